Context: an optimization exercise on an open-source flow, tuned for small area. The choices shown serve that exercise and are no tape-out recipe.
At most, simulation tests tie the RTL to the original design; equivalence was not proved.
The runs stand in the order in which they began. Some may have run side by side, so a run need not build on the results above it, and the first need not be the original design.
Not every run is shown, and edits may drop behaviour that the tests do not exercise.
Function not checked in runs 3 and 4: the RTL went through the layout flow alone.
Power and IR drop assume default switching activity.

**flow/design.v**
```verilog
module dmem_responder #(
   parameter int          DEPTH = 64,
   parameter int          AW    = 6,
   parameter logic [31:0] BASE  = 32'h0000_0000
) (
   input  logic        clock,
   input  logic        reset,
   input  logic        dmemwena,
   input  logic        dmemrena,
   input  logic [31:0] aluout,
   input  logic [31:0] dmemdata,
   input  logic [1:0]  wbh,
   input  logic        wbh_fh,
   input  logic        err_clr,
   output logic [31:0] dmemout,
   output logic        err,
   output logic [31:0] err_addr,
   output logic [1:0]  err_code,
   output logic [15:0] st_count
);
   localparam logic [31:0] SPAN = 32'(DEPTH * 4);
   localparam logic [1:0] SZ_WORD = 2'b00;
   localparam logic [1:0] SZ_HALF = 2'b01;
   localparam logic [1:0] SZ_BYTE = 2'b10;
   localparam logic [1:0] SZ_RSVD = 2'b11;
   localparam logic [1:0] FLT_NONE  = 2'b00;
   localparam logic [1:0] FLT_ALIGN = 2'b01;
   localparam logic [1:0] FLT_RANGE = 2'b10;
   localparam logic [1:0] FLT_SIZE  = 2'b11;
   function automatic logic [31:0] ext_half(input logic [15:0] h, input logic sx);
      ext_half = {{16{sx & h[15]}}, h};
   endfunction
   function automatic logic [31:0] ext_byte(input logic [7:0] b, input logic sx);
      ext_byte = {{24{sx & b[7]}}, b};
   endfunction
   function automatic logic [15:0] sat_inc(input logic [15:0] c);
      sat_inc = (c == 16'hFFFF) ? c : c + 16'd1;
   endfunction
   logic [31:0] mem [DEPTH];
   logic [31:0] off;
   logic        in_range;
   logic [AW-1:0] idx;
   logic [1:0]  lane;
   logic        misaligned;
   logic [1:0]  fault;
   logic [31:0] word_rd;
   logic [15:0] half_sel;
   logic [7:0]  byte_sel;
   logic [31:0] load_data;
   logic [3:0]  lane_mask;
   logic [31:0] wdata;
   logic        commit;
   logic        capture;
   logic        err_flag;
   logic [31:0] err_addr_reg;
   logic [1:0]  err_code_reg;
   logic [15:0] st_count_reg;
   always_comb begin
      off        = aluout - BASE;
      in_range   = (off < SPAN);
      idx        = off[AW+1:2];
      lane       = aluout[1:0];
      misaligned = ((wbh == SZ_WORD) && (lane != 2'b00)) ||
                   ((wbh == SZ_HALF) && lane[0]);
      if (wbh == SZ_RSVD)
         fault = FLT_SIZE;
      else if (!in_range)
         fault = FLT_RANGE;
      else if (misaligned)
         fault = FLT_ALIGN;
      else
         fault = FLT_NONE;
   end
   always_comb begin
      word_rd   = mem[idx];
      half_sel  = lane[1] ? word_rd[31:16] : word_rd[15:0];
      byte_sel  = word_rd[8*lane +: 8];
      load_data = 32'h0;
      if (fault == FLT_NONE) begin
         case (wbh)
            SZ_WORD: load_data = word_rd;
            SZ_HALF: load_data = ext_half(half_sel, wbh_fh);
            SZ_BYTE: load_data = ext_byte(byte_sel, wbh_fh);
            default: load_data = 32'h0;
         endcase
      end
   end
   always_comb begin
      case (wbh)
         SZ_WORD: begin
            lane_mask = 4'b1111;
            wdata     = dmemdata;
         end
         SZ_HALF: begin
            lane_mask = lane[1] ? 4'b1100 : 4'b0011;
            wdata     = {2{dmemdata[15:0]}};
         end
         SZ_BYTE: begin
            lane_mask = 4'b0001 << lane;
            wdata     = {4{dmemdata[7:0]}};
         end
         default: begin
            lane_mask = 4'b0000;
            wdata     = 32'h0;
         end
      endcase
      commit  = dmemwena && (fault == FLT_NONE);
      capture = (dmemwena || dmemrena) && (fault != FLT_NONE) &&
                (!err_flag || err_clr);
   end
   always_ff @(posedge clock or posedge reset) begin
      if (reset) begin
         for (int w = 0; w < DEPTH; w++)
            mem[w] <= 32'h0;
      end else if (commit) begin
         for (int b = 0; b < 4; b++)
            if (lane_mask[b])
               mem[idx][8*b +: 8] <= wdata[8*b +: 8];
      end
   end
   always_ff @(posedge clock or posedge reset) begin
      if (reset) begin
         st_count_reg <= 16'h0;
         err_flag     <= 1'b0;
         err_addr_reg <= 32'h0;
         err_code_reg <= 2'b00;
      end else begin
         if (commit)
            st_count_reg <= sat_inc(st_count_reg);
         if (capture) begin
            err_flag     <= 1'b1;
            err_addr_reg <= aluout;
            err_code_reg <= fault;
         end else if (err_clr) begin
            err_flag     <= 1'b0;
            err_addr_reg <= 32'h0;
            err_code_reg <= 2'b00;
         end
      end
   end
   assign dmemout  = load_data;
   assign err      = err_flag;
   assign err_addr = err_addr_reg;
   assign err_code = err_code_reg;
   assign st_count = st_count_reg;
endmodule
```
**flow/run.sh**
```bash
#!/bin/bash
# synth_recipe.tcl (not shown) runs the flow's synth.tcl, then flattens the netlist and writes it again
# the make line also repeats each setting of config.mk as NAME=value (left out here)
make -C /OpenROAD-flow-scripts/flow DESIGN_CONFIG=/design/flow/config.mk WORK_HOME=/design/flow/orfs CLKGATE_MAP_FILE= SYNTH_SCRIPT=/design/flow/synth_recipe.tcl finish
```
**flow/config.mk**
```make
export PLATFORM = sky130hd
export DESIGN_NAME = dmem_responder
export DESIGN_NICKNAME = dmem_responder
export VERILOG_FILES = /design/flow/design.v
export SDC_FILE = /design/flow/constraint.sdc
export NUM_CORES = 4
export LEC_CHECK = 0
export CAP_MARGIN = 20
export CORE_MARGIN = 2
export CORE_UTILIZATION = 35
export PLACE_DENSITY = 0.45
export SLEW_MARGIN = 20
```
**flow/constraint.sdc**
```tcl
create_clock -name core_clock -period 10.0 [get_ports {clock}]
set_input_delay 2.0000 -clock core_clock [delete_from_list [all_inputs] [get_ports {clock}]]
set_output_delay 2.0000 -clock core_clock [all_outputs]
set_load 0.01 [all_outputs]
```
==> parameters.txt, run 1 <==
Parameter                              Value

Final layout
  Sequential Area    around 53000 sq um
  Layout cell share with drive strength beyond 1    around a tenth
  Combined area of the multi-input logic cells    between 30000 and 40000 sq um
  Flip-flop count of the largest register, all copies and words added    approximately 2000
  Commonest non-fill, non-tap cell in the layout    dfrtp_1
  Count of nets after finishing    roughly 9600
  Area growth from synthesis to layout    16.8%
  Layout Cell Area excl Fill    roughly 100000 sq um
  Count of fill cells added during filler insertion    around 25000
  Post-layout util    between 40 and 50%
  Commonest cells after routing, fill and taps aside    dfrtp_1, nor2_1, a21oi_1, nand2_1, a22oi_1

Drt
  Number of design-rule violations left by the first detailed-router iteration    10600
  Total number of vias    about 80000
  Antenna Violating Nets Remaining    0
  Post-route DRC violation count    0
  Detail-routed via count per cell    around 6.1
  Per-cell routed wire length    roughly 37 microns
  Sum of routed wire length over all layers    481000 microns
  First-pass DRT Iterations    6

Timing
  Number of pins with negative max-slew slack in the final report    0
  Post-layout minimum cycle time    9.47 ns
  Share of the clock period used by the worst path after layout    about 95%
  Headroom to the max-slew limit    between 10% and 20%
  Number of endpoints failing setup at the final stage    0
  Setup Skew    0.0265 ns
  Final count of hold timing violations    0
  Slew at the pin closest to its max-slew limit    1.31 ns
  FMAX    around 0.11 GHz
  RSZ-0062 raised after global routing    no
  Setup Total Neg Slack    0 ns

Status
  Result of the run    complete, no violations

CTS
  Number of buffers created by CTS    230
  H-Tree Depth    4
  Clock tree from TritonCTS    built
  Clk pin slew, worst setup/hold paths    ~0.06 ns
  CTS Hold Buffers Added    0
  Post CTS Setup Buffer Count    0
  Count of instances resized after the clock tree is built    0
  Clock Sink Count    around 2100
  Skew-Pair Late Insertion Delay    around 0.88 ns
  Clock root buffer master    clkbuf_16
  Clock Path Buffers    3

Synthesis
  Gate count after technology mapping    ~9400
  #FFs+latches synth    roughly 2100
  Number of enable-type register cells in the synthesized netlist    0
  Sequential cell area fraction in the yosys report    around three fifths
  Most used flip-flop cell after synthesis    dfrtp_1
  Portion of synthesized cell area occupied by the leading cell type    58.9%
  Leading cell types by total area after synthesis    dfrtp_1, a21oi_1, nor2_1, a22oi_1, nand2_1
  Cell accounting for the most synthesized area    dfrtp_1
  Syn Nets    9520
  Post-synth cell types    82
  Average cell area after synthesis    around 9.4 sq um
  Summed instance area of the synthesized netlist    approximately 90000 sq um
  Fraction of registers with async set/reset    100%
  Count of warnings emitted by yosys    2

Worst setup path
  Reg2Reg Depth    8
  Worst path required time    about 8.0 ns
  Top fanout value on the critical path    26
  Critical Path End Type    output port
  Arrival time at the worst endpoint    approximately 7.5 ns
  Critical Setup Path Class    in2out
  Critical Path Source Type    input port

Die
  Die area    about 260000 sq um
  Number of standard-cell rows in the floorplan    around 190
  Core box area    ~250000 sq um
  Die span in y    approximately 500 microns
  Die outline width    just over 500 microns
  Starting density of the core    a little over a third
  I/O pins    155

GRT
  Most Crowded Layer GR    met2
  Sum of overflow across all layers after global routing    0
  Vias in the first global route    between 70000 and 80000
  Initial antenna violation count    39
  Met1 layer usage reported by global route    ~49%
  Largest net degree at the start of global routing    approximately 170
  Global-route wire length before repair    roughly 650000 microns
  Global-route track usage on met2    a little over half
  Met3 Use GR    between 10% and 20%
  Global routing usage summed across all routing layers    about 37%

Power
  Worst-case vdd ir drop    roughly 180 uV
  Total power per unit cell area    ~180 nW/um^2
  Leak    around 0.048 uW

Placed design
  Final HPWL DP    about 320000 microns
  Port Buf Inserts    between 150 and 200
  Area after DPL    roughly 96000 sq um
  Routability-driven placement congestion ratio    0.966

Flow run
  Max Cap Violations    0

Min path
  Class of the tightest hold or removal check    reg2reg
  Hold Path Cell Cnt    2
## critical path: stages
cell and delay (ns):
buf_2 0.62, nand2b_1 0.56, buf_4 0.36, nor2_4 0.71
buf_4 0.48, a22oi_1 0.22, nand4_1 0.20, or4_1 0.40
o22ai_1 0.38, buf_4 0.28, mux2_2 0.26, o22ai_1 0.27
clkdlybuf4s50_1 0.61
## cell type report
class / instances / area share [%]
diodes: 18 / 0.0433
clock buffers: 354 / 6.73
clock inverters: 78 / 0.957
inverters: 7 / 0.0288
multi-input cells: 6564 / 32.8
flip-flops and latches: 2099 / 50.5
well taps: 3366 / 4.05
repair buffers: 588 / 4.94
## synth_stat cells, types with 23 or more instances
cell type and n:
a2111oi_0 40, or4_1 26, o21ai_0 558, nor4_1 48, a21oi_1 1577, buf_2 117
nor2_1 1812, nand4_1 188, clkbuf_1 592, mux2i_1 23, buf_1 29, a22oi_1 754
buf_6 29, and3_1 140, dfrtp_1 2099, nand3_1 272, nand2_1 825
## worst paths after layout
kind / startpoint / endpoint / slack [ns]
max in group asynchronous: reset / mem[46][22] / 6.00
min in group asynchronous: reset / mem[17][9] / 1.78
worst max register to register: st_count_reg[10] / st_count_reg[10] / 7.69
worst max-delay path: aluout[3] / dmemout[3] / 0.53
worst min register to register: mem[39][0] / mem[39][0] / 0.48
worst min-delay path: mem[39][0] / mem[39][0] / 0.48
## layer usage
metal / vias to the layer above / routed length, microns / share of wire (%)
met5: - / 262 / 0.054
met4: 26 / 32700 / 6.8
met3: 1182 / 50400 / 10
met2: 4623 / 205000 / 43
met1: 40700 / 193000 / 40
li1: 33300 / - / -
## where the power goes
group | internal (uW) | switching [uW]
logic | 139 | 738
clock network | 5320 | 3760
registers | 8510 | 7.07
## logic make-up (layout without fill, tap and decap cells)
kind of cell / after synthesis / in the layout / share of synthesized area [%]
DFF: 2099 / 2099 / 58.9
AOI/OAI and AO/OA: 3047 / 3047 / 20.0
other: 0 / 18 / 0
muxes: 39 / 39 / 0.460
and+or+nand+nor: 3461 / 3461 / 16.7
adders and majority gates: 1 / 1 / 0.0140
xor gates and xnor gates: 16 / 16 / 0.157
buffers and inverters: 784 / 1027 / 3.77
## through the flow
step / setup slack [ns] / instances / power [uW] / hold slack (ns)
after floorplan: -21.15 / 9447 / 9130 / 0.442
after global placement: 0.686 / 12600 / 9530 / 0.455
after detailed placement: 0.709 / 12600 / 9530 / 0.462
after CTS: 0.691 / 13100 / 18500 / 0.476
after global routing: 0.634 / 13100 / 18900 / 0.491
final: 0.534 / 13100 / 18500 / 0.480
==> run 2, diff against run 1 <==
==> flow/design.v (replaced) <==
module dmem_bit_next (
   input  logic q,
   input  logic wen,
   input  logic dn,
   output logic d
);
   assign d = wen ? q : ~dn;
endmodule
module dmem_rd_aoi3 (
   input  logic a0, s0, a1, s1, a2, s2,
   output logic y
);
   assign y = ~((a0 & s0) | (a1 & s1) | (a2 & s2));
endmodule
module dmem_responder #(
   parameter int          DEPTH = 64,
   parameter int          AW    = 6,
   parameter logic [31:0] BASE  = 32'h0000_0000
) (
   input  logic        clock,
   input  logic        reset,
   input  logic        dmemwena,
   input  logic        dmemrena,
   input  logic [31:0] aluout,
   input  logic [31:0] dmemdata,
   input  logic [1:0]  wbh,
   input  logic        wbh_fh,
   input  logic        err_clr,
   output logic [31:0] dmemout,
   output logic        err,
   output logic [31:0] err_addr,
   output logic [1:0]  err_code,
   output logic [15:0] st_count
);
   localparam logic [31:0] SPAN = 32'(DEPTH * 4);
   localparam int          NG   = (DEPTH + 2) / 3;    
   localparam logic [1:0] SZ_WORD = 2'b00;
   localparam logic [1:0] SZ_HALF = 2'b01;
   localparam logic [1:0] SZ_BYTE = 2'b10;
   localparam logic [1:0] SZ_RSVD = 2'b11;
   localparam logic [1:0] FLT_NONE  = 2'b00;
   localparam logic [1:0] FLT_ALIGN = 2'b01;
   localparam logic [1:0] FLT_RANGE = 2'b10;
   localparam logic [1:0] FLT_SIZE  = 2'b11;
   logic [31:0]   off;
   logic          in_range;
   logic [AW-1:0] idx;
   logic [1:0]    lane;
   logic          misaligned;
   logic [1:0]    fault;
   logic [3:0]    lane_mask;
   logic [31:0]   wdata_n;
   logic          commit;
   logic          capture;
   logic [31:0]      mem [DEPTH];    
   logic [DEPTH-1:0] valid;          
   logic          err_flag;
   logic [31:0]   err_addr_reg;
   logic [1:0]    err_code_reg;
   logic [15:0]   st_count_reg;
   always_comb begin
      off        = aluout - BASE;
      in_range   = (off < SPAN);
      idx        = off[AW+1:2];
      lane       = aluout[1:0];
      misaligned = ((wbh == SZ_WORD) && (lane != 2'b00)) ||
                   ((wbh == SZ_HALF) && lane[0]);
      if (wbh == SZ_RSVD)
         fault = FLT_SIZE;
      else if (!in_range)
         fault = FLT_RANGE;
      else if (misaligned)
         fault = FLT_ALIGN;
      else
         fault = FLT_NONE;
   end
   always_comb begin
      case (wbh)
         SZ_WORD: lane_mask = 4'b1111;
         SZ_HALF: lane_mask = lane[1] ? 4'b1100 : 4'b0011;
         SZ_BYTE: lane_mask = 4'b0001 << lane;
         default: lane_mask = 4'b0000;
      endcase
      wdata_n[7:0]   = ~(lane_mask[0] ? dmemdata[7:0] : 8'h00);
      wdata_n[15:8]  = ~(lane_mask[1] ? (wbh == SZ_BYTE ? dmemdata[7:0] : dmemdata[15:8]) : 8'h00);
      wdata_n[23:16] = ~(lane_mask[2] ? (wbh == SZ_WORD ? dmemdata[23:16] : dmemdata[7:0]) : 8'h00);
      wdata_n[31:24] = ~(lane_mask[3] ? (wbh == SZ_WORD ? dmemdata[31:24] :
                                         wbh == SZ_HALF ? dmemdata[15:8] : dmemdata[7:0]) : 8'h00);
      commit  = dmemwena && (fault == FLT_NONE);
      capture = (dmemwena || dmemrena) && (fault != FLT_NONE) &&
                (!err_flag || err_clr);
   end
   genvar w, b, k;
   generate
      for (w = 0; w < DEPTH; w++) begin : g_word
         logic wsel;
         assign wsel = commit && (idx == w);
         always_ff @(posedge clock or posedge reset) begin
            if (reset)
               valid[w] <= 1'b0;
            else if (wsel)
               valid[w] <= 1'b1;
         end
         for (b = 0; b < 4; b++) begin : g_lane
            logic        wen;
            logic [7:0]  nxt;
            assign wen = !(wsel && (lane_mask[b] || !valid[w]));
            for (k = 0; k < 8; k++) begin : g_bit
               dmem_bit_next u_nxt (.q(mem[w][8*b+k]), .wen(wen), .dn(wdata_n[8*b+k]), .d(nxt[k]));
            end
            always_ff @(posedge clock)
               mem[w][8*b +: 8] <= nxt;
         end
      end
   endgenerate
   logic [DEPTH-1:0] rsel;
   logic [31:0] word_rd;
   always_comb
      for (int i = 0; i < DEPTH; i++)
         rsel[i] = (idx == i) && valid[i];
   generate
      for (b = 0; b < 32; b++) begin : g_rd
         logic [NG-1:0] part_n;
         for (k = 0; k < NG; k++) begin : g_slice
            if (3*k + 2 < DEPTH) begin : g_full
               dmem_rd_aoi3 u_aoi (
                  .a0(mem[3*k][b]),   .s0(rsel[3*k]),
                  .a1(mem[3*k+1][b]), .s1(rsel[3*k+1]),
                  .a2(mem[3*k+2][b]), .s2(rsel[3*k+2]),
                  .y(part_n[k]));
            end else if (3*k + 1 < DEPTH) begin : g_two
               assign part_n[k] = ~((mem[3*k][b] & rsel[3*k]) | (mem[3*k+1][b] & rsel[3*k+1]));
            end else begin : g_one
               assign part_n[k] = ~(mem[3*k][b] & rsel[3*k]);
            end
         end
         assign word_rd[b] = ~&part_n;
      end
   endgenerate
   logic [15:0] half_sel;
   logic [7:0]  byte_sel;
   logic [31:0] load_data;
   always_comb begin
      half_sel  = lane[1] ? word_rd[31:16] : word_rd[15:0];
      byte_sel  = word_rd[8*lane +: 8];
      load_data = 32'h0;
      if (fault == FLT_NONE) begin
         case (wbh)
            SZ_WORD: load_data = word_rd;
            SZ_HALF: load_data = {{16{wbh_fh & half_sel[15]}}, half_sel};
            SZ_BYTE: load_data = {{24{wbh_fh & byte_sel[7]}}, byte_sel};
            default: load_data = 32'h0;
         endcase
      end
   end
   always_ff @(posedge clock or posedge reset) begin
      if (reset) begin
         st_count_reg <= 16'h0;
         err_flag     <= 1'b0;
         err_addr_reg <= 32'h0;
         err_code_reg <= 2'b00;
      end else begin
         if (commit && st_count_reg != 16'hFFFF)
            st_count_reg <= st_count_reg + 16'd1;
         if (capture) begin
            err_flag     <= 1'b1;
            err_addr_reg <= aluout;
            err_code_reg <= fault;
         end else if (err_clr) begin
            err_flag     <= 1'b0;
            err_addr_reg <= 32'h0;
            err_code_reg <= 2'b00;
         end
      end
   end
   assign dmemout  = load_data;
   assign err      = err_flag;
   assign err_addr = err_addr_reg;
   assign err_code = err_code_reg;
   assign st_count = st_count_reg;
endmodule
--- a/flow/config.mk
+++ b/flow/config.mk
@@ -12 +12,3 @@
 export SLEW_MARGIN = 20
+export SYNTH_HIERARCHICAL = 1
+export SYNTH_MINIMUM_KEEP_SIZE = 0
==> run 2 against run 1 <==
  * Still clean on timing, DRC and antenna
  * Synthesized cell count fell by 13%
  * Combinational power fell by 38%
  * Worst setup slack worse by 0.30 ns
  * Sequential share of layout area down 2.4 points
  * Global-route usage fell by 9.8 points
  * Clock skew increased by 0.017 ns
  * Fmax down 3.1%
  * First-iteration DRC count shrank 19%
  * Final cell count decreased by 9.9%
  * Sequential cell count rose by 64
  * Total power decreased by 1.6%
  * Largest power group unchanged
==> parameters.txt, run 2 <==
Parameter                              Value

Synthesis
  Portion of synthesized cell area occupied by the leading cell type    53.7%
  #FFs+latches synth    ~2200
  Post-synth cell types    58
  Syn Nets    around 8300
  Average cell area after synthesis    9.29 sq um
  Summed instance area of the synthesized netlist    between 70000 and 80000 sq um
  Gate count after technology mapping    8221
  Fraction of registers with async set/reset    between 5 and 6%
  Cell accounting for the most synthesized area    dfxtp_1
  Number of enable-type register cells in the synthesized netlist    0
  Most used flip-flop cell after synthesis    dfxtp_1
  Top cells by instance count after synthesis    nand2_1, o21ai_1, dfxtp_1
  Most used standard cell by instance count after synthesis    nand2_1
  Sequential cell area fraction in the yosys report    57.5%
  Count of warnings emitted by yosys    9
  Leading cell types by total area after synthesis    dfxtp_1, o21ai_1, nand2_1, a222oi_1, dfrtp_1

Worst setup path
  Critical Path Source Type    input port
  Arrival time at the worst endpoint    around 7.8 ns
  Top fanout value on the critical path    16
  Critical Path End Type    output port
  Gate family responsible for the most delay along the worst path    simple AND/OR/NAND/NOR gates
  Most common cell on crit path    buf_4
  Library cell contributing the largest single delay on the critical path    clkdlybuf4s50_1
  Delay of the slowest cell on the worst path    between 0.7 and 0.8 ns
  Buffers & Inverters on Critical Path    6
  Worst path required time    approximately 8.0 ns
  Critical Setup Path Class    in2out
  Chain of cells forming the critical path    clkdlybuf4s50_1 -> nor2b_1 -> nand2_1 -> buf_4 -> nor2_4 -> buf_4 -> a222oi_1 -> nand4_1 -> nor4_1 -> buf_4 -> nor3b_1 -> nand2_1 -> a22oi_1 -> buf_4 -> a21oi_1 -> clkdlybuf4s50_1

Status
  Result of the run    complete, no violations

Placed design
  Cell count after placement    11300
  Routability-driven placement congestion ratio    a little under 0.9
  Area after DPL    approximately 83000 sq um
  Final HPWL DP    215000 microns
  Port Buf Inserts    roughly 150

Final layout
  Combined area of the multi-input logic cells    roughly 32000 sq um
  Post-layout util    around 42%
  Area growth from synthesis to layout    19.5%
  Layout cell share with drive strength beyond 1    under 10%
  Commonest non-fill, non-tap cell in the layout    nand2_1
  Commonest cells after routing, fill and taps aside    nand2_1, o21ai_1, dfxtp_1, a222oi_1, buf_4
  Layout Cell Area excl Fill    between 90000 and 100000 sq um
  Count of fill cells added during filler insertion    21500
  Sequential Area    43900 sq um
  Flip-flop count of the largest register, all copies and words added    between 2000 and 2500
  Count of nets after finishing    8794
  Number of standard cells in the final layout excluding fillers    11800

Power
  Power Total    approximately 18000 uW
  Worst-case vdd ir drop    about 150 uV
  Leak    about 0.031 uW
  Total power per unit cell area    ~200 nW/um^2

Die
  Die span in y    approximately 470 microns
  Number of standard-cell rows in the floorplan    between 150 and 200
  Die area    around 220000 sq um
  Starting density of the core    between 30% and 40%
  I/O pins    155
  Core box area    about 220000 sq um
  Die outline width    471 microns

Drt
  Post-route DRC violation count    0
  Total number of vias    roughly 67000
  Sum of routed wire length over all layers    307000 microns
  First-pass DRT Iterations    11
  Number of design-rule violations left by the first detailed-router iteration    approximately 8600
  Antenna Violating Nets Remaining    0
  Per-cell routed wire length    between 20 and 30 microns
  Detail-routed via count per cell    5.73

CTS
  H-Tree Depth    4
  Clk pin slew, worst setup/hold paths    roughly 0.060 ns
  Clock Sink Count    ~2200
  Clock root buffer master    clkbuf_16
  Count of instances resized after the clock tree is built    0
  CTS Hold Buffers Added    0
  Skew-Pair Late Insertion Delay    between 0.8 and 0.9 ns
  Post CTS Setup Buffer Count    0
  Clock Path Buffers    3
  Clock tree from TritonCTS    built
  Number of buffers created by CTS    between 200 and 250

Timing
  Headroom to the max-slew limit    between 15 and 20%
  FMAX    ~0.10 GHz
  Number of endpoints failing setup at the final stage    0
  Setup Skew    roughly 0.043 ns
  RSZ-0062 raised after global routing    no
  Number of pins with negative max-slew slack in the final report    0
  Slew at the pin closest to its max-slew limit    1.22 ns
  Post-layout minimum cycle time    roughly 9.8 ns
  Setup Total Neg Slack    0 ns
  Final count of hold timing violations    0
  Share of the clock period used by the worst path after layout    between 90% and 100%

GRT
  Initial antenna violation count    10
  Global routing usage summed across all routing layers    between 20% and 30%
  Largest net degree at the start of global routing    76
  Vias in the first global route    61800
  Global-route wire length before repair    ~440000 microns
  Sum of overflow across all layers after global routing    0

Min path
  Class of the tightest hold or removal check    reg2reg

Flow run
  Max Cap Violations    0
## run 2: cell types whose count changed after synthesis, moves of 240 or more
cell,before,now
nand2_1,825,2288
dfxtp_1,0,2048
clkbuf_1,592,99
dfrtp_1,2099,115
a211o_1,1,241
o21ai_0,558,44
a222oi_1,3,672
a21oi_1,1577,34
a22oi_1,754,16
nor2_1,1812,72
o21ai_1,1,2050
## run 2: where the power goes
group / internal, uW / switching (uW)
sequential: 8640 / 6.93
combinational: 96.0 / 450
clock: 5290 / 3690
total: 14000 / 4140
## run 2: stage by stage
stage,hold WS (ns),setup WS [ns]
6_report,0.446,0.232
5_1_grt,0.458,0.186
4_1_cts,0.448,0.296
3_5_place_dp,0.440,0.318
3_3_place_gp,0.434,0.192
2_1_floorplan,0.424,2.59
## run 2: path summary, 6_finish.rpt
kind / from / end / slack (ns) / cells after the start
worst max-delay path: aluout[3] / dmemout[12] / 0.23 / 16
worst min-delay path: mem[1][10] / mem[1][10] / 0.45 / 2
worst max register to register: st_count_reg[3] / st_count_reg[5] / 7.77 / 6
worst min register to register: mem[1][10] / mem[1][10] / 0.45 / 2
max in group asynchronous: reset / valid[2] / 6.84 / 4
min in group asynchronous: reset / st_count_reg[11] / 1.54 / 2
## run 2: per-module statistics from Yosys, one instance, submodules excluded
module / cell area [sq um] / cells inside / copies in the design / flops+latches
dmem_responder: 51700 / 3453 / 1 / 2163
dmem_rd_aoi3: 10.0 / 1 / 672 / 0
dmem_bit_next: 8.76 / 2 / 2048 / 0
## run 2: worst min-delay path, delay by kind of cell (launching register included)
family / cells / cell delay, ns
AO/OA/AOI/OAI: 1 / 0.05
flip-flops: 1 / 0.31
AND/OR/NAND/NOR: 1 / 0.05
## run 2: layout make-up
| class | count | area share, % |
|---|---|---|
| clock buffers | 356 | 7.73 |
| inverters | 6 | 0.0302 |
| diodes | 4 | 0.0110 |
| multi-input cells | 5917 | 35.4 |
| flip-flops and latches | 2163 | 48.1 |
| clock inverters | 81 | 1.07 |
| repair buffers | 401 | 3.75 |
| well taps | 2854 | 3.91 |
## run 2: cells by family (layout without fill, tap and decap cells)
logic type / count (synthesis) / after routing / synth area share [%]
adder cells (fa/ha/maj): 1 / 1 / 0.0164
multiplexers: 25 / 25 / 0.354
buffers and inverters: 141 / 844 / 0.755
other: 0 / 4 / 0
flip-flops: 2163 / 2163 / 57.5
AND/OR/NAND/NOR: 2720 / 2720 / 14.5
AO/OA/AOI/OAI: 3157 / 3157 / 26.7
XOR/XNOR: 14 / 14 / 0.170
## run 2: layer usage
layer | GRT usage (%) | wire [microns] | part of all wire [%] | vias to the layer above
met3 | 3.66 | 19600 | 6.4 | 374
met2 | 41.0 | 134000 | 44 | 2290
li1 | - | - | - | 32700
met1 | 39.2 | 145000 | 47 | 32200
met4 | 7.43 | 7910 | 2.6 | 4
met5 | 0 | 32 | 0.010 | -
==> run 3, diff against run 2 <==
--- a/flow/design.v
+++ b/flow/design.v
@@ -36,2 +36,5 @@
    localparam int          NG   = (DEPTH + 2) / 3;    
+   localparam int          VG   = 4;                  
+   localparam int          VB   = $clog2(VG);
+   localparam int          NV   = DEPTH / VG;
    localparam logic [1:0] SZ_WORD = 2'b00;
@@ -51,3 +54,5 @@
    logic [3:0]    lane_mask;
-   logic [31:0]   wdata_n;
+   logic [31:0]   wdata_n [VG];    
+   logic [3:0]    lane_wr;         
+   logic          grp_valid;       
    logic          commit;
@@ -55,3 +60,3 @@
    logic [31:0]      mem [DEPTH];    
-   logic [DEPTH-1:0] valid;          
+   logic [NV-1:0]    valid;          
    logic          err_flag;
@@ -76,2 +81,3 @@
    end
+   logic [31:0] st_data;
    always_comb begin
@@ -83,7 +89,13 @@
       endcase
-      wdata_n[7:0]   = ~(lane_mask[0] ? dmemdata[7:0] : 8'h00);
-      wdata_n[15:8]  = ~(lane_mask[1] ? (wbh == SZ_BYTE ? dmemdata[7:0] : dmemdata[15:8]) : 8'h00);
-      wdata_n[23:16] = ~(lane_mask[2] ? (wbh == SZ_WORD ? dmemdata[23:16] : dmemdata[7:0]) : 8'h00);
-      wdata_n[31:24] = ~(lane_mask[3] ? (wbh == SZ_WORD ? dmemdata[31:24] :
-                                         wbh == SZ_HALF ? dmemdata[15:8] : dmemdata[7:0]) : 8'h00);
+      st_data[7:0]   = dmemdata[7:0];
+      st_data[15:8]  = (wbh == SZ_BYTE) ? dmemdata[7:0] : dmemdata[15:8];
+      st_data[23:16] = (wbh == SZ_WORD) ? dmemdata[23:16] : dmemdata[7:0];
+      st_data[31:24] = (wbh == SZ_WORD) ? dmemdata[31:24] :
+                       (wbh == SZ_HALF) ? dmemdata[15:8] : dmemdata[7:0];
+      grp_valid = valid[idx[AW-1:VB]];
+      lane_wr   = lane_mask | {4{!grp_valid}};
+      for (int j = 0; j < VG; j++)
+         for (int l = 0; l < 4; l++)
+            wdata_n[j][8*l +: 8] = ~(st_data[8*l +: 8] &
+                                     {8{lane_mask[l] && (idx[VB-1:0] == j)}});
       commit  = dmemwena && (fault == FLT_NONE);
@@ -94,5 +106,3 @@
    generate
-      for (w = 0; w < DEPTH; w++) begin : g_word
-         logic wsel;
-         assign wsel = commit && (idx == w);
+      for (w = 0; w < NV; w++) begin : g_grp
          always_ff @(posedge clock or posedge reset) begin
@@ -100,5 +110,10 @@
                valid[w] <= 1'b0;
-            else if (wsel)
+            else if (commit && idx[AW-1:VB] == w)
                valid[w] <= 1'b1;
          end
+      end
+      for (w = 0; w < DEPTH; w++) begin : g_word
+         logic wsel;
+         assign wsel = commit && (idx[AW-1:VB] == w / VG) &&
+                       (idx[VB-1:0] == w % VG || !grp_valid);
          for (b = 0; b < 4; b++) begin : g_lane
@@ -106,5 +121,6 @@
             logic [7:0]  nxt;
-            assign wen = !(wsel && (lane_mask[b] || !valid[w]));
+            assign wen = !(wsel && lane_wr[b]);
             for (k = 0; k < 8; k++) begin : g_bit
-               dmem_bit_next u_nxt (.q(mem[w][8*b+k]), .wen(wen), .dn(wdata_n[8*b+k]), .d(nxt[k]));
+               dmem_bit_next u_nxt (.q(mem[w][8*b+k]), .wen(wen),
+                                    .dn(wdata_n[w % VG][8*b+k]), .d(nxt[k]));
             end
@@ -119,3 +135,3 @@
       for (int i = 0; i < DEPTH; i++)
-         rsel[i] = (idx == i) && valid[i];
+         rsel[i] = (idx == i) && valid[i / VG];
    generate
--- a/flow/config.mk
+++ b/flow/config.mk
@@ -10,2 +10,3 @@
 export CORE_UTILIZATION = 35
+export CTS_BUF_LIST = sky130_fd_sc_hd__clkbuf_2 sky130_fd_sc_hd__clkbuf_4 sky130_fd_sc_hd__clkbuf_8
 export PLACE_DENSITY = 0.45
==> run 3 against run 2 <==
  * Sequential share of layout area decreased by 0.54 points
  * Die area decreased by 2.5%
  * Register-to-register slack got worse by 1.3 ns
  * Final cell count increased by 1.8%
  * Final area decreased by 1.6%
  * Clock power decreased by 4.6%
  * Clock skew increased by 0.028 ns
  * Sequential power decreased by 2%
  * Combinational power decreased by 7.5%
  * Worst setup slack got worse by 0.089 ns
==> parameters.txt, run 3 <==
Parameter                              Value

GRT
  Most Crowded Layer GR    met2
  Sum of overflow across all layers after global routing    0
  Largest net degree at the start of global routing    51
  Met3 Use GR    between 7 and 8%
  Global routing usage summed across all routing layers    between 30% and 40%
  Met1 layer usage reported by global route    a little over two fifths
  Vias in the first global route    65200
  Initial antenna violation count    26
  Global-route wire length before repair    517000 microns
  Global-route track usage on met2    roughly 52%

Drt
  First-pass DRT Iterations    14
  Number of design-rule violations left by the first detailed-router iteration    roughly 10000
  Total number of vias    roughly 70000
  Post-route DRC violation count    0
  Sum of routed wire length over all layers    between 300000 and 400000 microns
  Per-cell routed wire length    about 31 microns
  Antenna Violating Nets Remaining    0
  Detail-routed via count per cell    5.86

Timing
  RSZ-0062 raised after global routing    no
  Number of endpoints failing setup at the final stage    0
  Setup Total Neg Slack    0 ns
  Number of pins with negative max-slew slack in the final report    0
  Setup Skew    just over 0.07 ns
  Final count of hold timing violations    0
  Share of the clock period used by the worst path after layout    between 90% and 100%
  Slew at the pin closest to its max-slew limit    1.28 ns
  FMAX    around 0.10 GHz
  Post-layout minimum cycle time    around 9.9 ns
  Headroom to the max-slew limit    14.2%

Power
  Worst-case vdd ir drop    about 160 uV
  Total power per unit cell area    ~200 nW/um^2
  Logic gate share of total power    2.9%
  Power Total    approximately 18000 uW
  Portion of total power attributed to sequential cells    between 40% and 50%
  Leak    around 0.030 uW
  Internal Power    13400 uW
  Power spent charging and discharging nets    4100 uW
  Switching share of total power    approximately a quarter
  Clock power share    between 40% and 50%

Die
  Die outline width    roughly 470 microns
  Die span in y    between 400 and 500 microns
  Number of standard-cell rows in the floorplan    approximately 170
  Die area    roughly 220000 sq um
  Core box area    ~210000 sq um
  I/O pins    around 160
  Starting density of the core    about a third

Final layout
  Post-layout util    approximately 42%
  Layout cell share with drive strength beyond 1    around an eighth
  Flip-flop count of the largest register, all copies and words added    2048
  Layout Cell Area excl Fill    around 90000 sq um
  Count of fill cells added during filler insertion    about 21000
  Commonest non-fill, non-tap cell in the layout    nand2_1
  Area growth from synthesis to layout    20.7%
  Count of nets after finishing    about 9000
  Number of standard cells in the final layout excluding fillers    roughly 12000
  Commonest cells after routing, fill and taps aside    nand2_1, o21ai_1, dfxtp_1, a222oi_1, clkbuf_8

Placed design
  Area after DPL    81700 sq um
  Final HPWL DP    around 250000 microns
  Port Buf Inserts    about 150
  Routability-driven placement congestion ratio    around 0.95
  Cell count after placement    about 11000

Synthesis
  Post-synth cell types    63
  Fraction of registers with async set/reset    roughly 3.2%
  Most used flip-flop cell after synthesis    dfxtp_1
  Portion of synthesized cell area occupied by the leading cell type    55.1%
  Number of enable-type register cells in the synthesized netlist    0
  Leading cell types by total area after synthesis    dfxtp_1, o21ai_1, nand2_1, a222oi_1, dfrtp_1
  #FFs+latches synth    2115
  Sequential cell area fraction in the yosys report    a little under three fifths
  Cell accounting for the most synthesized area    dfxtp_1
  Most used standard cell by instance count after synthesis    nand2_1
  Average cell area after synthesis    between 9 and 10 sq um
  Summed instance area of the synthesized netlist    between 70000 and 80000 sq um
  Syn Nets    8254
  Top cells by instance count after synthesis    nand2_1, o21ai_1, dfxtp_1
  Gate count after technology mapping    just over 8000
  Count of warnings emitted by yosys    11

Worst setup path
  Startpoint of the lowest-slack register-to-register path    valid[1]
  Critical Setup Path Class    in2out
  Critical Path Source Type    input port
  Top fanout value on the critical path    18
  Critical Path End Type    output port
  Worst path required time    around 8.0 ns
  Start point of the critical path    aluout[6]
  Arrival time at the worst endpoint    approximately 7.9 ns

Status
  Result of the run    complete, no violations

CTS
  Post CTS Setup Buffer Count    0
  Skew-Pair Late Insertion Delay    1.11 ns
  H-Tree Depth    5
  Number of buffers created by CTS    ~380
  Clock root buffer master    clkbuf_8
  Clock tree from TritonCTS    built
  CTS Hold Buffers Added    0
  Clock Sink Count    between 2000 and 2500
  Clk pin slew, worst setup/hold paths    roughly 0.050 ns
  Clock Path Buffers    4
  Count of instances resized after the clock tree is built    0

Min path
  Hold path startpoint    mem[55][18]
  Class of the tightest hold or removal check    reg2reg

Flow run
  Max Cap Violations    0
run 3: cell types whose count changed after synthesis, moves of 48 or more:
cell,change
nor2_1,+58
a211o_1,-239
o21bai_1,-50
nand2_1,+253
dfrtp_1,-48
clkbuf_1,-69
run 3: layout make-up:
cell class                 count  area (sq um)  area share, %
clock buffer                 612          7620           8.49
tap                         2821          3530           3.93
clock inverter                47           332          0.369
antenna                        9          22.5         0.0251
multi-input combinational   5990         32000           35.6
sequential                  2115         42700           47.5
inverter                       4          16.3         0.0181
timing repair buffer         399          3620           4.03
run 3: critical path, cell delays in order:
cell and delay [ns]:
clkdlybuf4s50_1 0.70, nor2b_1 0.51, nand3_1 0.36, nor2_4 1.06, a222oi_1 0.35, nand4_1 0.34, nor4_1 0.19, a31oi_1 0.57
o221ai_1 0.24, o21a_1 0.15, nor3_1 0.60, buf_4 0.22, clkdlybuf4s50_1 0.53
run 3: per-layer routing:
metal / vias up / share of wire (%) / wire [microns]
li1: 32400 / - / -
met1: 33300 / 41 / 155000
met2: 3603 / 43 / 164000
met3: 913 / 8.8 / 33100
met4: 2 / 6.9 / 26100
met5: - / 0.0032 / 12
run 3: final timing paths:
check | endpoint | cells after the start | slack, ns
max reg2reg | mem[24][10] | 7 | 6.42
min | mem[55][18] | 2 | 0.45
min in group asynchronous | err_addr_reg[18] | 2 | 1.23
min reg2reg | mem[55][18] | 2 | 0.45
max in group asynchronous | err_addr_reg[7] | 3 | 7.41
max | dmemout[0] | 13 | 0.14
run 3: kinds of logic after synthesis:
logic type                 Yosys count  share of synthesized area, %
buffers and inverters               76                         0.533
muxes                               74                          1.18
and+or+nand+nor                   3063                          16.8
adders and majority gates            1                        0.0168
xor gates and xnor gates            15                         0.177
DFF                               2115                          57.3
AOI/OAI and AO/OA                 2837                          23.9
run 3: through the flow:
step	hold slack (ns)	worst slack, ns
finish	0.446	0.143
global route	0.459	0.247
CTS	0.448	0.330
detailed placement	0.441	0.329
global placement	0.434	0.273
floorplan	0.429	3.10
run 3: power by group through the flow:
stage | Sequential (uW) | Clock, uW | Combinational, uW
detailed placement | 8640 | 0 | 490
CTS | 8460 | 8680 | 491
floorplan | 8640 | 0 | 155
global placement | 8640 | 0 | 489
finish | 8460 | 8560 | 505
global route | 8450 | 9060 | 501
run 3: per-module statistics from Yosys, one instance, submodules excluded:
| module | times used | flops+latches |
|---|---|---|
| dmem_responder | 1 | 2115 |
| dmem_rd_aoi3 | 672 | 0 |
| dmem_bit_next | 2048 | 0 |
==> run 4, diff against run 3 <==
--- a/flow/config.mk
+++ b/flow/config.mk
@@ -10,3 +10,3 @@
 export CORE_UTILIZATION = 35
-export CTS_BUF_LIST = sky130_fd_sc_hd__clkbuf_2 sky130_fd_sc_hd__clkbuf_4 sky130_fd_sc_hd__clkbuf_8
+export CTS_BUF_LIST = sky130_fd_sc_hd__clkbuf_4
 export PLACE_DENSITY = 0.45
==> run 4 against run 3 <==
  * Global-route usage increased by 0.24 points
  * Count of clock-buffer cells in the layout increased by 287
  * Non-clock buffer count decreased by 1
  * Utilization decreased by 0.21 points
  * Highest routed layer unchanged
==> parameters.txt, run 4 <==
Parameter                              Value

Final layout
  Count of nets after finishing    between 9000 and 10000
  Number of standard cells in the final layout excluding fillers    about 12000
  Area growth from synthesis to layout    20.1%
  Post-layout util    a little over two fifths
  Layout cell share with drive strength beyond 1    about 15%
  Count of fill cells added during filler insertion    ~22000
  Flip-flop count of the largest register, all copies and words added    2048
  Commonest non-fill, non-tap cell in the layout    nand2_1
  Commonest cells after routing, fill and taps aside    nand2_1, o21ai_1, dfxtp_1, clkbuf_4, a222oi_1

Drt
  Number of design-rule violations left by the first detailed-router iteration    between 9000 and 10000
  Detail-routed via count per cell    5.81
  Per-cell routed wire length    30.7 microns
  First-pass DRT Iterations    14
  Total number of vias    between 70000 and 80000
  Post-route DRC violation count    0
  Antenna Violating Nets Remaining    0
  Sum of routed wire length over all layers    between 300000 and 400000 microns

Synthesis
  Post-synthesis share of cell area spent on full adders, half adders and majority gates    less than 1%
  Cell accounting for the most synthesized area    dfxtp_1
  Post-synthesis xor/xnor area fraction    less than 1%
  Combinational family with the most area after synthesis    compound AO/OA/AOI/OAI gates
  Post-synthesis compound-gate area fraction    between 20% and 30%
  Sequential cell area fraction in the yosys report    57.3%
  Most used flip-flop cell after synthesis    dfxtp_1
  Average cell area after synthesis    9.10 sq um
  Portion of synthesized cell area occupied by the leading cell type    between 50 and 60%
  Most used standard cell by instance count after synthesis    nand2_1
  Summed instance area of the synthesized netlist    approximately 74000 sq um
  Number of enable-type register cells in the synthesized netlist    0
  Leading cell types by total area after synthesis    dfxtp_1, o21ai_1, nand2_1, a222oi_1, dfrtp_1
  Count of warnings emitted by yosys    11
  Area fraction in and, or, nand and nor cells after synthesis    between 10% and 20%
  Syn Nets    8254
  Multiplexer share of the synthesized area    under 10%
  Top cells by instance count after synthesis    nand2_1, o21ai_1, dfxtp_1
  #FFs+latches synth    2115
  Fraction of registers with async set/reset    between 3 and 4%
  Post-synth cell types    between 60 and 70
  Gate count after technology mapping    approximately 8200

Placed design
  Routability-driven placement congestion ratio    about 0.95
  Cell count after placement    between 10000 and 15000
  Worst setup slack after placement    around 0.33 ns
  Final HPWL DP    roughly 250000 microns
  Port Buf Inserts    ~150

Timing
  RSZ-0062 raised after global routing    no
  Final count of hold timing violations    0
  Setup Skew    around 0.11 ns
  Number of pins with negative max-slew slack in the final report    0
  Number of endpoints failing setup at the final stage    0
  Setup Total Neg Slack    0 ns
  Headroom to the max-slew limit    16.2%
  FMAX    around 0.1 GHz
  Min setup slack post-route    0.0232 ns
  Share of the clock period used by the worst path after layout    between 90 and 100%
  Slew at the pin closest to its max-slew limit    between 1 and 1.5 ns
  Post-layout minimum cycle time    9.98 ns

Worst setup path
  Critical Path Source Type    input port
  Top fanout value on the critical path    17
  Arrival time at the worst endpoint    roughly 8.0 ns
  Worst path required time    ~8.0 ns
  Critical Path End Type    output port
  Critical Setup Path Class    in2out

GRT
  Sum of overflow across all layers after global routing    0
  Vias in the first global route    roughly 67000
  Largest net degree at the start of global routing    51
  Global routing usage summed across all routing layers    34.1%
  Global-route wire length before repair    522000 microns
  Initial antenna violation count    28

Power
  Power spent charging and discharging nets    4200 uW
  Leak    ~0.030 uW
  Internal Power    around 13000 uW
  Switching share of total power    about a quarter
  Worst-case vdd ir drop    approximately 140 uV
  Total power per unit cell area    approximately 190 nW/um^2
  Logic gate share of total power    ~3.0%
  Clock power share    47.7%
  Portion of total power attributed to sequential cells    between 40% and 50%
  Power Total    17100 uW

CTS
  CTS Hold Buffers Added    0
  Clock root buffer master    clkbuf_4
  Clk pin slew, worst setup/hold paths    roughly 0.060 ns
  Post CTS Setup Buffer Count    0
  Clock Path Buffers    4
  Count of instances resized after the clock tree is built    0
  H-Tree Depth    6
  Clock tree from TritonCTS    built
  Number of buffers created by CTS    603
  Skew-Pair Late Insertion Delay    roughly 1.5 ns
  Clock Sink Count    approximately 2100

Die
  Die area    around 220000 sq um
  Die outline width    approximately 470 microns
  I/O pins    about 160
  Starting density of the core    between 30% and 40%
  Number of standard-cell rows in the floorplan    169
  Core box area    between 200000 and 250000 sq um
  Die span in y    465 microns

Status
  Result of the run    complete, no violations

Flow run
  Max Cap Violations    0

Min path
  Class of the tightest hold or removal check    reg2reg
[run 4: cell counts after synthesis]
Identical to the previous run, type by type.
[run 4: layout make-up]
| cell class | instances | area, sq um | area share, % |
|---|---|---|---|
| Tap cell | 2821 | 3530 | 3.95 |
| Clock buffer | 899 | 6750 | 7.55 |
| Antenna cell | 17 | 42.5 | 0.0476 |
| Sequential cell | 2115 | 42700 | 47.8 |
| Multi-Input combinational cell | 5990 | 32000 | 35.8 |
| Inverter | 4 | 16.3 | 0.0182 |
| Timing Repair Buffer | 398 | 3600 | 4.03 |
| Clock inverter | 108 | 753 | 0.843 |
[run 4: modules after synthesis, one instance, submodules excluded]
module | cells inside | times used | flops+latches | cell area (sq um)
dmem_responder | 3413 | 1 | 2115 | 49800
dmem_rd_aoi3 | 1 | 672 | 0 | 10.0
dmem_bit_next | 2 | 2048 | 0 | 8.76
[run 4: stage by stage]
step | hold slack, ns | instance area, sq um
global route | 0.460 | 89300
CTS | 0.448 | 89200
finish | 0.447 | 89300
detailed placement | 0.441 | 81700
floorplan | 0.429 | 74400
global placement | 0.434 | 81500
[run 4: worst paths after layout]
| path | start | end | slack (ns) | cells past startpoint |
|---|---|---|---|---|
| max in group asynchronous | reset | err_addr_reg[6] | 7.81 | 3 |
| min | mem[58][16] | mem[58][16] | 0.45 | 2 |
| min in group asynchronous | reset | err_addr_reg[12] | 0.87 | 2 |
| min reg2reg | mem[58][16] | mem[58][16] | 0.45 | 2 |
| max | aluout[7] | dmemout[0] | 0.02 | 14 |
| max reg2reg | valid[1] | mem[24][9] | 6.38 | 7 |
[run 4: power groups by stage]
stage | sequential [uW] | combinational (uW) | clock (uW)
6_report | 8450 | 507 | 8170
5_1_grt | 8450 | 502 | 8800
4_1_cts | 8450 | 491 | 8310
3_5_place_dp | 8640 | 490 | 0
3_3_place_gp | 8640 | 489 | 0
2_1_floorplan | 8640 | 155 | 0
[run 4: worst max-delay path: stages]
cell and delay, ns:
clkdlybuf4s50_1 0.68, nor2b_1 0.52, nand2_1 0.37, nor2_4 0.77
buf_4 0.48, a222oi_1 0.18, nand4_1 0.32, nor4_1 0.19
a31oi_1 0.58, o221ai_1 0.24, o21a_1 0.15, nor3_1 0.65
buf_4 0.22, clkdlybuf4s50_1 0.53
[run 4: logic make-up (layout without fill, tap and decap cells)]
| logic type | Yosys count | in the layout |
|---|---|---|
| XOR/XNOR | 15 | 15 |
| multiplexers | 74 | 74 |
| flip-flops | 2115 | 2115 |
| AO/OA/AOI/OAI | 2837 | 2837 |
| adder cells (fa/ha/maj) | 1 | 1 |
| other | 0 | 17 |
| buffers and inverters | 76 | 1409 |
| AND/OR/NAND/NOR | 3063 | 3063 |
[run 4: layer usage]
| metal | global-route usage [%] | routed length, microns |
|---|---|---|
| met3 | 8.61 | 35100 |
| met5 | 0 | 39 |
| met1 | 43.1 | 154000 |
| met4 | 21.0 | 25800 |
| met2 | 52.1 | 165000 |
==> run 5, diff against run 4 <==
--- a/flow/design.v
+++ b/flow/design.v
@@ -13,2 +13,11 @@
    assign y = ~((a0 & s0) | (a1 & s1) | (a2 & s2));
+endmodule
+module dmem_cap_next (
+   input  logic a,
+   input  logic ld,
+   input  logic q,
+   input  logic hold,
+   output logic d
+);
+   assign d = (a & ld) | (q & hold);
 endmodule
@@ -37,3 +46,3 @@
    localparam int          VG   = 4;                  
-   localparam int          VB   = $clog2(VG);
+   localparam int          VB   = 2;                  
    localparam int          NV   = DEPTH / VG;
@@ -172,4 +181,22 @@
    always_ff @(posedge clock or posedge reset) begin
+      if (reset)
+         st_count_reg <= 16'h0;
+      else if (commit && st_count_reg != 16'hFFFF)
+         st_count_reg <= st_count_reg + 16'd1;
+   end
+   logic        cap_hold;
+   logic [34:0] cap_d, cap_a, cap_q;
+   assign cap_hold = !capture && !err_clr;
+   assign cap_a    = {1'b1, fault, aluout};
+   assign cap_q    = {err_flag, err_code_reg, err_addr_reg};
+   generate
+      for (b = 0; b < 35; b++) begin : g_cap
+         dmem_cap_next u_cap (
+            .a(cap_a[b]), .ld(capture),
+            .q(cap_q[b]), .hold(cap_hold),
+            .d(cap_d[b]));
+      end
+   endgenerate
+   always_ff @(posedge clock or posedge reset) begin
       if (reset) begin
-         st_count_reg <= 16'h0;
          err_flag     <= 1'b0;
@@ -178,13 +205,3 @@
       end else begin
-         if (commit && st_count_reg != 16'hFFFF)
-            st_count_reg <= st_count_reg + 16'd1;
-         if (capture) begin
-            err_flag     <= 1'b1;
-            err_addr_reg <= aluout;
-            err_code_reg <= fault;
-         end else if (err_clr) begin
-            err_flag     <= 1'b0;
-            err_addr_reg <= 32'h0;
-            err_code_reg <= 2'b00;
-         end
+         {err_flag, err_code_reg, err_addr_reg} <= cap_d;
       end
==> flow/flow/run.sh (new file) <==
#!/bin/bash
set -euo pipefail
cd "$(dirname "$0")/.."
CTS="-sink_clustering_enable -repair_clock_nets -dont_use_dummy_load -sink_clustering_size 14 -sink_clustering_max_diameter 80 -buf_list {sky130_fd_sc_hd__clkbuf_8}"
bash standard.sh "CTS_ARGS=$CTS" "BUFFER_PORTS_ARGS=-buffer_cell sky130_fd_sc_hd__buf_1" finish > standard.log 2>&1
==> flow/standard.sh (new file) <==
#!/bin/bash
# synth_recipe.tcl (not shown) runs the flow's synth.tcl, then flattens the netlist and writes it again
# the make line also repeats each setting of config.mk as NAME=value (left out here)
make -C /OpenROAD-flow-scripts/flow DESIGN_CONFIG=/design/flow/config.mk WORK_HOME=/design/flow/orfs CLKGATE_MAP_FILE= SYNTH_SCRIPT=/design/flow/synth_recipe.tcl "${@:-finish}"
--- a/flow/config.mk
+++ b/flow/config.mk
@@ -10,3 +10,2 @@
 export CORE_UTILIZATION = 35
-export CTS_BUF_LIST = sky130_fd_sc_hd__clkbuf_4
 export PLACE_DENSITY = 0.45
removed: flow/run.sh
==> run 5 against run 4 <==
  * Final area shrank 8.1%
  * Sequential cell count is the same
  * Total power shrank 23%
  * Die area shrank 0.76%
  * Count of clock-buffer cells in the layout shrank 730
  * Final cell count shrank 7.9%
  * Sequential power is essentially flat
  * Largest cell class unchanged
  * Global-route usage shrank 1.0 points
  * First-iteration DRC count grew 4.3%
  * Routed wire length shrank 3.2%
  * Clock power shrank 46%
  * Still clean
==> parameters.txt, run 5 <==
Parameter                              Value

Synthesis
  Sequential cell area fraction in the yosys report    around 58%
  Top cells by instance count after synthesis    nand2_1, o21ai_1, dfxtp_1
  Number of enable-type register cells in the synthesized netlist    0
  Post-synth cell types    60
  Count of warnings emitted by yosys    11
  Gate count after technology mapping    8109
  Fraction of registers with async set/reset    3.17%
  Most used standard cell by instance count after synthesis    nand2_1
  Average cell area after synthesis    roughly 9 sq um
  Most used flip-flop cell after synthesis    dfxtp_1
  Syn Nets    ~8000
  Portion of synthesized cell area occupied by the leading cell type    roughly 56%
  #FFs+latches synth    around 2100
  Summed instance area of the synthesized netlist    73800 sq um
  Leading cell types by total area after synthesis    dfxtp_1, o21ai_1, nand2_1, a222oi_1, dfrtp_1
  Cell accounting for the most synthesized area    dfxtp_1

Worst setup path
  Critical Path Source Type    input port
  Worst path required time    roughly 8 ns
  Top fanout value on the critical path    19
  Library cell contributing the largest single delay on the critical path    nor4_1
  Critical Path End Type    output port
  Most common cell on crit path    buf_1
  Arrival time at the worst endpoint    7.26 ns
  Chain of cells forming the critical path    buf_1 -> nor2b_1 -> nand2_1 -> nor2_4 -> buf_4 -> a222oi_1 -> nand4_1 -> nor4_1 -> nand3_1 -> o22ai_1 -> o21ai_0 -> and2_1 -> buf_1
  Critical Setup Path Class    in2out
  Delay of the slowest cell on the worst path    1.00 ns

Placed design
  Port Buf Inserts    154
  Cell count after placement    between 10000 and 15000
  Final HPWL DP    between 200000 and 250000 microns
  Routability-driven placement congestion ratio    between 0.9 and 1

Drt
  Detail-routed via count per cell    slightly below 6
  Post-route DRC violation count    0
  Total number of vias    ~68000
  Antenna Violating Nets Remaining    0
  Number of design-rule violations left by the first detailed-router iteration    ~10000
  Sum of routed wire length over all layers    about 370000 microns
  First-pass DRT Iterations    13
  Per-cell routed wire length    between 30 and 40 microns

Power
  Internal Power    roughly 10000 uW
  Power spent charging and discharging nets    3220 uW
  Worst-case vdd ir drop    155 uV
  Portion of total power attributed to sequential cells    a little under two thirds
  Total power per unit cell area    161 nW/um^2
  Logic gate share of total power    3.1%
  Leak    0.0259 uW
  Switching share of total power    about a quarter
  Clock power share    between 30% and 40%

CTS
  Clk pin slew, worst setup/hold paths    0.09 ns
  Clock tree from TritonCTS    built
  Clock Sink Count    approximately 2100
  Clock root buffer master    clkbuf_8
  Number of buffers created by CTS    about 170
  Count of instances resized after the clock tree is built    0
  H-Tree Depth    4
  Post CTS Setup Buffer Count    0
  CTS Hold Buffers Added    0
  Skew-Pair Late Insertion Delay    1.04 ns
  Clock Path Buffers    3

GRT
  Initial antenna violation count    29
  Largest net degree at the start of global routing    just under 70
  Global-route wire length before repair    501000 microns
  Vias in the first global route    62300
  Sum of overflow across all layers after global routing    0
  Global routing usage summed across all routing layers    around a third

Timing
  RSZ-0062 raised after global routing    no
  FMAX    around 0.11 GHz
  Number of pins with negative max-slew slack in the final report    0
  Slew at the pin closest to its max-slew limit    around 1.3 ns
  Final count of hold timing violations    0
  Setup Total Neg Slack    0 ns
  Post-layout minimum cycle time    9.26 ns
  Share of the clock period used by the worst path after layout    around 93%
  Setup Skew    between 0.05 and 0.06 ns
  Headroom to the max-slew limit    about 15%
  Number of endpoints failing setup at the final stage    0

Final layout
  Area growth from synthesis to layout    11.2%
  Commonest cells after routing, fill and taps aside    nand2_1, o21ai_1, dfxtp_1, a222oi_1, buf_4
  Count of fill cells added during filler insertion    21400
  Number of standard cells in the final layout excluding fillers    11400
  Layout cell share with drive strength beyond 1    under 10%
  Flip-flop count of the largest register, all copies and words added    2048
  Commonest non-fill, non-tap cell in the layout    nand2_1
  Count of nets after finishing    8631

Min path
  Class of the tightest hold or removal check    reg2reg

Die
  I/O pins    155
  Die span in y    roughly 460 microns
  Die outline width    463 microns
  Core box area    about 210000 sq um
  Number of standard-cell rows in the floorplan    ~170
  Starting density of the core    35.2%
  Die area    approximately 210000 sq um

Flow run
  Max Cap Violations    0

Status
  Result of the run    complete, no violations
-- run 5: final timing paths --
kind,startpoint,slack [ns],depth (start not counted),endpoint
max,aluout[2],0.74,13,dmemout[1]
min,mem[13][25],0.45,2,mem[13][25]
max reg2reg,valid[15],6.27,7,mem[0][18]
min reg2reg,mem[13][25],0.45,2,mem[13][25]
max in group asynchronous,reset,8.12,3,st_count_reg[8]
min in group asynchronous,reset,1.25,3,err_addr_reg[29]
-- run 5: critical path: cells and delay by family --
family,cells,cell delay [ns]
AND/OR/NAND/NOR,7,3.09
buffers and inverters,3,1.11
AO/OA/AOI/OAI,3,1.01
-- run 5: area by class of cell --
cell class	count	area, sq um	area share (%)
diodes	12	30.0	0.0366
clock buffers	169	2330	2.83
inverters	8	30.0	0.0366
multi-input cells	5920	31400	38.3
flip-flops and latches	2115	42700	52.0
well taps	2805	3510	4.28
repair buffers	344	2090	2.54
-- run 5: logic make-up (layout without fill, tap and decap cells) --
family                   after synthesis  after routing  synth area share (%)
AO/OA/AOI/OAI                       2883           2883                  24.7
adder cells (fa/ha/maj)                1              1                0.0169
buffers and inverters                 74            521                 0.505
other                                  1             13               0.00508
AND/OR/NAND/NOR                     2998           2998                  16.4
multiplexers                          22             22                 0.385
XOR/XNOR                              15             15                 0.178
flip-flops                          2115           2115                  57.8
-- run 5: per-stage QoR --
| step | setup WS [ns] | hold WS (ns) | power [uW] | utilization [%] | cell area [sq um] |
|---|---|---|---|---|---|
| finish | 0.738 | 0.452 | 13200 | 39.2 | 82100 |
| global route | 0.814 | 0.463 | 13600 | 39.2 | 82100 |
| CTS | 0.945 | 0.453 | 13300 | 39.1 | 82000 |
| detailed placement | 0.965 | 0.440 | 9030 | 38.0 | 79700 |
| global placement | 1.02 | 0.434 | 9030 | 38.0 | 79600 |
| floorplan | 2.57 | 0.427 | 8770 | - | 73800 |
-- run 5: per-layer routing --
metal	routed length [microns]	vias up	share of wire [%]	global-route usage, %
li1	-	31500	-	-
met1	149000	32300	40	41.7
met2	165000	3231	45	52.7
met3	28400	852	7.7	5.90
met4	25400	10	6.9	20.2
met5	66	-	0.018	0
-- run 5: modules after synthesis, one instance, submodules excluded --
module	cell area [sq um]	flip-flops and latches	cells	copies in the design
dmem_bit_next	8.76	0	2	2048
dmem_responder	48900	2115	3306	1
dmem_rd_aoi3	10.0	0	1	672
dmem_cap_next	8.76	0	1	35
-- run 5: power groups by stage --
stage | Clock, uW | Sequential [uW] | Combinational, uW
finish | 4380 | 8440 | 404
global route | 4760 | 8450 | 402
CTS | 4470 | 8440 | 392
detailed placement | 0 | 8640 | 391
global placement | 0 | 8640 | 392
floorplan | 0 | 8650 | 126
==> run 6, diff against run 5 <==
==> flow/flow/run.sh (replaced) <==
#!/bin/bash
set -euo pipefail
cd "$(dirname "$0")/.."
CTS="-sink_clustering_enable -repair_clock_nets -dont_use_dummy_load -sink_clustering_size 15 -sink_clustering_max_diameter 80 -buf_list {sky130_fd_sc_hd__clkbuf_8}"
bash standard.sh "CTS_ARGS=$CTS" "BUFFER_PORTS_ARGS=-buffer_cell sky130_fd_sc_hd__buf_1" finish > standard.log 2>&1
--- a/flow/config.mk
+++ b/flow/config.mk
@@ -9,4 +9,4 @@
 export CORE_MARGIN = 2
-export CORE_UTILIZATION = 35
-export PLACE_DENSITY = 0.45
+export CORE_UTILIZATION = 65
+export PLACE_DENSITY = 0.75
 export SLEW_MARGIN = 20
==> run 6 against run 5 <==
  * Sequential cell count unchanged
  * Total power decreased by 2.6%
  * Sequential power about the same
  * Register-to-register slack got worse by 0.09 ns
  * Critical endpoint is now dmemout[0]
==> parameters.txt, run 6 <==
Parameter                              Value

Die
  Die span in y    between 300 and 400 microns
  Number of standard-cell rows in the floorplan    approximately 120
  Die area    around 120000 sq um
  Core box area    about 110000 sq um
  Die outline width    roughly 340 microns
  I/O pins    approximately 160
  Starting density of the core    65.6%

Timing
  Final count of hold timing violations    0
  Share of the clock period used by the worst path after layout    about 90%
  Setup Total Neg Slack    0 ns
  RSZ-0062 raised after global routing    no
  Slew at the pin closest to its max-slew limit    around 1.3 ns
  Post-layout minimum cycle time    between 9 and 10 ns
  Setup Skew    just over 0.07 ns
  FMAX    0.111 GHz
  Headroom to the max-slew limit    about 11%
  Number of pins with negative max-slew slack in the final report    0
  Number of endpoints failing setup at the final stage    0
  Worst hold slack across all endpoints    0.452 ns

Synthesis
  Cell accounting for the most synthesized area    dfxtp_1
  Most used flip-flop cell after synthesis    dfxtp_1
  Sequential cell area fraction in the yosys report    around 58%
  Count of warnings emitted by yosys    11
  Most used standard cell by instance count after synthesis    nand2_1
  Fraction of registers with async set/reset    between 3 and 4%
  Portion of synthesized cell area occupied by the leading cell type    a little under three fifths
  Summed instance area of the synthesized netlist    73800 sq um
  Top cells by instance count after synthesis    nand2_1, o21ai_1, dfxtp_1
  Gate count after technology mapping    8109
  #FFs+latches synth    between 2000 and 2500
  Syn Nets    ~8200
  Number of enable-type register cells in the synthesized netlist    0
  Post-synth cell types    60
  Leading cell types by total area after synthesis    dfxtp_1, o21ai_1, nand2_1, a222oi_1, dfrtp_1
  Average cell area after synthesis    ~9.1 sq um

Final layout
  Layout Cell Area excl Fill    roughly 80000 sq um
  Layout cell share with drive strength beyond 1    5.61%
  Flip-flop count of the largest register, all copies and words added    2048
  Post-layout util    ~70%
  Count of fill cells added during filler insertion    around 9000
  Commonest non-fill, non-tap cell in the layout    nand2_1
  Commonest cells after routing, fill and taps aside    nand2_1, o21ai_1, dfxtp_1, a222oi_1, clkbuf_8
  Area growth from synthesis to layout    8.59%
  Count of nets after finishing    ~8600

CTS
  H-Tree Depth    4
  Clock root buffer master    clkbuf_8
  Count of instances resized after the clock tree is built    0
  Skew-Pair Late Insertion Delay    0.92 ns
  CTS Hold Buffers Added    0
  Post CTS Setup Buffer Count    0
  Clock Sink Count    about 2100
  Number of buffers created by CTS    around 160
  Clk pin slew, worst setup/hold paths    0.09 ns
  Clock tree from TritonCTS    built
  Clock Path Buffers    3

Power
  Logic gate share of total power    between 2 and 3%
  Switching share of total power    23.0%
  Internal Power    9920 uW
  Leak    about 0.026 uW
  Power spent charging and discharging nets    2970 uW
  Power Total    between 10000 and 15000 uW
  Clock power share    between 30% and 40%
  Total power per unit cell area    161 nW/um^2
  Worst-case vdd ir drop    around 140 uV
  Portion of total power attributed to sequential cells    around two thirds

Drt
  Sum of routed wire length over all layers    between 300000 and 400000 microns
  Per-cell routed wire length    slightly above 30 microns
  Detail-routed via count per cell    about 7.1
  Post-route DRC violation count    0
  Total number of vias    71000
  Antenna Violating Nets Remaining    0
  First-pass DRT Iterations    15
  Number of design-rule violations left by the first detailed-router iteration    14100

GRT
  Sum of overflow across all layers after global routing    0
  Met3 Use GR    ~21%
  Global-route wire length before repair    around 430000 microns
  Met1 layer usage reported by global route    a little over three fifths
  Initial antenna violation count    16
  Most Crowded Layer GR    met2
  Global-route track usage on met2    between 70% and 80%
  Global routing usage summed across all routing layers    just over 50%
  Vias in the first global route    between 60000 and 70000
  Largest net degree at the start of global routing    52

Worst setup path
  Worst path required time    8.00 ns
  Critical Setup Path Class    in2out
  Top fanout value on the critical path    32
  Critical Path End Type    output port
  Critical Path Source Type    input port
  Arrival time at the worst endpoint    a little over 7 ns

Placed design
  Routability-driven placement congestion ratio    about 1.0
  Area after DPL    a little under 80000 sq um
  Port Buf Inserts    between 150 and 200
  Final HPWL DP    201000 microns

Min path
  Class of the tightest hold or removal check    reg2reg

Status
  Result of the run    complete, no violations

Flow run
  Max Cap Violations    0
[run 6: cell counts after synthesis]
No cell type changed its count.
[run 6: routing by layer]
layer | share of wire [%] | vias to the layer above
met2 | 40 | 5760
met4 | 9.1 | 12
li1 | - | 31300
met3 | 17 | 1581
met1 | 35 | 32400
met5 | 0.033 | -
[run 6: cell families after synthesis]
family,after synthesis,share of synthesized area [%]
AO/OA/AOI/OAI,2883,24.7
multiplexers,22,0.385
buffers and inverters,74,0.505
AND/OR/NAND/NOR,2998,16.4
XOR/XNOR,15,0.178
flip-flops,2115,57.8
adder cells (fa/ha/maj),1,0.0169
other,1,0.00508
[run 6: power groups by stage]
stage | registers (uW) | logic [uW] | clock network (uW)
final | 8450 | 379 | 4060
after global routing | 8450 | 365 | 4340
after detailed placement | 8640 | 344 | 0
after floorplan | 8650 | 126 | 0
after global placement | 8640 | 341 | 0
after CTS | 8450 | 345 | 4030
[run 6: final cells by class]
type | count | area [sq um] | area share, %
clock buffer | 159 | 2190 | 2.73
multi-input combinational | 5920 | 31400 | 39.2
timing repair buffer | 303 | 1960 | 2.44
antenna | 14 | 35.0 | 0.0437
inverter | 8 | 30.0 | 0.0374
tap | 1500 | 1880 | 2.34
sequential | 2115 | 42700 | 53.2
[run 6: critical path, cell delays in order]
cell      delay, ns
buf_1          0.57
nor2b_1        0.23
nand2_1        0.40
nor2_4         0.31
a222oi_1       0.74
nand4_1        0.17
nor4_1         0.85
nand2_1        0.46
o221ai_1       0.33
o21ai_0        0.47
and2_1         0.36
buf_1          0.12
[run 6: path summary, 6_finish.rpt]
check	start	to	slack [ns]	cells after the start
worst min-delay path	mem[10][4]	mem[10][4]	0.45	2
worst max register to register	valid[15]	mem[4][6]	6.18	7
min in group asynchronous	reset	st_count_reg[11]	1.03	2
worst min register to register	mem[10][4]	mem[10][4]	0.45	2
max in group asynchronous	reset	valid[1]	7.86	3
worst max-delay path	aluout[6]	dmemout[0]	0.95	12
[run 6: stage by stage]
stage	setup WS (ns)	instances
final	0.951	10000
after global routing	1.03	10000
after CTS	1.36	9997
after detailed placement	1.36	9838
after global placement	1.18	9830
after floorplan	2.57	8109
[run 6: Yosys stat by module, one instance, submodules excluded]
module / times used / cell area [sq um] / flops+latches / cells
dmem_cap_next: 35 / 8.76 / 0 / 1
dmem_bit_next: 2048 / 8.76 / 0 / 2
dmem_responder: 1 / 48900 / 2115 / 3306
dmem_rd_aoi3: 672 / 10.0 / 0 / 1
==> run 7, diff against run 6 <==
--- a/flow/config.mk
+++ b/flow/config.mk
@@ -9,4 +9,4 @@
 export CORE_MARGIN = 2
-export CORE_UTILIZATION = 65
-export PLACE_DENSITY = 0.75
+export CORE_UTILIZATION = 55
+export PLACE_DENSITY = 0.65
 export SLEW_MARGIN = 20
==> run 7 against run 6 <==
  * Non-clock buffer count is 22 higher
  * Area after synthesis stayed put
  * Critical endpoint is now dmemout[2]
  * Critical path depth is 2 higher
  * Combinational power hardly changed
  * Sequential cell count stayed put
  * Fmax is 0.87% lower
  * Global-route usage is 5.5 points lower
  * Via count is 1.8% lower
  * Utilization is 11 points lower
  * First-iteration DRC count is 10% lower
  * Sequential share of layout area is 0.23 points lower
==> parameters.txt, run 7 <==
Parameter                              Value

Min path
  Class of the tightest hold or removal check    reg2reg
  Hold path startpoint    mem[38][22]
  Hold Path Cell Cnt    2
  Hold worst-path end    mem[38][22]

Die
  I/O pins    approximately 160
  Core box area    ~130000 sq um
  Die area    approximately 140000 sq um
  Die span in y    ~370 microns
  Die outline width    370 microns
  Starting density of the core    55.4%
  Number of standard-cell rows in the floorplan    between 100 and 150

Synthesis
  Leading cell types by total area after synthesis    dfxtp_1, o21ai_1, nand2_1, a222oi_1, dfrtp_1
  Cell accounting for the most synthesized area    dfxtp_1
  Count of warnings emitted by yosys    11
  Gate count after technology mapping    around 8100
  Sequential cell area fraction in the yosys report    57.8%
  Top cells by instance count after synthesis    nand2_1, o21ai_1, dfxtp_1
  #FFs+latches synth    about 2100
  Fraction of registers with async set/reset    under 10%
  Portion of synthesized cell area occupied by the leading cell type    approximately 56%
  Most used flip-flop cell after synthesis    dfxtp_1
  Post-synth cell types    60
  Number of enable-type register cells in the synthesized netlist    0
  Syn Nets    between 8000 and 9000
  Most used standard cell by instance count after synthesis    nand2_1
  Summed instance area of the synthesized netlist    73800 sq um
  Average cell area after synthesis    9.11 sq um

Timing
  Slew at the pin closest to its max-slew limit    roughly 1.3 ns
  Number of endpoints failing setup at the final stage    0
  Post-layout minimum cycle time    a little over 9 ns
  Headroom to the max-slew limit    between 10% and 20%
  Setup Skew    approximately 0.063 ns
  Setup Total Neg Slack    0 ns
  Share of the clock period used by the worst path after layout    91.3%
  RSZ-0062 raised after global routing    no
  Final count of hold timing violations    0
  Number of pins with negative max-slew slack in the final report    0
  FMAX    approximately 0.11 GHz

CTS
  Skew-Pair Late Insertion Delay    approximately 0.95 ns
  Number of buffers created by CTS    between 150 and 200
  H-Tree Depth    4
  Clk pin slew, worst setup/hold paths    0.09 ns
  Clock Sink Count    approximately 2100
  Post CTS Setup Buffer Count    0
  Clock Path Buffers    3
  Clock root buffer master    clkbuf_8
  CTS Hold Buffers Added    0
  Clock tree from TritonCTS    built
  Count of instances resized after the clock tree is built    0

Final layout
  Commonest non-fill, non-tap cell in the layout    nand2_1
  Flip-flop count of the largest register, all copies and words added    between 2000 and 2500
  Commonest cells after routing, fill and taps aside    nand2_1, o21ai_1, dfxtp_1, a222oi_1, buf_4
  Area growth from synthesis to layout    9.05%
  Number of standard cells in the final layout excluding fillers    roughly 10000
  Layout cell share with drive strength beyond 1    between 5 and 6%
  Layout Cell Area excl Fill    slightly above 80000 sq um
  Count of nets after finishing    roughly 8600

GRT
  Vias in the first global route    61800
  Global-route wire length before repair    about 450000 microns
  Initial antenna violation count    13
  Largest net degree at the start of global routing    44
  Global routing usage summed across all routing layers    45.5%
  Sum of overflow across all layers after global routing    0

Placed design
  Cell count after placement    slightly above 10000
  Area after DPL    ~80000 sq um
  Final HPWL DP    around 220000 microns
  Routability-driven placement congestion ratio    roughly 1.0
  Port Buf Inserts    roughly 150

Power
  Power Total    approximately 13000 uW
  Leak    between 0.02 and 0.03 uW
  Total power per unit cell area    around 160 nW/um^2
  Worst-case vdd ir drop    between 100 and 150 uV

Drt
  First-pass DRT Iterations    15
  Antenna Violating Nets Remaining    0
  Number of design-rule violations left by the first detailed-router iteration    ~13000
  Total number of vias    69700
  Post-route DRC violation count    0
  Detail-routed via count per cell    roughly 6.8
  Sum of routed wire length over all layers    between 300000 and 400000 microns
  Per-cell routed wire length    31.3 microns

Worst setup path
  Startpoint of the lowest-slack register-to-register path    valid[11]
  Critical Path Source Type    input port
  Arrival time at the worst endpoint    7.13 ns
  Minimum setup slack among reg-to-reg paths    about 6.2 ns
  Library cell contributing the largest single delay on the critical path    a222oi_1
  Critical Setup Path Class    in2out
  Delay of the slowest cell on the worst path    between 0.8 and 0.9 ns
  Chain of cells forming the critical path    buf_1 -> buf_4 -> nor2_1 -> nand2_1 -> nor2_4 -> buf_16 -> a222oi_1 -> nand4_1 -> nor4_1 -> nand4_1 -> a2111oi_0 -> or3_1 -> a21oi_1 -> buf_1
  Top fanout value on the critical path    17
  Worst path required time    8.00 ns
  Critical Path End Type    output port
  Reg2Reg Depth    6
  Terminus of the critical flop-to-flop path    mem[20][31]

Status
  Result of the run    complete, no violations

Flow run
  Max Cap Violations    0
[run 7: power by group]
group	leakage (uW)	switching (uW)	total [uW]	internal (uW)
Sequential	0.0174	12.8	8450	8430
Combinational	0.00720	323	381	58.5
Clock	0.00114	2700	4130	1430
[run 7: final cells by class]
class	instances	area [sq um]
antenna	10	25.0
clock buffer	159	2190
fill	12000	52800
inverter	8	30.0
multi-input combinational	5920	31400
sequential	2115	42700
tap	1768	2210
timing repair buffer	325	1980
[run 7: logic make-up after synthesis]
family | synth area share, %
compound gates | 24.7
mux | 0.385
other cells | 0.00508
simple gates | 16.4
xor+xnor | 0.178
buf+inv | 0.505
flops | 57.8
fa+ha+maj | 0.0169
[run 7: worst max-delay path: cells and delay by family]
kind,cells,cell delay [ns]
AND/OR/NAND/NOR,7,2.24
AO/OA/AOI/OAI,3,1.69
buffers and inverters,4,1.16
[run 7: worst max-delay path by stage]
stage / startpoint / to / slack, ns / cells past startpoint
after floorplan: aluout[3] / dmemout[10] / 2.57 / 11
after global placement: aluout[3] / dmemout[6] / 0.85 / 12
after detailed placement: aluout[3] / dmemout[1] / 1.34 / 13
after CTS: aluout[3] / dmemout[1] / 1.31 / 13
after global routing: aluout[2] / dmemout[2] / 0.87 / 13
final: aluout[4] / dmemout[2] / 0.87 / 14
[run 7: modules after synthesis, one instance, submodules excluded]
module,cells,times used,area (sq um)
dmem_bit_next,2,2048,8.76
dmem_responder,3306,1,48900
dmem_cap_next,1,35,8.76
dmem_rd_aoi3,1,672,10.0
[run 7: per-layer routing]
layer	track usage, %	share of wire (%)	up-vias
li1	-	-	31400
met1	59.2	38	32300
met2	64.8	41	4921
met3	15.6	14	1100
met4	28.1	7.4	10
met5	0.140	0.019	-
[run 7: per-stage QoR]
step	utilization (%)	setup WS, ns	hold WS (ns)
finish	60.4	0.872	0.453
global route	60.4	0.867	0.463
CTS	60.3	1.31	0.453
detailed placement	58.7	1.34	0.441
global placement	58.6	0.850	0.435
floorplan	-	2.57	0.427
==> run 8, diff against run 7 <==
==> flow/flow/run.sh (replaced) <==
#!/bin/bash
set -euo pipefail
cd "$(dirname "$0")/.."
CTS="-sink_clustering_enable -repair_clock_nets -dont_use_dummy_load -sink_clustering_size 16 -sink_clustering_max_diameter 80 -buf_list {sky130_fd_sc_hd__clkbuf_8}"
bash standard.sh "CTS_ARGS=$CTS" "BUFFER_PORTS_ARGS=-buffer_cell sky130_fd_sc_hd__buf_1" finish > standard.log 2>&1
--- a/flow/config.mk
+++ b/flow/config.mk
@@ -9,4 +9,4 @@
 export CORE_MARGIN = 2
-export CORE_UTILIZATION = 55
-export PLACE_DENSITY = 0.65
+export CORE_UTILIZATION = 65
+export PLACE_DENSITY = 0.75
 export SLEW_MARGIN = 20
==> run 8 against run 7 <==
  * Critical path depth is 1 lower
  * Clock power decreased by 4%
  * Register-to-register slack better by 0.03 ns
  * Final cell count is 2.9% lower
  * Sequential cell count did not move
  * Sequential power about the same
  * Count of clock-buffer cells in the layout decreased by 9
  * Final area shrank 0.62%
  * Combinational power is essentially flat
  * First-iteration DRC count is 11% higher
==> parameters.txt, run 8 <==
Parameter                              Value

Final layout
  Layout cell share with drive strength beyond 1    5.46%
  Count of nets after finishing    8570
  Combined area of the multi-input logic cells    between 30000 and 40000 sq um
  Sequential Area    about 43000 sq um
  Count of fill cells added during filler insertion    roughly 9000
  Flip-flop count of the largest register, all copies and words added    2048
  Area growth from synthesis to layout    8.38%
  Commonest cells after routing, fill and taps aside    nand2_1, o21ai_1, dfxtp_1, a222oi_1, buf_1
  Commonest non-fill, non-tap cell in the layout    nand2_1

Timing
  Share of the clock period used by the worst path after layout    between 90% and 100%
  Slew at the pin closest to its max-slew limit    1.37 ns
  Setup Total Neg Slack    0 ns
  Worst hold slack across all endpoints    0.452 ns
  Number of endpoints failing setup at the final stage    0
  Final count of hold timing violations    0
  Setup Skew    approximately 0.09 ns
  FMAX    0.110 GHz
  Number of pins with negative max-slew slack in the final report    0
  Post-layout minimum cycle time    9.05 ns
  Headroom to the max-slew limit    roughly 8.1%
  RSZ-0062 raised after global routing    no

Synthesis
  Portion of synthesized cell area occupied by the leading cell type    between 50 and 60%
  Number of enable-type register cells in the synthesized netlist    0
  Syn Nets    approximately 8000
  Most used standard cell by instance count after synthesis    nand2_1
  Sequential cell area fraction in the yosys report    just under 60%
  Fraction of registers with async set/reset    3.17%
  Count of warnings emitted by yosys    11
  Summed instance area of the synthesized netlist    ~74000 sq um
  Post-synth cell types    60
  Most used flip-flop cell after synthesis    dfxtp_1
  Cell accounting for the most synthesized area    dfxtp_1
  Average cell area after synthesis    approximately 9.1 sq um
  Top cells by instance count after synthesis    nand2_1, o21ai_1, dfxtp_1
  #FFs+latches synth    2115
  Gate count after technology mapping    between 8000 and 9000
  Leading cell types by total area after synthesis    dfxtp_1, o21ai_1, nand2_1, a222oi_1, dfrtp_1

Worst setup path
  Critical Path Source Type    input port
  Terminus of the critical flop-to-flop path    mem[44][18]
  Arrival time at the worst endpoint    between 7 and 8 ns
  Startpoint of the lowest-slack register-to-register path    valid[15]
  Minimum setup slack among reg-to-reg paths    around 6.2 ns
  Worst path required time    roughly 8.0 ns
  Top fanout value on the critical path    17
  Reg2Reg Depth    7
  Critical Path End Type    output port
  Critical Setup Path Class    in2out

GRT
  Initial antenna violation count    18
  Sum of overflow across all layers after global routing    0
  Vias in the first global route    about 64000
  Global-route track usage on met2    ~70%
  Met1 layer usage reported by global route    a little over three fifths
  Largest net degree at the start of global routing    52
  Met3 Use GR    between 20% and 30%
  Most Crowded Layer GR    met2
  Global-route wire length before repair    roughly 430000 microns
  Global routing usage summed across all routing layers    51.0%

CTS
  H-Tree Depth    4
  Clock tree from TritonCTS    built
  Clock Sink Count    roughly 2100
  Skew-Pair Late Insertion Delay    between 0.9 and 1 ns
  Clock Path Buffers    3
  CTS Hold Buffers Added    0
  Count of instances resized after the clock tree is built    0
  Clk pin slew, worst setup/hold paths    0.09 ns
  Clock root buffer master    clkbuf_8
  Number of buffers created by CTS    150
  Post CTS Setup Buffer Count    0

Power
  Total power per unit cell area    ~160 nW/um^2
  Worst-case vdd ir drop    roughly 130 uV
  Power Total    12800 uW
  Leak    around 0.026 uW

Min path
  Hold Path Cell Cnt    2
  Hold worst-path end    mem[22][25]
  Hold path startpoint    mem[22][25]
  Class of the tightest hold or removal check    reg2reg

Die
  Core box area    about 110000 sq um
  Die outline width    ~340 microns
  Die span in y    341 microns
  I/O pins    155
  Die area    116000 sq um
  Number of standard-cell rows in the floorplan    123
  Starting density of the core    between 60% and 70%

Drt
  Sum of routed wire length over all layers    ~300000 microns
  Post-route DRC violation count    0
  Per-cell routed wire length    a little over 30 microns
  Total number of vias    71100
  First-pass DRT Iterations    17
  Antenna Violating Nets Remaining    0
  Number of design-rule violations left by the first detailed-router iteration    approximately 14000
  Detail-routed via count per cell    7.10

Placed design
  Routability-driven placement congestion ratio    around 1.0
  Port Buf Inserts    approximately 150
  Final HPWL DP    a little over 200000 microns

Status
  Result of the run    complete, no violations

Flow run
  Max Cap Violations    0
## run 8: layer usage
metal  up-vias  wire, microns  share of wire, %
li1      31300              -                 -
met5         -             68             0.022
met2      5882         120000                39
met3      1596          51300                17
met4        10          28900               9.4
met1     32300         106000                35
## run 8: final cells by class
| class | instances | area share [%] |
|---|---|---|
| sequential | 2115 | 53.3 |
| inverter | 8 | 0.0375 |
| clock buffer | 150 | 2.58 |
| multi-input combinational | 5920 | 39.2 |
| antenna | 13 | 0.0406 |
| tap | 1500 | 2.35 |
| timing repair buffer | 302 | 2.42 |
## run 8: logic make-up (layout without fill, tap and decap cells)
group / count (synthesis) / in the layout / share of synthesized area [%]
simple gates: 2998 / 2998 / 16.4
compound gates: 2883 / 2883 / 24.7
flops: 2115 / 2115 / 57.8
buf+inv: 74 / 460 / 0.505
mux: 22 / 22 / 0.385
xor+xnor: 15 / 15 / 0.178
fa+ha+maj: 1 / 1 / 0.0169
other cells: 1 / 14 / 0.00508
## run 8: critical path, cell delays in order
cell and delay, ns:
buf_1 0.50, nor2_1 0.20, nand3_1 0.41, nor2_4 0.26
buf_4 0.31, a222oi_1 0.48, nand4_1 0.28, nor4_1 0.83
nand2_1 0.45, o221ai_1 0.32, o21ai_0 0.48, and2_1 0.37
buf_1 0.13
## run 8: report_power, final
part           leakage [uW]  switching [uW]  internal [uW]
registers            0.0174            11.1           8440
clock network       0.00108            2630           1350
logic               0.00711             322           57.8
## run 8: worst max-delay path by stage
stage / startpoint / endpoint / cells past startpoint
global placement: aluout[6] / dmemout[0] / 12
finish: aluout[5] / dmemout[0] / 13
detailed placement: aluout[6] / dmemout[4] / 14
floorplan: aluout[3] / dmemout[10] / 11
global route: aluout[6] / dmemout[0] / 12
CTS: aluout[6] / dmemout[4] / 14
## run 8: modules after synthesis (local to each module, per instance)
module,times used,cells,area [sq um]
dmem_bit_next,2048,2,8.76
dmem_rd_aoi3,672,1,10.0
dmem_responder,1,3306,48900
dmem_cap_next,35,1,8.76
## run 8: per-stage QoR
step                      std cells  worst slack (ns)  instance area (sq um)  util, %
final                         10000             0.946                  80000     71.0
after floorplan                8109              2.57                  73800        -
after global routing           9998              1.02                  80000     71.0
after CTS                      9988              1.36                  79800     70.9
after detailed placement       9838              1.36                  77800     69.0
after global placement         9830              1.18                  77500     68.8
==> run 9, diff against run 8 <==
==> flow/flow/run.sh (replaced) <==
#!/bin/bash
set -euo pipefail
cd "$(dirname "$0")/.."
CTS="-sink_clustering_enable -repair_clock_nets -dont_use_dummy_load -sink_clustering_size 17 -sink_clustering_max_diameter 80 -buf_list {sky130_fd_sc_hd__clkbuf_8}"
bash standard.sh "CTS_ARGS=$CTS" "BUFFER_PORTS_ARGS=-buffer_cell sky130_fd_sc_hd__buf_1" finish > standard.log 2>&1
==> run 9 against run 8 <==
  * Register-to-register slack got worse by 0.07 ns
  * Non-clock buffer count rose by 2
  * Critical path depth fell by 1
  * Die area did not move
  * Clock power fell by 3%
  * Synthesized cell count did not move
  * Sequential cell count did not move
  * Via count fell by 0.11%
  * Sequential share of layout area barely moved
  * Clock skew fell by 0.024 ns
  * Final area barely moved
  * Critical path type unchanged
  * Largest power group unchanged
==> parameters.txt, run 9 <==
Parameter                              Value

Status
  Result of the run    complete, no violations

GRT
  Global-route wire length before repair    431000 microns
  Vias in the first global route    about 64000
  Global routing usage summed across all routing layers    50.9%
  Largest net degree at the start of global routing    between 50 and 60
  Initial antenna violation count    21
  Sum of overflow across all layers after global routing    0

Synthesis
  Top cells by instance count after synthesis    nand2_1, o21ai_1, dfxtp_1
  Summed instance area of the synthesized netlist    between 70000 and 80000 sq um
  Syn Nets    a little over 8000
  Count of warnings emitted by yosys    11
  Gate count after technology mapping    about 8100
  Most used standard cell by instance count after synthesis    nand2_1
  Portion of synthesized cell area occupied by the leading cell type    between 50% and 60%
  Leading cell types by total area after synthesis    dfxtp_1, o21ai_1, nand2_1, a222oi_1, dfrtp_1
  Most used flip-flop cell after synthesis    dfxtp_1
  Average cell area after synthesis    9.11 sq um
  Cell accounting for the most synthesized area    dfxtp_1
  Sequential cell area fraction in the yosys report    57.8%
  Number of enable-type register cells in the synthesized netlist    0
  Post-synth cell types    60
  Fraction of registers with async set/reset    3.17%
  #FFs+latches synth    between 2000 and 2500

Timing
  Post-layout minimum cycle time    ~9.1 ns
  Setup Skew    between 0.06 and 0.07 ns
  FMAX    0.109 GHz
  Headroom to the max-slew limit    roughly 11%
  Number of endpoints failing setup at the final stage    0
  Min setup slack post-route    between 0.8 and 0.9 ns
  Worst hold slack across all endpoints    between 0.4 and 0.5 ns
  Final count of hold timing violations    0
  Setup Total Neg Slack    0 ns
  Number of pins with negative max-slew slack in the final report    0
  Slew at the pin closest to its max-slew limit    about 1.3 ns
  RSZ-0062 raised after global routing    no
  Share of the clock period used by the worst path after layout    about nine tenths

Final layout
  Commonest non-fill, non-tap cell in the layout    nand2_1
  Layout cell share with drive strength beyond 1    under 10%
  Area growth from synthesis to layout    8.31%
  Combined area of the multi-input logic cells    31400 sq um
  Commonest cells after routing, fill and taps aside    nand2_1, o21ai_1, dfxtp_1, a222oi_1, buf_1
  Sequential Area    about 43000 sq um
  Flip-flop count of the largest register, all copies and words added    a little over 2000
  Count of nets after finishing    approximately 8600
  Count of fill cells added during filler insertion    between 9000 and 10000
  Number of standard cells in the final layout excluding fillers    approximately 10000

CTS
  Number of buffers created by CTS    142
  Skew-Pair Late Insertion Delay    0.91 ns
  CTS Hold Buffers Added    0
  H-Tree Depth    4
  Post CTS Setup Buffer Count    0
  Count of instances resized after the clock tree is built    0
  Clock Sink Count    between 2000 and 2500
  Clock Path Buffers    3
  Clock tree from TritonCTS    built
  Clk pin slew, worst setup/hold paths    around 0.10 ns
  Clock root buffer master    clkbuf_8

Worst setup path
  Worst path required time    about 8.0 ns
  Arrival time at the worst endpoint    between 7 and 8 ns
  Terminus of the critical flop-to-flop path    mem[4][6]
  Top fanout value on the critical path    32
  Library cell contributing the largest single delay on the critical path    nor4_1
  Chain of cells forming the critical path    buf_1 -> nor2b_1 -> nand2_1 -> nor2_4 -> a222oi_1 -> nand4_1 -> nor4_1 -> nand2_1 -> o221ai_1 -> o21ai_0 -> and2_1 -> buf_1
  Start point of the critical path    aluout[6]
  Critical Path Source Type    input port
  Startpoint of the lowest-slack register-to-register path    valid[15]
  Delay of the slowest cell on the worst path    around 0.84 ns
  Minimum setup slack among reg-to-reg paths    around 6 ns
  Critical Path End Type    output port
  Reg2Reg Depth    7
  Critical Setup Path Class    in2out

Min path
  Class of the tightest hold or removal check    reg2reg
  Hold worst-path end    mem[10][13]
  Hold Path Cell Cnt    2
  Hold path startpoint    mem[10][13]

Die
  Number of standard-cell rows in the floorplan    123
  Core box area    around 110000 sq um
  Die area    around 120000 sq um
  Starting density of the core    around two thirds
  I/O pins    155
  Die outline width    roughly 340 microns
  Die span in y    ~340 microns

Drt
  Detail-routed via count per cell    ~7.1
  Antenna Violating Nets Remaining    0
  Number of design-rule violations left by the first detailed-router iteration    ~14000
  Per-cell routed wire length    between 30 and 40 microns
  Post-route DRC violation count    0
  First-pass DRT Iterations    21
  Total number of vias    71000
  Sum of routed wire length over all layers    307000 microns

Placed design
  Worst setup slack after placement    ~1.4 ns
  Final HPWL DP    a little over 200000 microns
  Cell count after placement    between 9000 and 10000
  Routability-driven placement congestion ratio    around 1.0
  Port Buf Inserts    154

Power
  Worst-case vdd ir drop    about 150 uV
  Leak    ~0.026 uW
  Total power per unit cell area    about 160 nW/um^2

Flow run
  Max Cap Violations    0
## run 9: cell counts after synthesis
Identical to the previous run, type by type.
## run 9: worst max-delay path by stage
| stage | end | slack [ns] | cells past startpoint |
|---|---|---|---|
| floorplan | dmemout[10] | 2.57 | 11 |
| global placement | dmemout[0] | 1.18 | 12 |
| detailed placement | dmemout[4] | 1.36 | 14 |
| CTS | dmemout[4] | 1.36 | 14 |
| global route | dmemout[0] | 0.95 | 12 |
| finish | dmemout[0] | 0.87 | 12 |
## run 9: power by group
part | total, uW | internal (uW) | switching, uW
clock | 3870 | 1280 | 2590
combinational | 380 | 58.8 | 321
sequential | 8450 | 8440 | 11.2
total | 12700 | 9780 | 2920
## run 9: per-stage QoR
stage	cell area (sq um)	total power, uW	utilization (%)
after detailed placement	77800	8990	69.0
after global routing	80000	13000	71.0
after global placement	77500	8980	68.8
final	80000	12700	71.0
after CTS	79700	12600	70.8
after floorplan	73800	8770	-
## run 9: critical path, delay by kind of cell
kind                   cells  cell delay (ns)
buffers and inverters      2             0.70
AND/OR/NAND/NOR            7             2.81
AO/OA/AOI/OAI              3             1.58
## run 9: area by class of cell
class                      instances  share of cell area, %
sequential                      2115                   53.4
inverter                           8                 0.0375
timing repair buffer             304                   2.48
antenna                           15                 0.0469
clock buffer                     142                   2.44
tap                             1500                   2.35
multi-input combinational       5920                   39.3
## run 9: routing by layer
layer	vias up	part of all wire, %	global-route usage, %
li1	31200	-	-
met1	32400	35	63.2
met2	5729	39	71.6
met3	1599	17	20.1
met4	22	9.2	37.1
met5	-	0.092	1.43
## run 9: cells by family after synthesis
kind of cell	Yosys count	share of synthesized area (%)
xor gates and xnor gates	15	0.178
muxes	22	0.385
and+or+nand+nor	2998	16.4
other	1	0.00508
AOI/OAI and AO/OA	2883	24.7
DFF	2115	57.8
adders and majority gates	1	0.0169
buffers and inverters	74	0.505
## run 9: modules after synthesis, one instance, submodules excluded
module          cell area (sq um)  times used  flip-flops and latches  cells inside
dmem_responder              48900           1                    2115          3306
dmem_rd_aoi3                 10.0         672                       0             1
dmem_bit_next                8.76        2048                       0             2
dmem_cap_next                8.76          35                       0             1

re-timing with driven ports:
The results above use ideal ports. As a check the final layouts listed here were re-extracted and re-timed, cells and wires unchanged. Step 1 sets driving cells, clkbuf_16 on the clock port and buf_2 on the other inputs (assumed; they add their load-dependent delay and slew). Step 2, shift: input delay + t, output delay - t, t = (earliest + latest rising clock arrival at the registers) / 2. This alone moves slack from input paths to output paths. a / b / c = ideal / step 1 / step 2; a / b = the first two.
run	t (ns)	setup slack, ns	slew at the worst register clock pin (ns)	pins driven straight from the clock port
run 1	0.984	0.534 / 0.385 / 0.385	0.07 / 0.07	1
run 2	0.965	0.232 / 0.163 / 0.163	0.07 / 0.07	1
run 3	1.167	0.143 / 0.051 / 0.051	0.07 / 0.07	1
run 4	1.512	0.023 / -0.102 / -0.102	0.08 / 0.08	1
run 5	1.074	0.738 / 0.711 / 0.711	0.11 / 0.11	1
run 6	0.966	0.951 / 0.923 / 0.923	0.10 / 0.10	1
run 7	1.013	0.872 / 0.766 / 0.766	0.11 / 0.11	1
run 8	0.976	0.946 / 0.914 / 0.914	0.11 / 0.11	1
run 9	0.970	0.867 / 0.842 / 0.842	0.12 / 0.12	1
Met with ideal ports but missed after step 2: setup timing in run 4. For run 1, which loses most, drivers alone change the setup slack by -0.149 ns; drivers and shift together by -0.149 ns.
